What follows belongs to an exercise in optimizing a design on an open flow for a short achievable clock period and few clock cycles per item; a production flow would make more cautious choices.
Only simulation tests tie the RTL to the original design; equivalence was not proved.
Order is by start time. A run may have started before the one above it ended, and the first run may already hold edits.
Some runs may be left out. An edit can pass the tests and still lose a function that they never use.
Power figures rest on the tool's default switching activity, not on a simulated workload.

### flow/config.mk
export PLATFORM = sky130hd
export DESIGN_NAME = cpu_top
export DESIGN_NICKNAME = cpu_top
export VERILOG_FILES = /design/flow/design.v
export SDC_FILE = /design/flow/constraint.sdc
export NUM_CORES = 4
export LEC_CHECK = 0
export CAP_MARGIN = 20
export CORE_MARGIN = 2
export CORE_UTILIZATION = 40
export SLEW_MARGIN = 20
### flow/constraint.sdc
create_clock -name core_clock -period 7.0 [get_ports {clk}]
set_input_delay 1.4000 -clock core_clock [delete_from_list [all_inputs] [get_ports {clk}]]
set_output_delay 1.4000 -clock core_clock [all_outputs]
set_load 0.01 [all_outputs]
### flow/design.v
`default_nettype none
package cpu_pkg;
    localparam int xlen       = 32;
    localparam int reg_addr_w = 5;
    localparam logic [xlen-1:0] reset_pc = 32'h0000_0000;
    localparam logic [xlen-1:0] nop_inst = 32'h0000_0000;   
    typedef enum logic [5:0] {
        op_special = 6'h00,
        op_j       = 6'h02,
        op_beq     = 6'h04,
        op_bne     = 6'h05,
        op_addiu   = 6'h09,
        op_lui     = 6'h0f,
        op_lw      = 6'h23,
        op_sw      = 6'h2b
    } opcode_e;
    typedef enum logic [5:0] {
        fn_sll  = 6'h00,
        fn_addu = 6'h21,
        fn_subu = 6'h23,
        fn_and  = 6'h24,
        fn_or   = 6'h25,
        fn_slt  = 6'h2a
    } funct_e;
    typedef enum logic [2:0] {
        alu_add,
        alu_sub,
        alu_and,
        alu_or,
        alu_slt,
        alu_sll,      
        alu_pass_b
    } alu_op_e;
    typedef struct packed {
        alu_op_e               alu_op;
        logic [xlen-1:0]       op_a;
        logic [xlen-1:0]       op_b;
        logic [xlen-1:0]       st_data;     
        logic [reg_addr_w-1:0] dest;
        logic                  reg_write;
        logic                  is_load;
        logic                  is_store;
        logic [xlen-1:0]       pc;
    } de_ex_t;
    typedef struct packed {
        logic [xlen-1:0]       result;      
        logic [reg_addr_w-1:0] dest;
        logic                  reg_write;
        logic                  is_load;
        logic [xlen-1:0]       pc;
    } ex_mw_t;
    typedef struct packed {
        logic                  wen;
        logic [reg_addr_w-1:0] waddr;
        logic [xlen-1:0]       wdata;
        logic [xlen-1:0]       pc;
    } wb_t;
    typedef struct packed {
        logic                  valid;       
        logic [reg_addr_w-1:0] dest;
        logic [xlen-1:0]       value;
        logic                  pending;     
    } fwd_t;
endpackage
`default_nettype wire
`timescale 1ns/1ns
`default_nettype none
module fetch_stage (
    input  logic                     clk,
    input  logic                     rst_n,
    input  logic                     stall,
    input  logic                     redirect,           
    input  logic [cpu_pkg::xlen-1:0] redirect_target,
    output logic [cpu_pkg::xlen-1:0] pc
);
    logic [cpu_pkg::xlen-1:0] pc_next;
    always_comb begin
        if (redirect) begin
            pc_next = redirect_target;
        end else if (stall) begin
            pc_next = pc;                                
        end else begin
            pc_next = pc + 32'd4;
        end
    end
    always_ff @(posedge clk) begin
        if (!rst_n) begin
            pc <= cpu_pkg::reset_pc;
        end else begin
            pc <= pc_next;
        end
    end
endmodule
`default_nettype wire
`timescale 1ns/1ns
`default_nettype none
module decode_stage (
    input  logic                           clk,
    input  logic                           rst_n,
    input  logic [cpu_pkg::xlen-1:0]       fetch_pc,
    input  logic [cpu_pkg::xlen-1:0]       inst_rdata,
    input  logic [cpu_pkg::xlen-1:0]       rs_data,
    input  logic [cpu_pkg::xlen-1:0]       rt_data,
    input  cpu_pkg::fwd_t                  ex_fwd,
    input  cpu_pkg::fwd_t                  mw_fwd,
    output logic [cpu_pkg::reg_addr_w-1:0] rs_addr,
    output logic [cpu_pkg::reg_addr_w-1:0] rt_addr,
    output logic                           stall,
    output logic                           redirect,
    output logic [cpu_pkg::xlen-1:0]       redirect_target,
    output cpu_pkg::de_ex_t                de_ex
);
    logic [cpu_pkg::xlen-1:0] pc_q;
    logic [cpu_pkg::xlen-1:0] inst_hold;      
    logic                     held_q;
    logic                     valid_q;
    logic [cpu_pkg::xlen-1:0] inst;
    logic [cpu_pkg::xlen-1:0] pc_plus4;
    logic [cpu_pkg::xlen-1:0] imm_sext;
    logic [cpu_pkg::xlen-1:0] rs_val;
    logic [cpu_pkg::xlen-1:0] rt_val;
    cpu_pkg::opcode_e         opcode;
    cpu_pkg::funct_e          funct;
    cpu_pkg::alu_op_e         alu_op;
    cpu_pkg::de_ex_t          de_ex_next;
    logic uses_rs, uses_rt, use_shamt, use_imm, use_lui;
    logic reg_write, is_load, is_store, is_beq, is_bne, is_j;
    logic load_hazard, branch_hazard, taken;
    assign inst     = !valid_q ? cpu_pkg::nop_inst : (held_q ? inst_hold : inst_rdata);
    assign opcode   = cpu_pkg::opcode_e'(inst[31:26]);
    assign funct    = cpu_pkg::funct_e'(inst[5:0]);
    assign rs_addr  = inst[25:21];
    assign rt_addr  = inst[20:16];
    assign pc_plus4 = pc_q + 32'd4;
    assign imm_sext = {{16{inst[15]}}, inst[15:0]};
    always_comb begin
        if (ex_fwd.valid && ex_fwd.dest == rs_addr) begin
            rs_val = ex_fwd.value;
        end else if (mw_fwd.valid && mw_fwd.dest == rs_addr) begin
            rs_val = mw_fwd.value;
        end else begin
            rs_val = rs_data;
        end
        if (ex_fwd.valid && ex_fwd.dest == rt_addr) begin
            rt_val = ex_fwd.value;
        end else if (mw_fwd.valid && mw_fwd.dest == rt_addr) begin
            rt_val = mw_fwd.value;
        end else begin
            rt_val = rt_data;
        end
    end
    always_comb begin
        alu_op    = cpu_pkg::alu_add;
        uses_rs   = 1'b0;
        uses_rt   = 1'b0;
        use_shamt = 1'b0;
        use_imm   = 1'b0;
        use_lui   = 1'b0;
        reg_write = 1'b0;
        is_load   = 1'b0;
        is_store  = 1'b0;
        is_beq    = 1'b0;
        is_bne    = 1'b0;
        is_j      = 1'b0;
        case (opcode)
            cpu_pkg::op_special: begin
                uses_rs   = 1'b1;
                uses_rt   = 1'b1;
                reg_write = 1'b1;
                case (funct)
                    cpu_pkg::fn_addu: alu_op = cpu_pkg::alu_add;
                    cpu_pkg::fn_subu: alu_op = cpu_pkg::alu_sub;
                    cpu_pkg::fn_and:  alu_op = cpu_pkg::alu_and;
                    cpu_pkg::fn_or:   alu_op = cpu_pkg::alu_or;
                    cpu_pkg::fn_slt:  alu_op = cpu_pkg::alu_slt;
                    cpu_pkg::fn_sll: begin
                        alu_op    = cpu_pkg::alu_sll;
                        uses_rs   = 1'b0;
                        use_shamt = 1'b1;
                    end
                    default: reg_write = 1'b0;                   
                endcase
            end
            cpu_pkg::op_addiu: begin
                uses_rs   = 1'b1;
                use_imm   = 1'b1;
                reg_write = 1'b1;
            end
            cpu_pkg::op_lui: begin
                alu_op    = cpu_pkg::alu_pass_b;
                use_lui   = 1'b1;
                reg_write = 1'b1;
            end
            cpu_pkg::op_lw: begin
                uses_rs   = 1'b1;
                use_imm   = 1'b1;
                reg_write = 1'b1;
                is_load   = 1'b1;
            end
            cpu_pkg::op_sw: begin
                uses_rs  = 1'b1;
                uses_rt  = 1'b1;
                use_imm  = 1'b1;
                is_store = 1'b1;
            end
            cpu_pkg::op_beq: begin
                uses_rs = 1'b1;
                uses_rt = 1'b1;
                is_beq  = 1'b1;
            end
            cpu_pkg::op_bne: begin
                uses_rs = 1'b1;
                uses_rt = 1'b1;
                is_bne  = 1'b1;
            end
            cpu_pkg::op_j: is_j = 1'b1;
            default: ;
        endcase
    end
    assign load_hazard = ex_fwd.valid && ex_fwd.pending
                         && ((uses_rs && ex_fwd.dest == rs_addr)
                             || (uses_rt && ex_fwd.dest == rt_addr));
    assign branch_hazard = (is_beq || is_bne) && ex_fwd.valid
                           && (ex_fwd.dest == rs_addr || ex_fwd.dest == rt_addr);
    assign stall = load_hazard || branch_hazard;
    assign taken    = is_j || (is_beq && rs_val == rt_val) || (is_bne && rs_val != rt_val);
    assign redirect = taken && !stall;
    assign redirect_target = is_j ? {pc_plus4[31:28], inst[25:0], 2'b00}
                                  : pc_plus4 + {imm_sext[29:0], 2'b00};
    always_comb begin
        de_ex_next.alu_op    = alu_op;
        de_ex_next.op_a      = use_shamt ? {27'd0, inst[10:6]} : rs_val;
        de_ex_next.op_b      = use_lui ? {inst[15:0], 16'h0000} : (use_imm ? imm_sext : rt_val);
        de_ex_next.st_data   = rt_val;
        de_ex_next.dest      = (opcode == cpu_pkg::op_special) ? inst[15:11] : rt_addr;
        de_ex_next.reg_write = reg_write;
        de_ex_next.is_load   = is_load;
        de_ex_next.is_store  = is_store;
        de_ex_next.pc        = pc_q;
    end
    always_ff @(posedge clk) begin
        if (!rst_n) begin
            valid_q <= 1'b0;
            held_q  <= 1'b0;
            de_ex   <= '0;
        end else if (stall) begin
            held_q <= 1'b1;
            de_ex  <= '0;                  
        end else begin
            valid_q <= 1'b1;
            held_q  <= 1'b0;
            de_ex   <= de_ex_next;
        end
    end
    always_ff @(posedge clk) begin
        if (stall) begin
            inst_hold <= inst;
        end else begin
            pc_q <= fetch_pc;
        end
    end
endmodule
`default_nettype wire
`timescale 1ns/1ns
`default_nettype none
module reg_file (
    input  logic                           clk,
    input  logic                           rst_n,
    input  logic [cpu_pkg::reg_addr_w-1:0] rs_addr,
    input  logic [cpu_pkg::reg_addr_w-1:0] rt_addr,
    input  cpu_pkg::wb_t                   wb,
    output logic [cpu_pkg::xlen-1:0]       rs_data,
    output logic [cpu_pkg::xlen-1:0]       rt_data
);
    localparam int num_regs = 2 ** cpu_pkg::reg_addr_w;
    logic [cpu_pkg::xlen-1:0] regs [num_regs];
    always_ff @(posedge clk) begin
        if (!rst_n) begin
            for (int i = 0; i < num_regs; i++) begin
                regs[i] <= '0;
            end
        end else if (wb.wen && wb.waddr != '0) begin
            regs[wb.waddr] <= wb.wdata;
        end
    end
    assign rs_data = (rs_addr == '0) ? '0
                   : (wb.wen && wb.waddr == rs_addr) ? wb.wdata : regs[rs_addr];
    assign rt_data = (rt_addr == '0) ? '0
                   : (wb.wen && wb.waddr == rt_addr) ? wb.wdata : regs[rt_addr];
endmodule
`default_nettype wire
`timescale 1ns/1ns
`default_nettype none
module execute_stage (
    input  logic                     clk,
    input  logic                     rst_n,
    input  cpu_pkg::de_ex_t          de_ex,
    output cpu_pkg::ex_mw_t          ex_mw,
    output cpu_pkg::fwd_t            ex_fwd,
    output logic                     data_req,
    output logic                     data_wr,
    output logic [cpu_pkg::xlen-1:0] data_addr,
    output logic [cpu_pkg::xlen-1:0] data_wdata
);
    logic [cpu_pkg::xlen-1:0] alu_result;
    always_comb begin
        case (de_ex.alu_op)
            cpu_pkg::alu_add:    alu_result = de_ex.op_a + de_ex.op_b;
            cpu_pkg::alu_sub:    alu_result = de_ex.op_a - de_ex.op_b;
            cpu_pkg::alu_and:    alu_result = de_ex.op_a & de_ex.op_b;
            cpu_pkg::alu_or:     alu_result = de_ex.op_a | de_ex.op_b;
            cpu_pkg::alu_slt:    alu_result = {31'd0, $signed(de_ex.op_a) < $signed(de_ex.op_b)};
            cpu_pkg::alu_sll:    alu_result = de_ex.op_b << de_ex.op_a[4:0];
            cpu_pkg::alu_pass_b: alu_result = de_ex.op_b;       
            default:             alu_result = de_ex.op_a + de_ex.op_b;
        endcase
    end
    assign data_req   = de_ex.is_load || de_ex.is_store;
    assign data_wr    = de_ex.is_store;
    assign data_addr  = alu_result;
    assign data_wdata = de_ex.st_data;
    assign ex_fwd.valid   = de_ex.reg_write && de_ex.dest != '0;
    assign ex_fwd.dest    = de_ex.dest;
    assign ex_fwd.value   = alu_result;
    assign ex_fwd.pending = de_ex.is_load;                      
    always_ff @(posedge clk) begin
        ex_mw.result <= alu_result;
        ex_mw.dest   <= de_ex.dest;
        ex_mw.pc     <= de_ex.pc;
        if (!rst_n) begin
            ex_mw.reg_write <= 1'b0;
            ex_mw.is_load   <= 1'b0;
        end else begin
            ex_mw.reg_write <= de_ex.reg_write;
            ex_mw.is_load   <= de_ex.is_load;
        end
    end
endmodule
`default_nettype wire
`timescale 1ns/1ns
`default_nettype none
module mem_wb_stage (
    input  logic                     clk,
    input  logic                     rst_n,
    input  cpu_pkg::ex_mw_t          ex_mw,
    input  logic [cpu_pkg::xlen-1:0] data_rdata,
    output cpu_pkg::wb_t             wb,
    output cpu_pkg::fwd_t            mw_fwd
);
    logic [cpu_pkg::xlen-1:0] value;
    logic                     wen_next;
    assign value    = ex_mw.is_load ? data_rdata : ex_mw.result;
    assign wen_next = ex_mw.reg_write && ex_mw.dest != '0;
    assign mw_fwd.valid   = wen_next;
    assign mw_fwd.dest    = ex_mw.dest;
    assign mw_fwd.value   = value;
    assign mw_fwd.pending = 1'b0;
    always_ff @(posedge clk) begin
        if (!rst_n) begin
            wb.wen <= 1'b0;
        end else begin
            wb.wen <= wen_next;
        end
    end
    always_ff @(posedge clk) begin
        if (wen_next) begin
            wb.waddr <= ex_mw.dest;
            wb.wdata <= value;
            wb.pc    <= ex_mw.pc;
        end
    end
endmodule
`default_nettype wire
`timescale 1ns/1ns
`default_nettype none
module cpu_top (
    input  logic                           clk,
    input  logic                           rst_n,
    output logic [cpu_pkg::xlen-1:0]       inst_addr,
    input  logic [cpu_pkg::xlen-1:0]       inst_rdata,
    output logic                           data_req,
    output logic                           data_wr,
    output logic [cpu_pkg::xlen-1:0]       data_addr,
    output logic [cpu_pkg::xlen-1:0]       data_wdata,
    input  logic [cpu_pkg::xlen-1:0]       data_rdata,
    output logic [cpu_pkg::xlen-1:0]       debug_wb_pc,
    output logic                           debug_wb_rf_wen,
    output logic [cpu_pkg::reg_addr_w-1:0] debug_wb_rf_wnum,
    output logic [cpu_pkg::xlen-1:0]       debug_wb_rf_wdata
);
    logic                           stall;
    logic                           redirect;
    logic [cpu_pkg::xlen-1:0]       redirect_target;
    logic [cpu_pkg::reg_addr_w-1:0] rs_addr;
    logic [cpu_pkg::reg_addr_w-1:0] rt_addr;
    logic [cpu_pkg::xlen-1:0]       rs_data;
    logic [cpu_pkg::xlen-1:0]       rt_data;
    cpu_pkg::de_ex_t                de_ex;
    cpu_pkg::ex_mw_t                ex_mw;
    cpu_pkg::wb_t                   wb;
    cpu_pkg::fwd_t                  ex_fwd;
    cpu_pkg::fwd_t                  mw_fwd;
    fetch_stage u_fetch (
        .clk             (clk),
        .rst_n           (rst_n),
        .stall           (stall),
        .redirect        (redirect),
        .redirect_target (redirect_target),
        .pc              (inst_addr)          
    );
    decode_stage u_decode (
        .clk             (clk),
        .rst_n           (rst_n),
        .fetch_pc        (inst_addr),
        .inst_rdata      (inst_rdata),
        .rs_data         (rs_data),
        .rt_data         (rt_data),
        .ex_fwd          (ex_fwd),
        .mw_fwd          (mw_fwd),
        .rs_addr         (rs_addr),
        .rt_addr         (rt_addr),
        .stall           (stall),
        .redirect        (redirect),
        .redirect_target (redirect_target),
        .de_ex           (de_ex)
    );
    reg_file u_reg_file (
        .clk     (clk),
        .rst_n   (rst_n),
        .rs_addr (rs_addr),
        .rt_addr (rt_addr),
        .wb      (wb),
        .rs_data (rs_data),
        .rt_data (rt_data)
    );
    execute_stage u_execute (
        .clk        (clk),
        .rst_n      (rst_n),
        .de_ex      (de_ex),
        .ex_mw      (ex_mw),
        .ex_fwd     (ex_fwd),
        .data_req   (data_req),
        .data_wr    (data_wr),
        .data_addr  (data_addr),
        .data_wdata (data_wdata)
    );
    mem_wb_stage u_mem_wb (
        .clk        (clk),
        .rst_n      (rst_n),
        .ex_mw      (ex_mw),
        .data_rdata (data_rdata),
        .wb         (wb),
        .mw_fwd     (mw_fwd)
    );
    assign debug_wb_pc       = wb.pc;
    assign debug_wb_rf_wen   = wb.wen;
    assign debug_wb_rf_wnum  = wb.waddr;
    assign debug_wb_rf_wdata = wb.wdata;
endmodule
`default_nettype wire
### flow/run.sh
#!/bin/bash
# synth_recipe.tcl (not shown) runs the flow's synth.tcl, then flattens the netlist and writes it again
# the make line also repeats each setting of config.mk as NAME=value (left out here)
make -C /OpenROAD-flow-scripts/flow DESIGN_CONFIG=/design/flow/config.mk WORK_HOME=/design/flow/orfs CLKGATE_MAP_FILE= SYNTH_SCRIPT=/design/flow/synth_recipe.tcl finish
==> results of run 1 <==
-- power by group through the flow --
stage	registers (mW)	logic [mW]	clock network [mW]
floorplan	9.72	2.15	0
global placement	9.80	4.45	0
detailed placement	9.82	4.45	0
CTS	9.64	4.47	8.56
global route	9.68	4.74	8.86
finish	9.65	4.67	8.52
-- area by class of cell --
cell class	instances	share of cell area
Timing Repair Buffer	987	0.0948
Antenna cell	21	0.000542
Tap cell	2672	0.0345
Clock inverter	88	0.00871
Multi-Input combinational cell	5294	0.401
Inverter	185	0.00753
Sequential cell	1402	0.409
Clock buffer	209	0.0445
-- per-stage QoR --
step	worst slack, ps	hold WS (ps)	area [µm²]	utilization	instances
after floorplan	1460	310	81500	-	7566
final	156	325	97000	0.480	10900
after global routing	32.0	328	97000	0.480	10800
after global placement	-694	311	91600	0.453	10500
after CTS	5.46	325	96900	0.479	10800
after detailed placement	-480	312	91700	0.454	10500
-- Yosys cell counts, drive strengths merged, types with 164 or more instances --
| cell | number | area [µm²] |
|---|---|---|
| dfxtp | 245 | 4900 |
| clkbuf | 443 | 1660 |
| mux2i | 258 | 2600 |
| buf | 242 | 1460 |
| inv | 181 | 682 |
| o21ai | 344 | 1730 |
| nor2 | 424 | 1600 |
| nand2 | 610 | 2310 |
| nand3 | 164 | 826 |
| edfxtp | 1157 | 34700 |
| a21oi | 304 | 1530 |
| nor3 | 274 | 1380 |
| mux4 | 256 | 5770 |
| and2 | 855 | 5350 |
-- state kept, by name, summed over array words and instances, names as in the netlist --
signal	flops
u_decode.de_ex	139
u_decode.held_q	1
u_decode.inst_hold	32
u_decode.pc_q	32
u_decode.valid_q	1
u_execute.ex_mw	71
u_fetch.pc	32
u_mem_wb.wb	70
u_reg_file.regs	1024
-- critical path: cells and delay by family, from the launching register on --
family | cells | cell delay, ps
buffers and inverters | 3 | 800
adders and majority gates | 2 | 790
AOI/OAI and AO/OA | 6 | 1920
DFF | 1 | 590
and+or+nand+nor | 2 | 490
-- metal layers --
metal,vias to the layer above,routed length [µm],GRT usage
met2,5797,177000,0.571
met5,-,126,0
li1,29300,-,-
met1,36200,153000,0.496
met4,18,32900,0.269
met3,1309,50000,0.107
-- cell usage in the layout (no fill, tap or decap), types with 232 or more instances in the layout --
| cell | instances |
|---|---|
| edfxtp_1 | 1157 |
| mux4_2 | 256 |
| dfxtp_1 | 238 |
| nand2_1 | 601 |
| mux2i_1 | 252 |
| o21ai_0 | 287 |
| clkdlybuf4s50_1 | 232 |
| a21oi_1 | 298 |
| and2_1 | 854 |
| nor3_1 | 269 |
| buf_4 | 660 |
| nor2_1 | 390 |
-- cells by family (layout without fill, tap and decap cells) --
kind of cell	after synthesis	in the layout	synth area share
AO/OA/AOI/OAI	1650	1650	0.138
XOR/XNOR	93	93	0.0100
adder cells (fa/ha/maj)	130	130	0.0203
buffers and inverters	870	1469	0.0469
flip-flops	1402	1402	0.487
multiplexers	648	648	0.122
other	1	53	0.0000461
AND/OR/NAND/NOR	2741	2741	0.176
-- path summary, 6_finish.rpt --
kind	end	slack [ps]	depth (start not counted)
setup / recovery	data_addr[30]	160	13
hold reg to reg	u_execute.ex_mw[19]	320	0
setup reg to reg	u_fetch.pc[2]	280	21
hold / removal	u_execute.ex_mw[19]	320	0
-- repair_timing --
action | in CTS | in global routing
endpoints found under the setup margin | 5 | 10
gates cloned | 0 | 0
setup buffers | 1 | 0
resized for setup | 3 | 12
pin swaps | 1 | 0
==> run notes, run 1 <==
layout cell share with drive strength beyond 1 0.193; Reg power frac 0.423; critical path cell sequence ha_1 > inv_1 > fa_1 > nor2b_1 > o211a_1 > o211a_1 > a211oi_2 > nand4b_1 > a311oi_1 > o311ai_0 > a31oi_2 > inv_1 > clkdlybuf4s50_1; hold buffers post-CTS 0; register area share after synthesis 0.487; chip height 455 µm; worst r2r src u_decode.de_ex[73]; LEAKAGE 35.6 nW; CP max-delay cell dfxtp_1; Mean Syn Cell Area 10.8 µm²; skew final 43.1 ps; clock root cell clkbuf_16; Hold Vio Cnt, Final 0; worst rel slew slack 0.122; Max-Cap Viols 0; Gate power share 0.204; Pint 15.8 mW; largest net degree at the start of global routing 77; EDFF count, synth 1157; CTS max path bufs 3; nets@finish 8228; Synth cell types 119; Sw Pwr 7.09 mW; DRT iter0 DRCs 11700; post-route ant nets 0; first-pass GRT wire length 559000 µm; Area Overhead vs Synth 19.2%; clock sink total 1402; GRT Overall Usage 0.388; drt drc 0; Starting Density 0.403; HP Start u_decode.de_ex[19]; fmax 146 MHz; storage element area 0.0397 mm²; FFs w/ async S/R, synth 0; status timing/DRC/antenna clean; area of the multi-input gates 0.0389 mm²; CTS tree built; clock-pin slew on the worst setup and hold paths 60 ps; crit-path max FO 7; row count 165; Die X-Extent 455 µm; Post-Route WL 413000 µm; Ports 234; # fillers 18400; core area 0.202 mm²; Pwr Total 22.8 mW; Critical Path RT 5600 ps; Crit. End Element primary output; clock group share of total power 0.373; H-tree depth 4; Port Buf Inserts 233; RSZ-0062 raised after global routing no; WS Path Type reg -> out; Worst VDD drop 0.289 mV; Crit. Startpoint u_decode.de_ex[72]; Yosys reg bits 1402; P per Cell Area 235 mW/mm²; Tcrit/Tclk final 0.978; Worst-Skew Late Latency 880 ps; die area 0.207 mm²; HPWL after detailed placement 285000 µm; worst hold path class reg -> reg; worst-margin pin slew 1320 ps; Ys Warns 5; Avg WL per Cell 38.0 µm; vias per cell 6.69; cts bufs inserted 162; number of global-route vias before repair 67900; Max Slew Vio Count 0; crit path launch type register; minimum clock period 6840 ps; Via Count 72600; gp weighted congestion 1.06; Worst Path Arrival 5440 ps; initial antenna violation count 38; CP max stage delay 590 ps; GRT overflow 0; Mapped Area 0.0814 mm²; cell count after synthesis 7535; Final Setup Violations 0; DR pass1 iterations 7; switching portion of total power 0.310; Primary FF master, synth edfxtp_1; setup TNS 0 ps
Testbench counts, summed over its fixed seeds: cycles 28,304, instrs 25,953.
==> run 2: changes to the inputs <==
==> flow/design.v (replaced) <==
`default_nettype none
package cpu_pkg;
    localparam int xlen       = 32;
    localparam int reg_addr_w = 5;
    localparam logic [xlen-1:0] reset_pc = 32'h0000_0000;
    localparam logic [xlen-1:0] nop_inst = 32'h0000_0000;   
    typedef enum logic [5:0] {
        op_special = 6'h00,
        op_j       = 6'h02,
        op_beq     = 6'h04,
        op_bne     = 6'h05,
        op_addiu   = 6'h09,
        op_lui     = 6'h0f,
        op_lw      = 6'h23,
        op_sw      = 6'h2b
    } opcode_e;
    typedef enum logic [5:0] {
        fn_sll  = 6'h00,
        fn_addu = 6'h21,
        fn_subu = 6'h23,
        fn_and  = 6'h24,
        fn_or   = 6'h25,
        fn_slt  = 6'h2a
    } funct_e;
    typedef enum logic [2:0] {
        alu_add,
        alu_sub,
        alu_and,
        alu_or,
        alu_slt,
        alu_sll,      
        alu_pass_b
    } alu_op_e;
    typedef struct packed {
        alu_op_e               alu_op;
        logic [xlen-1:0]       op_a;
        logic [xlen-1:0]       op_b;
        logic [xlen-1:0]       st_data;     
        logic [reg_addr_w-1:0] dest;
        logic                  reg_write;
        logic                  is_load;
        logic                  is_store;
        logic [xlen-1:0]       pc;
    } de_ex_t;
    typedef struct packed {
        logic [xlen-1:0]       result;      
        logic [reg_addr_w-1:0] dest;
        logic                  reg_write;
        logic                  is_load;
        logic [xlen-1:0]       pc;
    } ex_mw_t;
    typedef struct packed {
        logic                  wen;
        logic [reg_addr_w-1:0] waddr;
        logic [xlen-1:0]       wdata;
        logic [xlen-1:0]       pc;
    } wb_t;
    typedef struct packed {
        logic                  valid;       
        logic [reg_addr_w-1:0] dest;
        logic [xlen-1:0]       value;
        logic                  pending;     
    } fwd_t;
endpackage
`default_nettype wire
`timescale 1ns/1ns
`default_nettype none
module cpu_top (
    input  logic                           clk,
    input  logic                           rst_n,
    output logic [cpu_pkg::xlen-1:0]       inst_addr,
    input  logic [cpu_pkg::xlen-1:0]       inst_rdata,
    output logic                           data_req,
    output logic                           data_wr,
    output logic [cpu_pkg::xlen-1:0]       data_addr,
    output logic [cpu_pkg::xlen-1:0]       data_wdata,
    input  logic [cpu_pkg::xlen-1:0]       data_rdata,
    output logic [cpu_pkg::xlen-1:0]       debug_wb_pc,
    output logic                           debug_wb_rf_wen,
    output logic [cpu_pkg::reg_addr_w-1:0] debug_wb_rf_wnum,
    output logic [cpu_pkg::xlen-1:0]       debug_wb_rf_wdata
);
    logic [31:0] pc_f;           
    logic [31:0] pc_i;           
    logic        vi;             
    logic        held;           
    logic [31:0] hold_inst, hold_pc;
    logic        e_v;
    logic [31:0] e_pc, e_a, e_b, e_st, e_tgt, e_pc8;
    logic [4:0]  e_sh, e_dest;
    logic        e_wen, e_ld, e_sw, e_beq, e_bne;
    logic        e_fa, e_fb, e_fst;       
    logic        e_la, e_lb, e_lst;       
    logic        o_add, o_sub, o_and, o_or, o_slt, o_sll, o_lui;
    logic [31:0] res_m, pc_m;
    logic [4:0]  m_dest;
    logic        m_wen, m_ld;
    logic [31:0] res_w, pc_w;
    logic [4:0]  w_dest;
    logic        w_wen, w_ld;
    logic [31:0] rf [1:31];
    logic        rst_q;
    always_ff @(posedge clk) rst_q <= rst_n;
    logic [31:0] a, b, st, sum, diff, res;
    logic        eq, mispredict;
    logic [31:0] corr;
    assign a  = e_fa  ? res_m : (e_la  ? data_rdata : e_a);
    assign b  = e_fb  ? res_m : (e_lb  ? data_rdata : e_b);
    assign st = e_fst ? res_m : (e_lst ? data_rdata : e_st);
    assign sum  = a + b;
    assign diff = a - b;
    assign eq   = (a == b);
    assign res  = ({32{o_add}} & sum)
                | ({32{o_sub}} & diff)
                | ({32{o_and}} & (a & b))
                | ({32{o_or}}  & (a | b))
                | ({32{o_slt}} & {31'd0, ($signed(a) < $signed(b))})
                | ({32{o_sll}} & (b << e_sh))
                | ({32{o_lui}} & b);
    assign mispredict = (e_beq || e_bne) && eq;
    assign corr = e_beq ? e_tgt : e_pc8;
    logic [31:0] ir, pc_d;
    logic        d_v;
    assign ir   = held ? hold_inst : inst_rdata;
    assign pc_d = held ? hold_pc : pc_i;
    assign d_v  = held || vi;
    logic [5:0]  op, fn;
    logic [4:0]  rs, rt, rd;
    logic [31:0] imm_s, pcp4_d, tgt_d;
    logic        is_r, r_addu, r_subu, r_and, r_or, r_slt, r_sll;
    logic        i_addiu, i_lui, i_lw, i_sw, i_beq, i_bne, i_j;
    logic        uses_rs, uses_rt, b_is_rt, writes;
    logic [4:0]  dest;
    logic        stall, d_go, dr;
    logic [31:0] rs_val, rt_val, val_w;
    assign op = ir[31:26];
    assign fn = ir[5:0];
    assign rs = ir[25:21];
    assign rt = ir[20:16];
    assign rd = ir[15:11];
    assign imm_s = {{16{ir[15]}}, ir[15:0]};
    assign is_r    = op == 6'h00;
    assign r_addu  = is_r && fn == 6'h21;
    assign r_subu  = is_r && fn == 6'h23;
    assign r_and   = is_r && fn == 6'h24;
    assign r_or    = is_r && fn == 6'h25;
    assign r_slt   = is_r && fn == 6'h2a;
    assign r_sll   = is_r && fn == 6'h00;
    assign i_addiu = op == 6'h09;
    assign i_lui   = op == 6'h0f;
    assign i_lw    = op == 6'h23;
    assign i_sw    = op == 6'h2b;
    assign i_beq   = op == 6'h04;
    assign i_bne   = op == 6'h05;
    assign i_j     = op == 6'h02;
    assign uses_rs = r_addu || r_subu || r_and || r_or || r_slt || i_addiu || i_lw || i_sw
                     || i_beq || i_bne;
    assign b_is_rt = r_addu || r_subu || r_and || r_or || r_slt || r_sll || i_beq || i_bne;
    assign uses_rt = b_is_rt || i_sw;
    assign writes  = r_addu || r_subu || r_and || r_or || r_slt || r_sll || i_addiu || i_lui
                     || i_lw;
    assign dest    = is_r ? rd : rt;
    assign pcp4_d = pc_f;
    assign tgt_d  = i_j ? {pcp4_d[31:28], ir[25:0], 2'b00} : pcp4_d + {imm_s[29:0], 2'b00};
    assign stall = d_v && ((uses_rs && e_ld && e_wen && e_dest == rs)
                        || (uses_rt && e_ld && e_wen && e_dest == rt));
    assign d_go  = d_v && !stall;
    assign dr    = d_go && (i_bne || i_j);
    assign val_w  = w_ld ? data_rdata : res_w;
    always_comb begin
        if (m_wen && m_dest == rs)      rs_val = res_m;
        else if (w_wen && w_dest == rs) rs_val = val_w;
        else if (rs == 5'd0)            rs_val = 32'd0;
        else                            rs_val = rf[rs];
        if (m_wen && m_dest == rt)      rt_val = res_m;
        else if (w_wen && w_dest == rt) rt_val = val_w;
        else if (rt == 5'd0)            rt_val = 32'd0;
        else                            rt_val = rf[rt];
    end
    always_ff @(posedge clk) begin
        if (!rst_q) begin
            pc_f <= 32'd0;
            vi   <= 1'b0;
            held <= 1'b0;
        end else begin
            if (mispredict)   pc_f <= corr;
            else if (stall)   pc_f <= pc_f;
            else if (dr)      pc_f <= tgt_d;
            else              pc_f <= pc_f + 32'd4;
            vi   <= !mispredict;
            held <= stall;
        end
    end
    always_ff @(posedge clk) begin
        pc_i <= pc_f;
        if (stall) begin
            hold_inst <= ir;
            hold_pc   <= pc_d;
        end
    end
    always_ff @(posedge clk) begin
        if (!rst_q) begin
            e_v   <= 1'b0;
            e_wen <= 1'b0;
            e_ld  <= 1'b0;
            e_sw  <= 1'b0;
            e_beq <= 1'b0;
            e_bne <= 1'b0;
        end else begin
            e_v   <= d_go;
            e_wen <= d_go && writes && dest != 5'd0;
            e_ld  <= d_go && i_lw;
            e_sw  <= d_go && i_sw;
            e_beq <= d_go && i_beq;
            e_bne <= d_go && i_bne;
        end
    end
    always_ff @(posedge clk) begin
        e_pc   <= pc_d;
        e_a    <= rs_val;
        e_b    <= i_lui ? {ir[15:0], 16'h0000} : ((i_addiu || i_lw || i_sw) ? imm_s : rt_val);
        e_st   <= rt_val;
        e_sh   <= ir[10:6];
        e_dest <= dest;
        e_tgt  <= tgt_d;
        e_pc8  <= pc_f + 32'd4;
        e_fa   <= uses_rs && e_wen && !e_ld && e_dest == rs;
        e_fb   <= b_is_rt && e_wen && !e_ld && e_dest == rt;
        e_fst  <= i_sw && e_wen && !e_ld && e_dest == rt;
        e_la   <= uses_rs && m_ld && m_dest == rs;
        e_lb   <= b_is_rt && m_ld && m_dest == rt;
        e_lst  <= i_sw && m_ld && m_dest == rt;
        o_add  <= r_addu || i_addiu || i_lw || i_sw;
        o_sub  <= r_subu;
        o_and  <= r_and;
        o_or   <= r_or;
        o_slt  <= r_slt;
        o_sll  <= r_sll;
        o_lui  <= i_lui;
    end
    always_ff @(posedge clk) begin
        if (!rst_q) begin
            data_req <= 1'b0;
            m_wen    <= 1'b0;
            m_ld     <= 1'b0;
            w_wen    <= 1'b0;
            w_ld     <= 1'b0;
            debug_wb_rf_wen <= 1'b0;
        end else begin
            data_req <= e_ld || e_sw;
            m_wen    <= e_wen;
            m_ld     <= e_ld && e_wen;
            w_wen    <= m_wen;
            w_ld     <= m_ld;
            debug_wb_rf_wen <= w_wen;
        end
    end
    always_ff @(posedge clk) begin
        data_wr    <= e_sw;
        data_addr  <= sum;
        data_wdata <= st;
        res_m  <= res;
        m_dest <= e_dest;
        pc_m   <= e_pc;
        res_w  <= res_m;
        w_dest <= m_dest;
        pc_w   <= pc_m;
        debug_wb_pc       <= pc_w;
        debug_wb_rf_wnum  <= w_dest;
        debug_wb_rf_wdata <= val_w;
    end
    always_ff @(posedge clk) begin
        for (int i = 1; i < 32; i++) begin
            if (!rst_q) rf[i] <= 32'd0;
            else if (w_wen && w_dest == 5'(i)) rf[i] <= val_w;
        end
    end
    assign inst_addr = pc_f;
endmodule
`default_nettype wire
--- a/flow/config.mk
+++ b/flow/config.mk
@@ -7,5 +7,9 @@
 export LEC_CHECK = 0
+export ABC_CLOCK_PERIOD_IN_PS = 2500
 export CAP_MARGIN = 20
 export CORE_MARGIN = 2
-export CORE_UTILIZATION = 40
+export CORE_UTILIZATION = 60
+export CTS_CLUSTER_DIAMETER = 80
+export CTS_CLUSTER_SIZE = 30
+export SETUP_SLACK_MARGIN = 4.5
 export SLEW_MARGIN = 20
==> run notes, run 2 <==
gp weighted congestion 1.07; Ports 234; Port Buf Inserts 233; clock root cell clkbuf_16; multiplexer share of the synthesized area 0.0461; Yosys top cell area share 0.417; Stopped at global routing; Starting Density 0.604; chip height 357 µm; EDFF count, synth 64; post-synthesis compound-gate area fraction 0.288; H-tree depth 3; number of global-route vias before repair 93300; Post-synth top cells dfxtp_1, nor2_1, a211oi_1, clkbuf_1, a22oi_1; cell count after synthesis 8448; most numerous cell in the Yosys netlist dfxtp_1; Yosys reg bits 1619; GRT Overall Usage 0.810; register area share after synthesis 0.443; leading area contributor after synthesis dfxtp_1; adder-cell share of the synthesized area 0.0219; status did not finish; Ys Warns 34; HPWL after detailed placement 231000 µm; tool error [ERROR GRT-0116] Global routing finished with congestion. Check the congestion regions in the DRC Viewer.; post-synthesis simple-gate area fraction 0.134; cts bufs inserted 74; Area contributors post-synth dfxtp_1, a211oi_1, nor2_1, a22oi_1, clkbuf_1; GRT overflow 665; row count 129; CTS max path bufs 3; Primary FF master, synth dfxtp_1; first-pass GRT wire length 751000 µm; largest net degree at the start of global routing 251; post-synthesis xor/xnor area fraction 0.0136; Mapped Area 0.0747 mm²; clock sink total 1619; FFs w/ async S/R, synth 0; Die X-Extent 357 µm; Mean Syn Cell Area 8.84 µm²; main combinational cell family by area after synthesis compound AO/OA/AOI/OAI gates; hold buffers post-CTS 0; Synth cell types 96
-- run 2: cell count changes after synthesis, moves of 254 or more --
cell / delta
a211oi_1: +909
a22oi_1: +352
and2_1: -839
dfxtp_1: +1310
edfxtp_1: -1093
nand2_1: -254
nor2_1: +877
-- run 2: cells by family after synthesis --
family,count (synthesis)
buf+inv,1035
fa+ha+maj,129
xor+xnor,116
flops,1619
mux,319
compound gates,2930
simple gates,2300
-- run 2: routing by layer --
metal	global-route usage	overflow
met5	0.458	13
met2	0.927	305
met1	0.828	65
met3	0.704	62
met4	0.762	220
-- run 2: how the worst max path moves through the flow --
stage / cells after the start / endpoint
3_3_place_gp: 15 / res_m[29]
4_1_cts: 15 / res_m[30]
3_5_place_dp: 15 / res_m[29]
2_1_floorplan: 15 / res_m[28]
-- run 2: per-stage QoR --
| step | cell area [µm²] | worst slack (ps) | utilization | cells |
|---|---|---|---|---|
| after floorplan | 77600 | 2560 | - | 8448 |
| after global placement | 80400 | 1160 | 0.650 | 9741 |
| after detailed placement | 80500 | 1130 | 0.651 | 9745 |
| after CTS | 98700 | 3150 | 0.798 | 10900 |
-- run 2: what timing repair did --
| action | 4_1_cts |
|---|---|
| gates cloned | 100 |
| setup buffers | 923 |
| hold endpoints to repair | 0 |
| resized for setup | 2455 |
| setup endpoints to repair | 1308 |
| pin swaps | 616 |
-- run 2: power by group through the flow --
stage	Clock, mW	Sequential (mW)	Combinational [mW]
after CTS	5.60	9.47	2.23
after detailed placement	0	9.69	1.59
after global placement	0	9.69	1.57
after floorplan	0	9.66	0.913
Testbench counts for the RTL of run 2, summed over its fixed seeds: cycles 27,598, instrs 25,953.
==> run 3: changes to the inputs <==
==> flow/design.v (replaced) <==
`default_nettype none
package cpu_pkg;
    localparam int xlen       = 32;
    localparam int reg_addr_w = 5;
    localparam logic [xlen-1:0] reset_pc = 32'h0000_0000;
    localparam logic [xlen-1:0] nop_inst = 32'h0000_0000;   
    typedef enum logic [5:0] {
        op_special = 6'h00,
        op_j       = 6'h02,
        op_beq     = 6'h04,
        op_bne     = 6'h05,
        op_addiu   = 6'h09,
        op_lui     = 6'h0f,
        op_lw      = 6'h23,
        op_sw      = 6'h2b
    } opcode_e;
    typedef enum logic [5:0] {
        fn_sll  = 6'h00,
        fn_addu = 6'h21,
        fn_subu = 6'h23,
        fn_and  = 6'h24,
        fn_or   = 6'h25,
        fn_slt  = 6'h2a
    } funct_e;
    typedef enum logic [2:0] {
        alu_add,
        alu_sub,
        alu_and,
        alu_or,
        alu_slt,
        alu_sll,      
        alu_pass_b
    } alu_op_e;
    typedef struct packed {
        alu_op_e               alu_op;
        logic [xlen-1:0]       op_a;
        logic [xlen-1:0]       op_b;
        logic [xlen-1:0]       st_data;     
        logic [reg_addr_w-1:0] dest;
        logic                  reg_write;
        logic                  is_load;
        logic                  is_store;
        logic [xlen-1:0]       pc;
    } de_ex_t;
    typedef struct packed {
        logic [xlen-1:0]       result;      
        logic [reg_addr_w-1:0] dest;
        logic                  reg_write;
        logic                  is_load;
        logic [xlen-1:0]       pc;
    } ex_mw_t;
    typedef struct packed {
        logic                  wen;
        logic [reg_addr_w-1:0] waddr;
        logic [xlen-1:0]       wdata;
        logic [xlen-1:0]       pc;
    } wb_t;
    typedef struct packed {
        logic                  valid;       
        logic [reg_addr_w-1:0] dest;
        logic [xlen-1:0]       value;
        logic                  pending;     
    } fwd_t;
endpackage
`default_nettype wire
`timescale 1ns/1ns
`default_nettype none
module fwd_unit (
    input  logic [4:0]  r,
    input  logic [31:0] rfv,         
    input  logic        x1_wen,
    input  logic [4:0]  x1_dest,
    input  logic        x1_ld,
    input  logic        x1_slt,
    input  logic        x2_wen,
    input  logic [4:0]  x2_dest,
    input  logic        x2_ld,
    input  logic [15:0] x2_lo,       
    input  logic        m_wen,
    input  logic [4:0]  m_dest,
    input  logic        m_ld,
    input  logic [31:0] m_res,
    input  logic        w_wen,
    input  logic [4:0]  w_dest,
    input  logic [31:0] w_val,       
    output logic        st,          
    output logic        h1,          
    output logic        h2,          
    output logic [15:0] lo,          
    output logic [15:0] hi           
);
    logic hit1, hit2, hit3, hit4;
    assign hit1 = x1_wen && x1_dest == r;
    assign hit2 = x2_wen && x2_dest == r;
    assign hit3 = m_wen && m_dest == r;
    assign hit4 = w_wen && w_dest == r;
    assign st = (hit1 && (x1_ld || x1_slt)) || (!hit1 && hit2 && x2_ld)
              || (!hit1 && !hit2 && hit3 && m_ld);
    assign h1 = hit1;
    assign h2 = !hit1 && hit2;
    always_comb begin
        if (hit2)      lo = x2_lo;
        else if (hit3) lo = m_res[15:0];
        else if (hit4) lo = w_val[15:0];
        else           lo = rfv[15:0];
        if (hit3)      hi = m_res[31:16];
        else if (hit4) hi = w_val[31:16];
        else           hi = rfv[31:16];
    end
endmodule
`default_nettype wire
`timescale 1ns/1ns
`default_nettype none
module cpu_top (
    input  logic                           clk,
    input  logic                           rst_n,
    output logic [cpu_pkg::xlen-1:0]       inst_addr,
    input  logic [cpu_pkg::xlen-1:0]       inst_rdata,
    output logic                           data_req,
    output logic                           data_wr,
    output logic [cpu_pkg::xlen-1:0]       data_addr,
    output logic [cpu_pkg::xlen-1:0]       data_wdata,
    input  logic [cpu_pkg::xlen-1:0]       data_rdata,
    output logic [cpu_pkg::xlen-1:0]       debug_wb_pc,
    output logic                           debug_wb_rf_wen,
    output logic [cpu_pkg::reg_addr_w-1:0] debug_wb_rf_wnum,
    output logic [cpu_pkg::xlen-1:0]       debug_wb_rf_wdata
);
    logic rst_q;
    always_ff @(posedge clk) rst_q <= rst_n;
    logic [31:0] pc_f;           
    logic [31:0] pc_i;           
    logic        vi;             
    logic        held;           
    logic [31:0] hold_inst, hold_pc;
    logic        x1_v, x1_wen, x1_ld, x1_sw, x1_beq, x1_bne;
    logic [4:0]  x1_dest, x1_sh;
    logic [31:0] x1_pc, x1_tgt, x1_pc8;
    logic        x1_add, x1_sub, x1_and, x1_or, x1_slt, x1_sll, x1_lui;
    logic [15:0] x1_alo, x1_blo, x1_slo, x1_ahi, x1_bhi, x1_shi;
    logic        x1_h1a, x1_h1b, x1_h1s;     
    logic [15:0] x1_calo, x1_cahi, x1_cblo, x1_cbhi;
    logic        x2_v, x2_wen, x2_ld, x2_sw, x2_beq, x2_bne;
    logic [4:0]  x2_dest, x2_sh;
    logic [31:0] x2_pc, x2_tgt, x2_pc8;
    logic        x2_add, x2_sub, x2_and, x2_or, x2_slt, x2_sll, x2_lui;
    logic [15:0] x2_rlo, x2_alo, x2_blo, x2_slo, x2_ahi, x2_bhi, x2_shi;
    logic        x2_cs, x2_cd;               
    logic        x2_late;                    
    logic [31:0] x2_ca, x2_cb;
    logic [31:0] m_res, m_pc, w_res, w_pc;
    logic [4:0]  m_dest, w_dest;
    logic        m_wen, m_ld, w_wen, w_ld;
    logic [31:0] rf [1:31];
    logic [15:0] alo, blo, slo, res_lo, early_lo;
    logic [16:0] sum_lo, diff_lo;
    logic [31:0] sll_lo_full;
    assign alo = x1_alo;
    assign blo = x1_blo;
    assign slo = x1_slo;
    assign sum_lo  = {1'b0, alo} + {1'b0, blo};
    assign diff_lo = {1'b0, alo} + {1'b0, ~blo} + 17'd1;
    assign sll_lo_full = {16'd0, blo} << x1_sh;
    assign early_lo = ({16{x1_and}} & (alo & blo))
                    | ({16{x1_or}}  & (alo | blo))
                    | ({16{x1_sll}} & sll_lo_full[15:0]);
    assign res_lo = ({16{x1_add}} & sum_lo[15:0])
                  | ({16{x1_sub}} & diff_lo[15:0])
                  | early_lo;
    logic [15:0] s0_hi, s1_hi, d0_hi, d1_hi, sum_hi, diff_hi, res_hi, early_hi, lo_fin;
    logic [31:0] sll_full, res32;
    logic        slt_bit;
    assign s0_hi = x2_ahi + x2_bhi;
    assign s1_hi = x2_ahi + x2_bhi + 16'd1;
    assign d0_hi = x2_ahi + ~x2_bhi;
    assign d1_hi = x2_ahi - x2_bhi;
    assign sum_hi  = x2_cs ? s1_hi : s0_hi;
    assign diff_hi = x2_cd ? d1_hi : d0_hi;
    assign sll_full = {x2_bhi, x2_blo} << x2_sh;
    assign early_hi = ({16{x2_and}} & (x2_ahi & x2_bhi))
                    | ({16{x2_or}}  & (x2_ahi | x2_bhi))
                    | ({16{x2_sll}} & sll_full[31:16])
                    | ({16{x2_lui}} & x2_bhi);
    assign res_hi = ({16{x2_add & ~x2_cs}} & s0_hi)
                  | ({16{x2_add &  x2_cs}} & s1_hi)
                  | ({16{x2_sub & ~x2_cd}} & d0_hi)
                  | ({16{x2_sub &  x2_cd}} & d1_hi)
                  | early_hi;
    assign slt_bit = (x2_ahi[15] & ~x2_bhi[15]) | (~(x2_ahi[15] ^ x2_bhi[15]) & diff_hi[15]);
    assign lo_fin  = x2_slt ? {15'd0, slt_bit} : x2_rlo;
    assign res32   = {res_hi, lo_fin};
    logic        e1_ok, eq1, eq2, mp1, mp2, mispredict;
    logic [15:0] calo, cahi, cblo, cbhi;
    logic [31:0] corr;
    assign calo  = x1_calo;
    assign cblo  = x1_cblo;
    assign cahi  = x1_cahi;
    assign cbhi  = x1_cbhi;
    assign e1_ok = !x1_h1a && !x1_h1b;
    assign eq1   = ({cahi, calo} == {cbhi, cblo});
    assign mp1   = (x1_beq || x1_bne) && e1_ok && eq1;
    assign eq2   = (x2_ca == x2_cb);
    assign mp2   = (x2_beq || x2_bne) && x2_late && eq2;
    assign mispredict = mp1 || mp2;
    assign corr = mp2 ? (x2_beq ? x2_tgt : x2_pc8) : (x1_beq ? x1_tgt : x1_pc8);
    logic [31:0] ir, pc_d;
    logic        d_v, kill;
    assign ir   = held ? hold_inst : inst_rdata;
    assign pc_d = held ? hold_pc : pc_i;
    assign d_v  = held || vi;
    assign kill = mp2 && x1_v;
    logic [5:0]  op, fn;
    logic [4:0]  rs, rt, rd;
    logic [31:0] imm_s, pcp4_d, tgt_d;
    logic        is_r, r_addu, r_subu, r_and, r_or, r_slt, r_sll;
    logic        i_addiu, i_lui, i_lw, i_sw, i_beq, i_bne, i_j, i_br;
    logic        uses_rs, uses_rt, b_is_rt, b_imm, writes;
    logic [4:0]  dest;
    logic        stall, d_go, dr;
    logic [31:0] val_w, pc_norm;
    assign op = ir[31:26];
    assign fn = ir[5:0];
    assign rs = ir[25:21];
    assign rt = ir[20:16];
    assign rd = ir[15:11];
    assign imm_s = {{16{ir[15]}}, ir[15:0]};
    assign is_r    = op == 6'h00;
    assign r_addu  = is_r && fn == 6'h21;
    assign r_subu  = is_r && fn == 6'h23;
    assign r_and   = is_r && fn == 6'h24;
    assign r_or    = is_r && fn == 6'h25;
    assign r_slt   = is_r && fn == 6'h2a;
    assign r_sll   = is_r && fn == 6'h00;
    assign i_addiu = op == 6'h09;
    assign i_lui   = op == 6'h0f;
    assign i_lw    = op == 6'h23;
    assign i_sw    = op == 6'h2b;
    assign i_beq   = op == 6'h04;
    assign i_bne   = op == 6'h05;
    assign i_j     = op == 6'h02;
    assign i_br    = i_beq || i_bne;
    assign uses_rs = r_addu || r_subu || r_and || r_or || r_slt || i_addiu || i_lw || i_sw
                     || i_br;
    assign b_is_rt = r_addu || r_subu || r_and || r_or || r_slt || r_sll || i_br;
    assign uses_rt = b_is_rt || i_sw;
    assign b_imm   = i_addiu || i_lw || i_sw || i_lui;
    assign writes  = r_addu || r_subu || r_and || r_or || r_slt || r_sll || i_addiu || i_lui
                     || i_lw;
    assign dest    = is_r ? rd : rt;
    assign pcp4_d = pc_f;
    assign tgt_d  = i_j ? {pcp4_d[31:28], ir[25:0], 2'b00} : pcp4_d + {imm_s[29:0], 2'b00};
    assign val_w = w_ld ? data_rdata : w_res;
    logic        s_rs, s_rt, h1_rs, h1_rt, h2_rs, h2_rt;
    logic [15:0] lo_rs, lo_rt, hi_rs, hi_rt;
    logic [31:0] rf_rs, rf_rt;
    assign rf_rs = (rs == 5'd0) ? 32'd0 : rf[rs];
    assign rf_rt = (rt == 5'd0) ? 32'd0 : rf[rt];
    fwd_unit u_fwd_rs (
        .r(rs), .rfv(rf_rs),
        .x1_wen(x1_wen), .x1_dest(x1_dest), .x1_ld(x1_ld), .x1_slt(x1_slt),
        .x2_wen(x2_wen), .x2_dest(x2_dest), .x2_ld(x2_ld), .x2_lo(lo_fin),
        .m_wen(m_wen), .m_dest(m_dest), .m_ld(m_ld), .m_res(m_res),
        .w_wen(w_wen), .w_dest(w_dest), .w_val(val_w),
        .st(s_rs), .h1(h1_rs), .h2(h2_rs), .lo(lo_rs), .hi(hi_rs)
    );
    fwd_unit u_fwd_rt (
        .r(rt), .rfv(rf_rt),
        .x1_wen(x1_wen), .x1_dest(x1_dest), .x1_ld(x1_ld), .x1_slt(x1_slt),
        .x2_wen(x2_wen), .x2_dest(x2_dest), .x2_ld(x2_ld), .x2_lo(lo_fin),
        .m_wen(m_wen), .m_dest(m_dest), .m_ld(m_ld), .m_res(m_res),
        .w_wen(w_wen), .w_dest(w_dest), .w_val(val_w),
        .st(s_rt), .h1(h1_rt), .h2(h2_rt), .lo(lo_rt), .hi(hi_rt)
    );
    assign stall = d_v && ((uses_rs && s_rs) || (uses_rt && s_rt));
    assign d_go  = d_v && !stall;
    assign dr    = d_go && (i_bne || i_j);
    assign pc_norm = stall ? pc_f : (dr ? tgt_d : pc_f + 32'd4);
    always_ff @(posedge clk) begin
        if (!rst_q) begin
            pc_f <= 32'd0;
            vi   <= 1'b0;
            held <= 1'b0;
        end else begin
            pc_f <= mispredict ? corr : pc_norm;
            vi   <= !mispredict;
            held <= stall && !kill;
        end
    end
    always_ff @(posedge clk) begin
        pc_i <= pc_f;
        if (stall) begin
            hold_inst <= ir;
            hold_pc   <= pc_d;
        end
    end
    logic go;
    assign go = d_go && !kill;
    always_ff @(posedge clk) begin
        if (!rst_q) begin
            x1_v   <= 1'b0;
            x1_wen <= 1'b0;
            x1_ld  <= 1'b0;
            x1_sw  <= 1'b0;
            x1_beq <= 1'b0;
            x1_bne <= 1'b0;
        end else begin
            x1_v   <= go;
            x1_wen <= go && writes && dest != 5'd0;
            x1_ld  <= go && i_lw;
            x1_sw  <= go && i_sw;
            x1_beq <= go && i_beq;
            x1_bne <= go && i_bne;
        end
    end
    always_ff @(posedge clk) begin
        x1_pc   <= pc_d;
        x1_dest <= dest;
        x1_sh   <= ir[10:6];
        x1_tgt  <= tgt_d;
        x1_pc8  <= pc_f + 32'd4;
        x1_add  <= r_addu || i_addiu || i_lw || i_sw;
        x1_sub  <= r_subu;
        x1_and  <= r_and;
        x1_or   <= r_or;
        x1_slt  <= r_slt;
        x1_sll  <= r_sll;
        x1_lui  <= i_lui;
        x1_alo  <= h1_rs ? res_lo : lo_rs;
        x1_ahi  <= h2_rs ? res_hi : hi_rs;
        x1_h1a  <= h1_rs;
        x1_blo  <= (!b_imm && h1_rt) ? res_lo
                 : (b_imm ? (i_lui ? 16'd0 : ir[15:0]) : lo_rt);
        x1_bhi  <= (!b_imm && h2_rt) ? res_hi
                 : (b_imm ? (i_lui ? ir[15:0] : {16{ir[15]}}) : hi_rt);
        x1_h1b  <= !b_imm && h1_rt;
        x1_slo  <= h1_rt ? res_lo : lo_rt;
        x1_shi  <= h2_rt ? res_hi : hi_rt;
        x1_h1s  <= h1_rt;
        x1_calo <= (i_br && h1_rs) ? res_lo : (i_br ? lo_rs : 16'd0);
        x1_cahi <= (i_br && h2_rs) ? res_hi : (i_br ? hi_rs : 16'd0);
        x1_cblo <= (i_br && h1_rt) ? res_lo : (i_br ? lo_rt : 16'd0);
        x1_cbhi <= (i_br && h2_rt) ? res_hi : (i_br ? hi_rt : 16'd0);
    end
    always_ff @(posedge clk) begin
        if (!rst_q) begin
            x2_v   <= 1'b0;
            x2_wen <= 1'b0;
            x2_ld  <= 1'b0;
            x2_sw  <= 1'b0;
            x2_beq <= 1'b0;
            x2_bne <= 1'b0;
        end else begin
            x2_v   <= x1_v;
            x2_wen <= x1_wen;
            x2_ld  <= x1_ld;
            x2_sw  <= x1_sw;
            x2_beq <= x1_beq;
            x2_bne <= x1_bne;
        end
    end
    always_ff @(posedge clk) begin
        x2_pc   <= x1_pc;
        x2_dest <= x1_dest;
        x2_sh   <= x1_sh;
        x2_tgt  <= x1_tgt;
        x2_pc8  <= x1_pc8;
        x2_add  <= x1_add;
        x2_sub  <= x1_sub;
        x2_and  <= x1_and;
        x2_or   <= x1_or;
        x2_slt  <= x1_slt;
        x2_sll  <= x1_sll;
        x2_lui  <= x1_lui;
        x2_late <= !e1_ok;
        x2_rlo  <= res_lo;
        x2_cs   <= sum_lo[16];
        x2_cd   <= diff_lo[16];
        x2_alo  <= alo;
        x2_blo  <= blo;
        x2_slo  <= slo;
        x2_ahi  <= x1_h1a ? res_hi : x1_ahi;
        x2_bhi  <= x1_h1b ? res_hi : x1_bhi;
        x2_shi  <= x1_h1s ? res_hi : x1_shi;
        x2_ca   <= {(x1_h1a ? res_hi : cahi), calo};
        x2_cb   <= {(x1_h1b ? res_hi : cbhi), cblo};
    end
    always_ff @(posedge clk) begin
        if (!rst_q) begin
            data_req <= 1'b0;
            m_wen    <= 1'b0;
            m_ld     <= 1'b0;
            w_wen    <= 1'b0;
            w_ld     <= 1'b0;
            debug_wb_rf_wen <= 1'b0;
        end else begin
            data_req <= x2_ld || x2_sw;
            m_wen    <= x2_wen;
            m_ld     <= x2_ld && x2_wen;
            w_wen    <= m_wen;
            w_ld     <= m_ld;
            debug_wb_rf_wen <= w_wen;
        end
    end
    always_ff @(posedge clk) begin
        data_wr    <= x2_sw;
        data_addr  <= {sum_hi, x2_rlo};
        data_wdata <= {x2_shi, x2_slo};
        m_res  <= res32;
        m_dest <= x2_dest;
        m_pc   <= x2_pc;
        w_res  <= m_res;
        w_dest <= m_dest;
        w_pc   <= m_pc;
        debug_wb_pc       <= w_pc;
        debug_wb_rf_wnum  <= w_dest;
        debug_wb_rf_wdata <= val_w;
    end
    always_ff @(posedge clk) begin
        for (int i = 1; i < 32; i++) begin
            if (!rst_q) rf[i] <= 32'd0;
            else if (w_wen && w_dest == 5'(i)) rf[i] <= val_w;
        end
    end
    assign inst_addr = pc_f;
endmodule
`default_nettype wire
--- a/flow/config.mk
+++ b/flow/config.mk
@@ -10,6 +10,4 @@
 export CORE_MARGIN = 2
-export CORE_UTILIZATION = 60
-export CTS_CLUSTER_DIAMETER = 80
-export CTS_CLUSTER_SIZE = 30
-export SETUP_SLACK_MARGIN = 4.5
+export CORE_UTILIZATION = 40
+export SETUP_SLACK_MARGIN = 4.0
 export SLEW_MARGIN = 20
==> run notes, run 3 <==
status timing/DRC/antenna clean; Hold Vio Cnt, Final 0; hold buffers post-CTS 0; most numerous cell in the Yosys netlist dfxtp_1; Synth cell types 117; crit-path max FO 8; crit path launch type register; chip height 469 µm; register area share after synthesis 0.462; number of buffer and inverter stages on the critical path 5; Ports 234; clock root cell clkbuf_16; CP max stage delay 840 ps; final worst-path setup slack 3030 ps; EDFF count, synth 64; Starting Density 0.403; top cell family by delay on the critical path simple AND/OR/NAND/NOR gates; Critical Path Stages 14; Area contributors post-synth dfxtp_1, a211oi_1, nor2_1, a22oi_1, clkbuf_1; Avg WL per Cell 40.8 µm; Worst VDD drop 0.326 mV; most common cell after layout, fill and taps aside dfxtp_1; nets@finish 10700; first-pass GRT wire length 721000 µm; largest net degree at the start of global routing 209; Crit. End Element register; Tcrit/Tclk final 0.568; minimum clock period 3970 ps; GRT Overall Usage 0.476; FFs w/ async S/R, synth 0; vias per cell 6.99; RSZ-0062 raised after global routing yes; clock-pin slew on the worst setup and hold paths 70 ps; setup TNS 0 ps; worst-margin pin slew 1350 ps; WS Path Type reg -> reg; R2R cell count 14; Die X-Extent 469 µm; fmax 252 MHz; Ys Warns 35; GRT overflow 0; Worst-Skew Late Latency 970 ps; cts bufs inserted 205; CTS max path bufs 3; Setup WS pre-CTS 728 ps; HPWL after detailed placement 320000 µm; gp weighted congestion 1.05; Area Overhead vs Synth 40.5%; max reg flops 992; skew final 82.1 ps; DR pass1 iterations 13; Port Buf Inserts 233; Max Slew Vio Count 0; worst hold path class reg -> reg; Mapped Area 0.0865 mm²; Max-Cap Viols 0; Critical Path RT 7770 ps; clock sink total 1962; Via Count 94800; Post-synth top cells dfxtp_1, nor2_1, a211oi_1, clkbuf_1, a22oi_1; Yosys top cell area share 0.439; H-tree depth 4; LEAKAGE 43.6 nW; Yosys reg bits 1962; Post-Route WL 553000 µm; CTS tree built; DRT iter0 DRCs 18300; Final Setup Violations 0; most frequent cells in the layout dfxtp_1, nor2_1, a211oi_1; CP max-delay cell nor4_4; leading area contributor after synthesis dfxtp_1; initial antenna violation count 74; row count 170; Worst Path Arrival 4740 ps; drt drc 0; Biggest register rf; number of global-route vias before repair 83000; worst rel slew slack 0.102; post-route ant nets 0; cell count after synthesis 9467; Primary FF master, synth dfxtp_1; P per Cell Area 215 mW/mm²; layout cell share with drive strength beyond 1 0.302; core area 0.215 mm²; worst hold stages 0; critical path cell sequence buf_12 > buf_6 > buf_12 > buf_16 > nand4b_1 > buf_4 > and2_4 > o22ai_1 > or3_4 > nor4_4 > or3_4 > a31oi_4 > mux2i_1 > o22ai_1; die area 0.220 mm²; Mean Syn Cell Area 9.13 µm²
==> run 3: cell types whose count changed after synthesis, moves of 64 or more <==
cell / delta
dfxtp_1: +343
a22oi_1: +238
a221oi_1: -129
mux2i_1: -97
a21oi_1: +93
a22o_1: -77
and2_1: +73
o22ai_1: +72
nand2_1: +64
==> run 3: area by class of cell <==
type	count	area, µm²
Clock buffer	294	6090
Tap cell	2838	3550
Clock inverter	87	1310
Timing Repair Buffer	1633	18600
Antenna cell	79	198
Inverter	217	938
Sequential cell	1962	40100
Timing Repair inverter	12	239
Fill cell	18500	93300
Multi-Input combinational cell	6443	50500
==> run 3: layer usage <==
metal  GRT usage  part of all wire  wire (µm)
met1       0.548              0.35     191000
met2       0.639              0.38     212000
met3       0.251              0.15      85500
met4       0.400              0.11      61900
met5      0.0582            0.0043       2400
==> run 3: stage by stage <==
step	instance area [µm²]	instances	utilization	total power [mW]	hold WS (ps)
finish	122000	13600	0.566	26.1	272
detailed placement	94300	12000	0.439	13.5	312
global placement	94100	12000	0.438	13.5	310
floorplan	89100	9467	-	12.7	310
global route	121000	13500	0.565	26.5	273
CTS	114000	13100	0.532	25.6	274
==> run 3: kinds of logic after synthesis <==
family	synth area share
AOI/OAI and AO/OA	0.271
xor gates and xnor gates	0.0183
adders and majority gates	0.0202
buffers and inverters	0.0512
DFF	0.462
muxes	0.0376
and+or+nand+nor	0.140
==> run 3: worst paths after layout <==
path,startpoint,to,slack [ps]
setup reg to reg,held,x1_blo[6],3030
setup / recovery,held,x1_blo[6],3030
hold / removal,x2_pc[7],m_pc[7],270
hold reg to reg,x2_pc[7],m_pc[7],270
==> run 3: timing repair <==
item | CTS | global route
setup buffers | 617 | 355
pin swaps | 342 | 442
cloned | 66 | 22
resized for setup | 1578 | 725
setup endpoints to repair | 1006 | 929
==> run 3: report_power, final <==
| part | internal (mW) | total, mW | switching (mW) | leakage (nW) |
|---|---|---|---|---|
| Combinational | 0.921 | 2.64 | 1.72 | 24.0 |
| Clock | 6.81 | 11.9 | 5.11 | 3.61 |
| Sequential | 11.4 | 11.5 | 0.136 | 16.0 |
Testbench counts for the RTL of run 3, summed over its fixed seeds: cycles 29,121, instrs 25,953.
==> run 4: changes to the inputs <==
--- a/flow/design.v
+++ b/flow/design.v
@@ -67,5 +67,31 @@
 `default_nettype none
+module fetch_ctl (
+    input  logic [31:0] inst,
+    input  logic [31:0] pc_next,     
+    input  logic [31:0] pv,          
+    output logic        stall,
+    output logic        redirect,
+    output logic [31:0] target
+);
+    logic [5:0] op, fn;
+    logic       is_r, alu_rr, uses_rs, uses_rt;
+    assign op      = inst[31:26];
+    assign fn      = inst[5:0];
+    assign is_r    = op == 6'h00;
+    assign alu_rr  = is_r && (fn == 6'h21 || fn == 6'h23 || fn == 6'h24 || fn == 6'h25
+                              || fn == 6'h2a);
+    assign uses_rs = alu_rr || op == 6'h09 || op == 6'h23 || op == 6'h2b || op == 6'h04
+                     || op == 6'h05;
+    assign uses_rt = alu_rr || (is_r && fn == 6'h00) || op == 6'h2b || op == 6'h04
+                     || op == 6'h05;
+    assign stall   = (uses_rs && pv[inst[25:21]]) || (uses_rt && pv[inst[20:16]]);
+    assign redirect = op == 6'h05 || op == 6'h02;
+    assign target  = (op == 6'h02) ? {pc_next[31:28], inst[25:0], 2'b00}
+                                   : pc_next + {{14{inst[15]}}, inst[15:0], 2'b00};
+endmodule
+`default_nettype wire
+`timescale 1ns/1ns
+`default_nettype none
 module fwd_unit (
     input  logic [4:0]  r,
-    input  logic [31:0] rfv,         
     input  logic        x1_wen,
@@ -88,4 +114,6 @@
     output logic        h2,          
-    output logic [15:0] lo,          
-    output logic [15:0] hi           
+    output logic        lo_any,      
+    output logic [15:0] lo_ov,
+    output logic        hi_any,      
+    output logic [15:0] hi_ov
 );
@@ -100,10 +128,10 @@
     assign h2 = !hit1 && hit2;
+    assign lo_any = hit2 || hit3 || hit4;
+    assign hi_any = hit3 || hit4;
     always_comb begin
-        if (hit2)      lo = x2_lo;
-        else if (hit3) lo = m_res[15:0];
-        else if (hit4) lo = w_val[15:0];
-        else           lo = rfv[15:0];
-        if (hit3)      hi = m_res[31:16];
-        else if (hit4) hi = w_val[31:16];
-        else           hi = rfv[31:16];
+        if (hit2)      lo_ov = x2_lo;
+        else if (hit3) lo_ov = m_res[15:0];
+        else           lo_ov = w_val[15:0];
+        if (hit3)      hi_ov = m_res[31:16];
+        else           hi_ov = w_val[31:16];
     end
@@ -113,2 +141,36 @@
 `default_nettype none
+module rf_read (
+    input  logic [1023:0] regs,      
+    input  logic [4:0]    addr,
+    output logic [31:0]   data
+);
+    assign data = (addr == 5'd0) ? 32'd0 : regs[{addr, 5'd0} +: 32];
+endmodule
+`default_nettype wire
+`timescale 1ns/1ns
+`default_nettype none
+module add16 (
+    input  logic [15:0] a,
+    input  logic [15:0] b,
+    output logic [16:0] s
+);
+    assign s = {1'b0, a} + {1'b0, b};
+endmodule
+module add16i (
+    input  logic [15:0] a,
+    input  logic [15:0] b,
+    output logic [16:0] s
+);
+    assign s = {1'b0, a} + {1'b0, b} + 17'd1;
+endmodule
+module eq32 (
+    input  logic [31:0] a,
+    input  logic [31:0] b,
+    output logic        eq
+);
+    assign eq = (a == b);
+endmodule
+`default_nettype wire
+`timescale 1ns/1ns
+`default_nettype none
 module cpu_top (
@@ -141,3 +203,2 @@
     logic        x1_h1a, x1_h1b, x1_h1s;     
-    logic [15:0] x1_calo, x1_cahi, x1_cblo, x1_cbhi;
     logic        x2_v, x2_wen, x2_ld, x2_sw, x2_beq, x2_bne;
@@ -149,3 +210,7 @@
     logic        x2_late;                    
-    logic [31:0] x2_ca, x2_cb;
+    logic [31:0] x1_ca, x1_cb, x2_ca, x2_cb;
+    logic        x1_e1ok;
+    logic [31:0] x1_doh, x2_doh, m_doh, w_doh;
+    logic        x1_bad;
+    logic [31:0] x1_dv, pv;
     logic [31:0] m_res, m_pc, w_res, w_pc;
@@ -160,4 +225,4 @@
     assign slo = x1_slo;
-    assign sum_lo  = {1'b0, alo} + {1'b0, blo};
-    assign diff_lo = {1'b0, alo} + {1'b0, ~blo} + 17'd1;
+    add16  u_add_lo (.a(alo), .b(blo),  .s(sum_lo));
+    add16i u_sub_lo (.a(alo), .b(~blo), .s(diff_lo));
     assign sll_lo_full = {16'd0, blo} << x1_sh;
@@ -172,6 +237,11 @@
     logic        slt_bit;
-    assign s0_hi = x2_ahi + x2_bhi;
-    assign s1_hi = x2_ahi + x2_bhi + 16'd1;
-    assign d0_hi = x2_ahi + ~x2_bhi;
-    assign d1_hi = x2_ahi - x2_bhi;
+    logic [16:0] s0_x, s1_x, d0_x, d1_x;
+    add16  u_s0_hi (.a(x2_ahi), .b(x2_bhi),  .s(s0_x));
+    add16i u_s1_hi (.a(x2_ahi), .b(x2_bhi),  .s(s1_x));
+    add16  u_d0_hi (.a(x2_ahi), .b(~x2_bhi), .s(d0_x));
+    add16i u_d1_hi (.a(x2_ahi), .b(~x2_bhi), .s(d1_x));
+    assign s0_hi = s0_x[15:0];
+    assign s1_hi = s1_x[15:0];
+    assign d0_hi = d0_x[15:0];
+    assign d1_hi = d1_x[15:0];
     assign sum_hi  = x2_cs ? s1_hi : s0_hi;
@@ -192,12 +262,7 @@
     logic        e1_ok, eq1, eq2, mp1, mp2, mispredict;
-    logic [15:0] calo, cahi, cblo, cbhi;
     logic [31:0] corr;
-    assign calo  = x1_calo;
-    assign cblo  = x1_cblo;
-    assign cahi  = x1_cahi;
-    assign cbhi  = x1_cbhi;
-    assign e1_ok = !x1_h1a && !x1_h1b;
-    assign eq1   = ({cahi, calo} == {cbhi, cblo});
+    assign e1_ok = x1_e1ok;
+    eq32 u_eq1 (.a(x1_ca), .b(x1_cb), .eq(eq1));
     assign mp1   = (x1_beq || x1_bne) && e1_ok && eq1;
-    assign eq2   = (x2_ca == x2_cb);
+    eq32 u_eq2 (.a(x2_ca), .b(x2_cb), .eq(eq2));
     assign mp2   = (x2_beq || x2_bne) && x2_late && eq2;
@@ -250,11 +315,33 @@
     assign pcp4_d = pc_f;
-    assign tgt_d  = i_j ? {pcp4_d[31:28], ir[25:0], 2'b00} : pcp4_d + {imm_s[29:0], 2'b00};
+    logic        st_r, st_h, rd_r, rd_h, redir;
+    logic [31:0] tgt_r, tgt_h;
+    fetch_ctl u_fc_r (.inst(inst_rdata), .pc_next(pcp4_d), .pv(pv),
+                      .stall(st_r), .redirect(rd_r), .target(tgt_r));
+    fetch_ctl u_fc_h (.inst(hold_inst), .pc_next(pcp4_d), .pv(pv),
+                      .stall(st_h), .redirect(rd_h), .target(tgt_h));
+    assign tgt_d = held ? tgt_h : tgt_r;
     assign val_w = w_ld ? data_rdata : w_res;
     logic        s_rs, s_rt, h1_rs, h1_rt, h2_rs, h2_rt;
+    logic        la_rs, la_rt, ha_rs, ha_rt;
     logic [15:0] lo_rs, lo_rt, hi_rs, hi_rt;
-    logic [31:0] rf_rs, rf_rt;
-    assign rf_rs = (rs == 5'd0) ? 32'd0 : rf[rs];
-    assign rf_rt = (rt == 5'd0) ? 32'd0 : rf[rt];
+    logic [4:0]  rs_a, rt_a;
+    logic [31:0] rf_rs, rf_rt, cap_rs, cap_rt;
+    assign rs_a  = inst_rdata[25:21];
+    assign rt_a  = inst_rdata[20:16];
+    logic [1023:0] rf_flat;
+    logic [31:0]   rd_rs, rd_rt;
+    always_comb begin
+        rf_flat[31:0] = 32'd0;
+        for (int i = 1; i < 32; i++) rf_flat[32*i +: 32] = rf[i];
+    end
+    rf_read u_rd_rs (.regs(rf_flat), .addr(rs_a), .data(rd_rs));
+    rf_read u_rd_rt (.regs(rf_flat), .addr(rt_a), .data(rd_rt));
+    assign rf_rs = held ? cap_rs : rd_rs;
+    assign rf_rt = held ? cap_rt : rd_rt;
+    always_ff @(posedge clk) begin
+        cap_rs <= (w_wen && w_dest == rs) ? val_w : rf_rs;
+        cap_rt <= (w_wen && w_dest == rt) ? val_w : rf_rt;
+    end
     fwd_unit u_fwd_rs (
-        .r(rs), .rfv(rf_rs),
+        .r(rs),
         .x1_wen(x1_wen), .x1_dest(x1_dest), .x1_ld(x1_ld), .x1_slt(x1_slt),
@@ -263,6 +350,7 @@
         .w_wen(w_wen), .w_dest(w_dest), .w_val(val_w),
-        .st(s_rs), .h1(h1_rs), .h2(h2_rs), .lo(lo_rs), .hi(hi_rs)
+        .st(s_rs), .h1(h1_rs), .h2(h2_rs),
+        .lo_any(la_rs), .lo_ov(lo_rs), .hi_any(ha_rs), .hi_ov(hi_rs)
     );
     fwd_unit u_fwd_rt (
-        .r(rt), .rfv(rf_rt),
+        .r(rt),
         .x1_wen(x1_wen), .x1_dest(x1_dest), .x1_ld(x1_ld), .x1_slt(x1_slt),
@@ -271,10 +359,30 @@
         .w_wen(w_wen), .w_dest(w_dest), .w_val(val_w),
-        .st(s_rt), .h1(h1_rt), .h2(h2_rt), .lo(lo_rt), .hi(hi_rt)
+        .st(s_rt), .h1(h1_rt), .h2(h2_rt),
+        .lo_any(la_rt), .lo_ov(lo_rt), .hi_any(ha_rt), .hi_ov(hi_rt)
     );
-    assign stall = d_v && ((uses_rs && s_rs) || (uses_rt && s_rt));
+    assign x1_dv = x1_doh & {32{x1_v}};
+    assign pv    = (x1_dv & {32{x1_bad}})
+                 | (~x1_dv & x2_doh & {32{x2_ld}})
+                 | (~x1_dv & ~x2_doh & m_doh & {32{m_ld}});
+    logic sa_res_lo, sa_ov_lo, sa_rf_lo, sa_res_hi, sa_ov_hi, sa_rf_hi;
+    logic st_res_lo, st_ov_lo, st_rf_lo, st_res_hi, st_ov_hi, st_rf_hi;
+    assign sa_res_lo = h1_rs;
+    assign sa_ov_lo  = !h1_rs && la_rs;
+    assign sa_rf_lo  = !h1_rs && !la_rs;
+    assign sa_res_hi = h2_rs;
+    assign sa_ov_hi  = !h1_rs && !h2_rs && ha_rs;
+    assign sa_rf_hi  = !h2_rs && !ha_rs;
+    assign st_res_lo = h1_rt;
+    assign st_ov_lo  = !h1_rt && la_rt;
+    assign st_rf_lo  = !h1_rt && !la_rt;
+    assign st_res_hi = h2_rt;
+    assign st_ov_hi  = !h1_rt && !h2_rt && ha_rt;
+    assign st_rf_hi  = !h2_rt && !ha_rt;
+    assign stall = held ? st_h : (vi && st_r);
+    assign redir = held ? rd_h : (vi && rd_r);
     assign d_go  = d_v && !stall;
-    assign dr    = d_go && (i_bne || i_j);
-    assign pc_norm = stall ? pc_f : (dr ? tgt_d : pc_f + 32'd4);
+    assign dr    = d_go && redir;
+    assign pc_norm = stall ? pc_f : (redir ? tgt_d : pc_f + 32'd4);
     always_ff @(posedge clk) begin
-        if (!rst_q) begin
+        if (!rst_n) begin
             pc_f <= 32'd0;
@@ -290,6 +398,4 @@
         pc_i <= pc_f;
-        if (stall) begin
-            hold_inst <= ir;
-            hold_pc   <= pc_d;
-        end
+        hold_inst <= ir;
+        hold_pc   <= pc_d;
     end
@@ -298,3 +404,3 @@
     always_ff @(posedge clk) begin
-        if (!rst_q) begin
+        if (!rst_n) begin
             x1_v   <= 1'b0;
@@ -317,2 +423,3 @@
         x1_dest <= dest;
+        x1_bad  <= i_lw || r_slt;
         x1_sh   <= ir[10:6];
@@ -327,20 +434,27 @@
         x1_lui  <= i_lui;
-        x1_alo  <= h1_rs ? res_lo : lo_rs;
-        x1_ahi  <= h2_rs ? res_hi : hi_rs;
+        x1_alo  <= ({16{sa_res_lo}} & res_lo) | ({16{sa_ov_lo}} & lo_rs)
+                 | ({16{sa_rf_lo}} & rf_rs[15:0]);
+        x1_ahi  <= ({16{sa_res_hi}} & res_hi) | ({16{sa_ov_hi}} & hi_rs)
+                 | ({16{sa_rf_hi}} & rf_rs[31:16]);
         x1_h1a  <= h1_rs;
-        x1_blo  <= (!b_imm && h1_rt) ? res_lo
-                 : (b_imm ? (i_lui ? 16'd0 : ir[15:0]) : lo_rt);
-        x1_bhi  <= (!b_imm && h2_rt) ? res_hi
-                 : (b_imm ? (i_lui ? ir[15:0] : {16{ir[15]}}) : hi_rt);
+        x1_blo  <= ({16{!b_imm}} & (({16{st_res_lo}} & res_lo) | ({16{st_ov_lo}} & lo_rt)
+                                     | ({16{st_rf_lo}} & rf_rt[15:0])))
+                 | ({16{b_imm && !i_lui}} & ir[15:0]);
+        x1_bhi  <= ({16{!b_imm}} & (({16{st_res_hi}} & res_hi) | ({16{st_ov_hi}} & hi_rt)
+                                     | ({16{st_rf_hi}} & rf_rt[31:16])))
+                 | ({16{b_imm}} & (i_lui ? ir[15:0] : {16{ir[15]}}));
         x1_h1b  <= !b_imm && h1_rt;
-        x1_slo  <= h1_rt ? res_lo : lo_rt;
-        x1_shi  <= h2_rt ? res_hi : hi_rt;
+        x1_e1ok <= !h1_rs && !h1_rt && !h2_rs && !h2_rt;
+        x1_ca   <= (i_br && !h1_rs && !h2_rs)
+                 ? {(ha_rs ? hi_rs : rf_rs[31:16]), (la_rs ? lo_rs : rf_rs[15:0])} : 32'd0;
+        x1_cb   <= (i_br && !h1_rt && !h2_rt)
+                 ? {(ha_rt ? hi_rt : rf_rt[31:16]), (la_rt ? lo_rt : rf_rt[15:0])} : 32'd0;
+        x1_slo  <= ({16{st_res_lo}} & res_lo) | ({16{st_ov_lo}} & lo_rt)
+                 | ({16{st_rf_lo}} & rf_rt[15:0]);
+        x1_shi  <= ({16{st_res_hi}} & res_hi) | ({16{st_ov_hi}} & hi_rt)
+                 | ({16{st_rf_hi}} & rf_rt[31:16]);
         x1_h1s  <= h1_rt;
-        x1_calo <= (i_br && h1_rs) ? res_lo : (i_br ? lo_rs : 16'd0);
-        x1_cahi <= (i_br && h2_rs) ? res_hi : (i_br ? hi_rs : 16'd0);
-        x1_cblo <= (i_br && h1_rt) ? res_lo : (i_br ? lo_rt : 16'd0);
-        x1_cbhi <= (i_br && h2_rt) ? res_hi : (i_br ? hi_rt : 16'd0);
     end
     always_ff @(posedge clk) begin
-        if (!rst_q) begin
+        if (!rst_n) begin
             x2_v   <= 1'b0;
@@ -374,2 +488,4 @@
         x2_late <= !e1_ok;
+        x2_ca   <= (x1_beq || x1_bne) ? {(x1_h1a ? res_hi : x1_ahi), alo} : 32'd0;
+        x2_cb   <= (x1_beq || x1_bne) ? {(x1_h1b ? res_hi : x1_bhi), blo} : 32'd0;
         x2_rlo  <= res_lo;
@@ -383,7 +499,5 @@
         x2_shi  <= x1_h1s ? res_hi : x1_shi;
-        x2_ca   <= {(x1_h1a ? res_hi : cahi), calo};
-        x2_cb   <= {(x1_h1b ? res_hi : cbhi), cblo};
     end
     always_ff @(posedge clk) begin
-        if (!rst_q) begin
+        if (!rst_n) begin
             data_req <= 1'b0;
@@ -418,5 +532,17 @@
     always_ff @(posedge clk) begin
+        x1_doh <= (writes && dest != 5'd0) ? (32'd1 << dest) : 32'd0;
+        if (!rst_q) begin
+            x2_doh <= 32'd0;
+            m_doh  <= 32'd0;
+            w_doh  <= 32'd0;
+        end else begin
+            x2_doh <= x1_dv;
+            m_doh  <= x2_doh;
+            w_doh  <= m_doh;
+        end
+    end
+    always_ff @(posedge clk) begin
         for (int i = 1; i < 32; i++) begin
             if (!rst_q) rf[i] <= 32'd0;
-            else if (w_wen && w_dest == 5'(i)) rf[i] <= val_w;
+            else if (w_doh[i]) rf[i] <= val_w;
         end
--- a/flow/config.mk
+++ b/flow/config.mk
@@ -13 +13,3 @@
 export SLEW_MARGIN = 20
+export SYNTH_HIERARCHICAL = 1
+export SYNTH_MINIMUM_KEEP_SIZE = 0
==> run notes, run 4 <==
status timing/DRC/antenna clean; HPWL after detailed placement 231000 µm; hold buffers post-CTS 0; Hold Vio Cnt, Final 0; Reg power frac 0.433; first-pass GRT wire length 576000 µm; gp weighted congestion 0.938; most frequent cells in the layout dfxtp_1, nand2_1, o211a_1; Area Overhead vs Synth 27.7%; minimum clock period 3660 ps; Avg WL per Cell 29.5 µm; Critical Path RT 7830 ps; die area 0.260 mm²; crit-path max FO 8; Max-Cap Viols 0; crit path launch type register; setup TNS 0 ps; max reg flops 992; cell count after synthesis 9848; P per Cell Area 224 mW/mm²; row count 185; Worst Path Arrival 4490 ps; nets@finish 10600; GRT overflow 0; core area 0.254 mm²; Worst VDD drop 0.245 mV; cts bufs inserted 221; switching portion of total power 0.275; clock group share of total power 0.424; clock sink total 2118; CP max stage delay 510 ps; Die X-Extent 510 µm; Sw Pwr 8.07 mW; clock root cell clkbuf_16; DRT iter0 DRCs 11100; DR pass1 iterations 12; GRT Overall Usage 0.298; RSZ-0062 raised after global routing yes; Mean Syn Cell Area 10.4 µm²; Ys Warns 9; chip height 510 µm; vias per cell 6.30; Tcrit/Tclk final 0.523; largest net degree at the start of global routing 219; final core utilization 0.515; CTS tree built; initial antenna violation count 20; Starting Density 0.403; number of global-route vias before repair 82000; Biggest register rf; LEAKAGE 57.2 nW; worst rel slew slack 0.159; Post-Route WL 412000 µm; WS Path Type reg -> reg; worst-margin pin slew 1260 ps; FF-to-FF setup slack 3340 ps; H-tree depth 4; CP max-delay cell mux4_2; drt drc 0; most common cell after layout, fill and taps aside dfxtp_1; Ports 234; clock-pin slew on the worst setup and hold paths 70 ps; fmax 273 MHz; worst hold stages 0; CTS max path bufs 3; R2R cell count 16; Gate power share 0.143; critical path cell sequence clkbuf_16 > nand2_1 > nor2_1 > a21oi_2 > a21oi_2 > mux4_2 > mux4_2 > mux2_4 > o21ai_2 > o21ai_1 > nand2_2 > o21a_4 > nor2_4 > buf_6 > or4_1 > and3_1; layout cell share with drive strength beyond 1 0.314; Crit. End Element register; Port Buf Inserts 233; Worst-Skew Late Latency 940 ps; post-route ant nets 0; worst hold path class reg -> reg; skew final 96.8 ps; Mapped Area 0.103 mm²; Final Setup Violations 0; Max Slew Vio Count 0; Pint 21.3 mW; Via Count 88000
run 4: final cells by class:
| type | count | area (µm²) |
|---|---|---|
| Timing Repair inverter | 1 | 16.3 |
| Multi-Input combinational cell | 6729 | 62300 |
| Clock buffer | 318 | 6490 |
| Antenna cell | 12 | 30.0 |
| Timing Repair Buffer | 1128 | 12700 |
| Sequential cell | 2118 | 43100 |
| Tap cell | 3366 | 4210 |
| Fill cell | 21800 | 123000 |
| Clock inverter | 99 | 1270 |
| Inverter | 186 | 796 |
run 4: timing repair:
action,4_1_cts,5_1_grt
endpoints found under the hold margin,0,0
endpoints found under the setup margin,605,340
pin swaps,277,237
setup buffers,431,232
cloned,78,23
gates resized for setup,1385,608
run 4: through the flow:
step | power (mW) | setup slack, ps | instance area [µm²] | cells | hold WS (ps)
floorplan | 14.8 | 2870 | 104000 | 9912 | 310
global placement | 15.9 | 1680 | 108000 | 12800 | 310
detailed placement | 15.9 | 1600 | 108000 | 12800 | 312
CTS | 29.0 | 3380 | 126000 | 13700 | 285
global route | 30.2 | 3210 | 131000 | 13900 | 283
finish | 29.4 | 3340 | 131000 | 14000 | 270
run 4: final timing paths:
path | startpoint | endpoint
max | m_ld | pc_f[6]
max reg2reg | m_ld | pc_f[6]
min | x2_shi[11] | data_wdata[27]
min reg2reg | x2_shi[11] | data_wdata[27]
run 4: power by group through the flow:
stage | registers (mW) | logic [mW] | clock network, mW
detailed placement | 13.0 | 2.97 | 0
global route | 12.7 | 4.37 | 13.1
finish | 12.7 | 4.21 | 12.5
CTS | 12.7 | 3.73 | 12.6
global placement | 13.0 | 2.95 | 0
floorplan | 12.8 | 2.01 | 0
run 4: per-layer routing:
metal | vias to the layer above | part of all wire | GRT usage
li1 | 37500 | - | -
met1 | 44000 | 0.39 | 0.386
met2 | 5179 | 0.45 | 0.462
met3 | 1198 | 0.10 | 0.0634
met4 | 16 | 0.068 | 0.169
met5 | - | 0.00087 | 0
run 4: worst max-delay path, delay by kind of cell (launching register included):
family,cells,cell delay [ps]
compound gates,5,580
buf+inv,2,340
flops,1,420
mux,3,1340
simple gates,6,890
Testbench counts for the RTL of run 4, summed over its fixed seeds: cycles 29,057, instrs 25,953.
==> run 5: changes to the inputs <==
--- a/flow/design.v
+++ b/flow/design.v
@@ -88,4 +88,11 @@
     assign redirect = op == 6'h05 || op == 6'h02;
-    assign target  = (op == 6'h02) ? {pc_next[31:28], inst[25:0], 2'b00}
-                                   : pc_next + {{14{inst[15]}}, inst[15:0], 2'b00};
+    logic [16:0] lo;
+    logic [13:0] hi_p1, hi_m1, hi;
+    assign lo     = {1'b0, pc_next[17:2]} + {1'b0, inst[15:0]};
+    assign hi_p1  = pc_next[31:18] + 14'd1;
+    assign hi_m1  = pc_next[31:18] - 14'd1;
+    assign hi     = (lo[16] && !inst[15]) ? hi_p1
+                  : ((!lo[16] && inst[15]) ? hi_m1 : pc_next[31:18]);
+    assign target = (op == 6'h02) ? {pc_next[31:28], inst[25:0], 2'b00}
+                                  : {hi, lo[15:0], 2'b00};
 endmodule
@@ -96,2 +103,3 @@
     input  logic [4:0]  r,
+    input  logic [31:0] rfv,         
     input  logic        x1_wen,
@@ -114,6 +122,4 @@
     output logic        h2,          
-    output logic        lo_any,      
-    output logic [15:0] lo_ov,
-    output logic        hi_any,      
-    output logic [15:0] hi_ov
+    output logic [15:0] lo,          
+    output logic [15:0] hi           
 );
@@ -128,10 +134,10 @@
     assign h2 = !hit1 && hit2;
-    assign lo_any = hit2 || hit3 || hit4;
-    assign hi_any = hit3 || hit4;
     always_comb begin
-        if (hit2)      lo_ov = x2_lo;
-        else if (hit3) lo_ov = m_res[15:0];
-        else           lo_ov = w_val[15:0];
-        if (hit3)      hi_ov = m_res[31:16];
-        else           hi_ov = w_val[31:16];
+        if (hit2)      lo = x2_lo;
+        else if (hit3) lo = m_res[15:0];
+        else if (hit4) lo = w_val[15:0];
+        else           lo = rfv[15:0];
+        if (hit3)      hi = m_res[31:16];
+        else if (hit4) hi = w_val[31:16];
+        else           hi = rfv[31:16];
     end
@@ -141,36 +147,2 @@
 `default_nettype none
-module rf_read (
-    input  logic [1023:0] regs,      
-    input  logic [4:0]    addr,
-    output logic [31:0]   data
-);
-    assign data = (addr == 5'd0) ? 32'd0 : regs[{addr, 5'd0} +: 32];
-endmodule
-`default_nettype wire
-`timescale 1ns/1ns
-`default_nettype none
-module add16 (
-    input  logic [15:0] a,
-    input  logic [15:0] b,
-    output logic [16:0] s
-);
-    assign s = {1'b0, a} + {1'b0, b};
-endmodule
-module add16i (
-    input  logic [15:0] a,
-    input  logic [15:0] b,
-    output logic [16:0] s
-);
-    assign s = {1'b0, a} + {1'b0, b} + 17'd1;
-endmodule
-module eq32 (
-    input  logic [31:0] a,
-    input  logic [31:0] b,
-    output logic        eq
-);
-    assign eq = (a == b);
-endmodule
-`default_nettype wire
-`timescale 1ns/1ns
-`default_nettype none
 module cpu_top (
@@ -210,4 +182,2 @@
     logic        x2_late;                    
-    logic [31:0] x1_ca, x1_cb, x2_ca, x2_cb;
-    logic        x1_e1ok;
     logic [31:0] x1_doh, x2_doh, m_doh, w_doh;
@@ -225,4 +195,4 @@
     assign slo = x1_slo;
-    add16  u_add_lo (.a(alo), .b(blo),  .s(sum_lo));
-    add16i u_sub_lo (.a(alo), .b(~blo), .s(diff_lo));
+    assign sum_lo  = {1'b0, alo} + {1'b0, blo};
+    assign diff_lo = {1'b0, alo} + {1'b0, ~blo} + 17'd1;
     assign sll_lo_full = {16'd0, blo} << x1_sh;
@@ -237,11 +207,6 @@
     logic        slt_bit;
-    logic [16:0] s0_x, s1_x, d0_x, d1_x;
-    add16  u_s0_hi (.a(x2_ahi), .b(x2_bhi),  .s(s0_x));
-    add16i u_s1_hi (.a(x2_ahi), .b(x2_bhi),  .s(s1_x));
-    add16  u_d0_hi (.a(x2_ahi), .b(~x2_bhi), .s(d0_x));
-    add16i u_d1_hi (.a(x2_ahi), .b(~x2_bhi), .s(d1_x));
-    assign s0_hi = s0_x[15:0];
-    assign s1_hi = s1_x[15:0];
-    assign d0_hi = d0_x[15:0];
-    assign d1_hi = d1_x[15:0];
+    assign s0_hi = x2_ahi + x2_bhi;
+    assign s1_hi = x2_ahi + x2_bhi + 16'd1;
+    assign d0_hi = x2_ahi + ~x2_bhi;
+    assign d1_hi = x2_ahi - x2_bhi;
     assign sum_hi  = x2_cs ? s1_hi : s0_hi;
@@ -263,6 +228,6 @@
     logic [31:0] corr;
-    assign e1_ok = x1_e1ok;
-    eq32 u_eq1 (.a(x1_ca), .b(x1_cb), .eq(eq1));
+    assign e1_ok = !x1_h1a && !x1_h1b;
+    assign eq1   = ({x1_ahi, alo} == {x1_bhi, blo});
     assign mp1   = (x1_beq || x1_bne) && e1_ok && eq1;
-    eq32 u_eq2 (.a(x2_ca), .b(x2_cb), .eq(eq2));
+    assign eq2   = ({x2_ahi, x2_alo} == {x2_bhi, x2_blo});
     assign mp2   = (x2_beq || x2_bne) && x2_late && eq2;
@@ -324,3 +289,2 @@
     logic        s_rs, s_rt, h1_rs, h1_rt, h2_rs, h2_rt;
-    logic        la_rs, la_rt, ha_rs, ha_rt;
     logic [15:0] lo_rs, lo_rt, hi_rs, hi_rt;
@@ -330,12 +294,4 @@
     assign rt_a  = inst_rdata[20:16];
-    logic [1023:0] rf_flat;
-    logic [31:0]   rd_rs, rd_rt;
-    always_comb begin
-        rf_flat[31:0] = 32'd0;
-        for (int i = 1; i < 32; i++) rf_flat[32*i +: 32] = rf[i];
-    end
-    rf_read u_rd_rs (.regs(rf_flat), .addr(rs_a), .data(rd_rs));
-    rf_read u_rd_rt (.regs(rf_flat), .addr(rt_a), .data(rd_rt));
-    assign rf_rs = held ? cap_rs : rd_rs;
-    assign rf_rt = held ? cap_rt : rd_rt;
+    assign rf_rs = held ? cap_rs : ((rs_a == 5'd0) ? 32'd0 : rf[rs_a]);
+    assign rf_rt = held ? cap_rt : ((rt_a == 5'd0) ? 32'd0 : rf[rt_a]);
     always_ff @(posedge clk) begin
@@ -345,3 +301,3 @@
     fwd_unit u_fwd_rs (
-        .r(rs),
+        .r(rs), .rfv(rf_rs),
         .x1_wen(x1_wen), .x1_dest(x1_dest), .x1_ld(x1_ld), .x1_slt(x1_slt),
@@ -350,7 +306,6 @@
         .w_wen(w_wen), .w_dest(w_dest), .w_val(val_w),
-        .st(s_rs), .h1(h1_rs), .h2(h2_rs),
-        .lo_any(la_rs), .lo_ov(lo_rs), .hi_any(ha_rs), .hi_ov(hi_rs)
+        .st(s_rs), .h1(h1_rs), .h2(h2_rs), .lo(lo_rs), .hi(hi_rs)
     );
     fwd_unit u_fwd_rt (
-        .r(rt),
+        .r(rt), .rfv(rf_rt),
         .x1_wen(x1_wen), .x1_dest(x1_dest), .x1_ld(x1_ld), .x1_slt(x1_slt),
@@ -359,4 +314,3 @@
         .w_wen(w_wen), .w_dest(w_dest), .w_val(val_w),
-        .st(s_rt), .h1(h1_rt), .h2(h2_rt),
-        .lo_any(la_rt), .lo_ov(lo_rt), .hi_any(ha_rt), .hi_ov(hi_rt)
+        .st(s_rt), .h1(h1_rt), .h2(h2_rt), .lo(lo_rt), .hi(hi_rt)
     );
@@ -366,16 +320,2 @@
                  | (~x1_dv & ~x2_doh & m_doh & {32{m_ld}});
-    logic sa_res_lo, sa_ov_lo, sa_rf_lo, sa_res_hi, sa_ov_hi, sa_rf_hi;
-    logic st_res_lo, st_ov_lo, st_rf_lo, st_res_hi, st_ov_hi, st_rf_hi;
-    assign sa_res_lo = h1_rs;
-    assign sa_ov_lo  = !h1_rs && la_rs;
-    assign sa_rf_lo  = !h1_rs && !la_rs;
-    assign sa_res_hi = h2_rs;
-    assign sa_ov_hi  = !h1_rs && !h2_rs && ha_rs;
-    assign sa_rf_hi  = !h2_rs && !ha_rs;
-    assign st_res_lo = h1_rt;
-    assign st_ov_lo  = !h1_rt && la_rt;
-    assign st_rf_lo  = !h1_rt && !la_rt;
-    assign st_res_hi = h2_rt;
-    assign st_ov_hi  = !h1_rt && !h2_rt && ha_rt;
-    assign st_rf_hi  = !h2_rt && !ha_rt;
     assign stall = held ? st_h : (vi && st_r);
@@ -434,23 +374,12 @@
         x1_lui  <= i_lui;
-        x1_alo  <= ({16{sa_res_lo}} & res_lo) | ({16{sa_ov_lo}} & lo_rs)
-                 | ({16{sa_rf_lo}} & rf_rs[15:0]);
-        x1_ahi  <= ({16{sa_res_hi}} & res_hi) | ({16{sa_ov_hi}} & hi_rs)
-                 | ({16{sa_rf_hi}} & rf_rs[31:16]);
+        x1_alo  <= h1_rs ? res_lo : lo_rs;
+        x1_ahi  <= h2_rs ? res_hi : hi_rs;
         x1_h1a  <= h1_rs;
-        x1_blo  <= ({16{!b_imm}} & (({16{st_res_lo}} & res_lo) | ({16{st_ov_lo}} & lo_rt)
-                                     | ({16{st_rf_lo}} & rf_rt[15:0])))
-                 | ({16{b_imm && !i_lui}} & ir[15:0]);
-        x1_bhi  <= ({16{!b_imm}} & (({16{st_res_hi}} & res_hi) | ({16{st_ov_hi}} & hi_rt)
-                                     | ({16{st_rf_hi}} & rf_rt[31:16])))
-                 | ({16{b_imm}} & (i_lui ? ir[15:0] : {16{ir[15]}}));
+        x1_blo  <= (!b_imm && h1_rt) ? res_lo
+                 : (b_imm ? (i_lui ? 16'd0 : ir[15:0]) : lo_rt);
+        x1_bhi  <= (!b_imm && h2_rt) ? res_hi
+                 : (b_imm ? (i_lui ? ir[15:0] : {16{ir[15]}}) : hi_rt);
         x1_h1b  <= !b_imm && h1_rt;
-        x1_e1ok <= !h1_rs && !h1_rt && !h2_rs && !h2_rt;
-        x1_ca   <= (i_br && !h1_rs && !h2_rs)
-                 ? {(ha_rs ? hi_rs : rf_rs[31:16]), (la_rs ? lo_rs : rf_rs[15:0])} : 32'd0;
-        x1_cb   <= (i_br && !h1_rt && !h2_rt)
-                 ? {(ha_rt ? hi_rt : rf_rt[31:16]), (la_rt ? lo_rt : rf_rt[15:0])} : 32'd0;
-        x1_slo  <= ({16{st_res_lo}} & res_lo) | ({16{st_ov_lo}} & lo_rt)
-                 | ({16{st_rf_lo}} & rf_rt[15:0]);
-        x1_shi  <= ({16{st_res_hi}} & res_hi) | ({16{st_ov_hi}} & hi_rt)
-                 | ({16{st_rf_hi}} & rf_rt[31:16]);
+        x1_slo  <= h1_rt ? res_lo : lo_rt;
+        x1_shi  <= h2_rt ? res_hi : hi_rt;
         x1_h1s  <= h1_rt;
@@ -488,4 +417,2 @@
         x2_late <= !e1_ok;
-        x2_ca   <= (x1_beq || x1_bne) ? {(x1_h1a ? res_hi : x1_ahi), alo} : 32'd0;
-        x2_cb   <= (x1_beq || x1_bne) ? {(x1_h1b ? res_hi : x1_bhi), blo} : 32'd0;
         x2_rlo  <= res_lo;
@@ -543,6 +470,7 @@
     end
+    logic [31:0] rf_wd;
+    assign rf_wd = val_w & {32{rst_q}};
     always_ff @(posedge clk) begin
         for (int i = 1; i < 32; i++) begin
-            if (!rst_q) rf[i] <= 32'd0;
-            else if (w_doh[i]) rf[i] <= val_w;
+            if (w_doh[i] || !rst_q) rf[i] <= rf_wd;
         end
--- a/flow/config.mk
+++ b/flow/config.mk
@@ -11,5 +11,4 @@
 export CORE_UTILIZATION = 40
+export PLACE_DENSITY = 0.5
 export SETUP_SLACK_MARGIN = 4.0
 export SLEW_MARGIN = 20
-export SYNTH_HIERARCHICAL = 1
-export SYNTH_MINIMUM_KEEP_SIZE = 0
==> run notes, run 5 <==
EDFF count, synth 1024; clock-pin slew on the worst setup and hold paths 60 ps; Worst Path Arrival 4510 ps; layout cell share with drive strength beyond 1 0.357; Avg WL per Cell 41.2 µm; drt drc 0; P per Cell Area 273 mW/mm²; cts bufs inserted 209; max reg flops 992; R2R cell count 13; largest net degree at the start of global routing 115; storage element area 0.0506 mm²; GR peak layer met2; # fillers 17100; minimum clock period 3710 ps; clock sink total 2001; Hold Vio Cnt, Final 0; register area share after synthesis 0.596; Yosys top cell area share 0.364; Die X-Extent 464 µm; DR pass1 iterations 17; Max-Cap Viols 0; core area 0.210 mm²; Ports 234; crit path launch type primary input; chip height 464 µm; Port Buf Inserts 233; CP max-delay cell nor4_4; cell count after synthesis 7258; Mean Syn Cell Area 11.6 µm²; Worst Hold End w_pc[6]; number of global-route vias before repair 73700; Placed Area 0.0928 mm²; Mapped Area 0.0845 mm²; row count 168; Primary FF master, synth edfxtp_1; fin area 0.120 mm²; status timing/DRC/antenna clean; post-route ant nets 0; critical path cell sequence buf_16 > buf_12 > nand2b_4 > buf_6 > buf_6 > nor3_4 > buf_6 > buf_4 > a22oi_1 > nand4_1 > nor4_4 > a2bb2oi_2 > mux2i_2 > a221o_1 > a22o_1; Worst VDD drop 0.244 mV; most common cell after layout, fill and taps aside edfxtp_1; clock root cell clkbuf_16; Yosys reg bits 2001; CTS tree built; Via Count 81100; worst-margin pin slew 1400 ps; HP Start m_pc[6]; Post-Route WL 481000 µm; FF-to-FF setup slack 3360 ps; nets@finish 8839; Final Setup Violations 0; CP max stage delay 780 ps; Cells after DPL 10100; HPWL after detailed placement 255000 µm; most numerous cell in the Yosys netlist edfxtp_1; worst hold path class reg -> reg; Worst-Skew Late Latency 920 ps; CTS max path bufs 3; RSZ-0062 raised after global routing yes; worst rel slew slack 0.0429; Critical Path RT 7800 ps; CP dominant cell by count buf_6; area of the multi-input gates 0.0394 mm²; die area 0.215 mm²; GRT Overall Usage 0.426; leading area contributor after synthesis edfxtp_1; Area Overhead vs Synth 42.3%; worst hold stages 0; hold buffers post-CTS 0; LEAKAGE 46.8 nW; Synth cell types 102; fmax 269 MHz; most frequent cells in the layout edfxtp_1, dfxtp_1, buf_4; skew final 48.2 ps; Area contributors post-synth edfxtp_1, dfxtp_1, a22oi_1, mux2i_1, ha_1; Biggest register rf; Max Slew Vio Count 0; first-pass GRT wire length 630000 µm; GRT overflow 0; FF-to-FF End pc_f[2]; DRT iter0 DRCs 15100; gp weighted congestion 0.974; Ys Warns 35; initial antenna violation count 51; Tcrit/Tclk final 0.531; setup TNS 0 ps; WS Path Type in -> reg; H-tree depth 4; Crit. End Element register; Post-synth top cells edfxtp_1, dfxtp_1, a22oi_1, nand2_1, clkbuf_1; fin cells 11700; crit-path max FO 7; Starting Density 0.403; met2 global-route usage 0.596; FFs w/ async S/R, synth 0; worst r2r src x1_v; met1 Use GR 0.496; vias per cell 6.94; met3 Use GR 0.211
-- run 5: changes by cell type in the layout (fill, tap and decap cells not counted), moves of 225 or more --
cell	change
nand2_1	-930
a22oi_1	+537
dfxtp_1	-1056
edfxtp_1	+992
buf_4	+225
mux4_2	-507
o211a_1	-996
-- run 5: what timing repair did --
action	4_1_cts	5_1_grt
pin swaps	523	414
endpoints found under the setup margin	505	300
cloned	80	10
setup buffers	791	258
resized for setup	1670	555
-- run 5: stage by stage --
step	hold slack, ps	worst slack [ps]	utilization	total power, mW
3_3_place_gp	310	738	0.442	19.3
5_1_grt	317	3350	0.573	33.6
4_1_cts	310	3390	0.548	32.0
2_1_floorplan	310	3300	-	17.0
3_5_place_dp	312	953	0.443	19.3
6_report	310	3290	0.573	32.9
-- run 5: power by group --
part | internal [mW] | switching (mW)
clock network | 6.69 | 5.08
registers | 13.7 | 1.05
logic | 2.52 | 3.79
total | 22.9 | 9.92
-- run 5: how the worst max path moves through the flow --
stage                    from          to  slack [ps]  cells after the start
2_1_floorplan  inst_rdata[22]      x1_beq        3300                     10
3_5_place_dp   inst_rdata[19]   x1_blo[5]         950                     12
5_1_grt                  m_ld     pc_f[2]        3350                     13
4_1_cts         hold_inst[26]    pc_f[29]        3390                     12
3_3_place_gp   inst_rdata[19]  x1_blo[13]         740                     13
6_report       inst_rdata[17]  x1_blo[10]        3290                     15
-- run 5: logic make-up after synthesis --
group / Yosys count / share of synthesized area
compound gates: 2117 / 0.178
other cells: 1 / 0.0000444
flops: 2001 / 0.596
simple gates: 1790 / 0.111
mux: 338 / 0.0444
buf+inv: 701 / 0.0322
xor+xnor: 170 / 0.0176
fa+ha+maj: 140 / 0.0214
-- run 5: critical path, delay by kind of cell --
family	cells	cell delay (ps)
buf+inv	6	770
simple gates	4	1270
mux	1	110
compound gates	4	950
-- run 5: layout make-up --
cell class | count | share of cell area
multi-input combinational | 4585 | 0.328
clock inverter | 124 | 0.0117
clock buffer | 270 | 0.0481
inverter | 220 | 0.00747
timing repair buffer | 1616 | 0.153
sequential | 2001 | 0.421
tap | 2805 | 0.0292
antenna | 57 | 0.00119
-- run 5: per-layer routing --
metal,share of wire,vias up
met4,0.10,54
met3,0.15,2864
met5,0.0051,-
met2,0.40,7979
met1,0.34,39300
li1,-,30900
Testbench counts for the RTL of run 5, summed over its fixed seeds: cycles 29,041, instrs 25,953.
==> run 6: changes to the inputs <==
==> flow/design.v: back to that of run 4 <==
--- a/flow/config.mk
+++ b/flow/config.mk
@@ -14 +14,3 @@
 export SLEW_MARGIN = 20
+export SYNTH_HIERARCHICAL = 1
+export SYNTH_MINIMUM_KEEP_SIZE = 0
==> run notes, run 6 <==
row count 185; WL met1 179000 µm; Area Overhead vs Synth 27.9%; FF-to-FF setup slack 3410 ps; DR pass1 iterations 6; vias per cell 6.15; gp weighted congestion 0.908; Starting Density 0.403; FF-to-FF End pc_f[22]; clock sink total 2118; worst rel slew slack 0.177; GRT overflow 0; RSZ-0062 raised after global routing yes; worst r2r src x1_v; R2R cell count 17; top cell family by delay on the critical path multiplexers; Mean Syn Cell Area 10.4 µm²; DR top layer met5; initial antenna violation count 17; LEAKAGE 57.1 nW; max reg flops 992; cell count after synthesis 9848; Met3 Wirelength 31600 µm; Port Buf Inserts 233; skew final 112 ps; Final Setup Violations 0; first-pass GRT wire length 603000 µm; worst-margin pin slew 1230 ps; crit path launch type register; Biggest register rf; fmax 278 MHz; setup TNS 0 ps; CP max stage delay 500 ps; layout cell share with drive strength beyond 1 0.308; Worst Path Arrival 4430 ps; most common cell after layout, fill and taps aside dfxtp_1; Hold Vio Cnt, Final 0; Die X-Extent 510 µm; cts bufs inserted 234; Ports 234; most frequent cells in the layout dfxtp_1, nand2_1, o211a_1; GRT Overall Usage 0.318; crit-path max FO 17; CP max-delay cell mux4_2; core area 0.254 mm²; Worst VDD drop 0.237 mV; Critical Path RT 7830 ps; Via Count 85600; drt drc 0; number of buffer and inverter stages on the critical path 3; CP dominant cell by count mux4_2; post-route ant nets 0; Max-Cap Viols 0; P per Cell Area 227 mW/mm²; Hold WS 275 ps; met2 routed WL 196000 µm; minimum clock period 3590 ps; clock-pin slew on the worst setup and hold paths 70 ps; chip height 510 µm; Worst-Skew Late Latency 950 ps; critical path cell sequence buf_12 > nand2_1 > nor2_1 > a21oi_4 > mux4_2 > mux4_2 > mux2_4 > o21ai_4 > o21ai_2 > nand2_2 > o211ai_1 > buf_4 > buf_8 > a32oi_2 > a21oi_2 > a311oi_1 > nor3_1; Ys Warns 9; Critical Path Stages 17; worst hold path class reg -> reg; DRT iter0 DRCs 9476; largest net degree at the start of global routing 246; CTS max path bufs 3; number of global-route vias before repair 80600; Crit. Startpoint x1_v; Post-Route WL 431000 µm; die area 0.260 mm²; clock root cell clkbuf_16; nets@finish 10600; status timing/DRC/antenna clean; Tcrit/Tclk final 0.513; Avg WL per Cell 30.9 µm; Crit. End Element register; WS Path Type reg -> reg; CP endpoint pc_f[22]; H-tree depth 4; CTS tree built; Max Slew Vio Count 0; Mapped Area 0.103 mm²; HPWL after detailed placement 248000 µm
[run 6: metrics by stage]
stage	instances	setup slack, ps	cell area [µm²]	power, mW	util
global placement	12800	1570	108000	16.0	0.425
detailed placement	12800	1530	108000	16.0	0.426
floorplan	9912	2870	104000	14.8	-
CTS	13800	3380	127000	29.6	0.501
finish	13900	3410	131000	29.8	0.515
global route	13900	3240	131000	30.7	0.515
[run 6: worst min-delay path by stage]
stage | to | from | slack [ps] | depth (start not counted)
finish | debug_wb_pc[20] | w_pc[20] | 280 | 0
CTS | debug_wb_pc[20] | w_pc[20] | 280 | 0
detailed placement | data_wdata[29] | x2_shi[13] | 310 | 0
global placement | m_pc[30] | x2_pc[30] | 310 | 0
global route | debug_wb_pc[20] | w_pc[20] | 280 | 0
floorplan | data_wdata[0] | x2_slo[0] | 310 | 0
[run 6: cell type report]
cell class / count / area, µm²
clock inverter: 111 / 1400
timing repair buffer: 1080 / 12600
sequential: 2118 / 43200
antenna: 3 / 7.51
multi-input combinational: 6715 / 62100
fill: 22300 / 123000
timing repair inverter: 1 / 16.3
clock buffer: 332 / 6760
inverter: 186 / 822
tap: 3366 / 4210
[run 6: metal layers]
metal	up-vias	track usage
met5	-	0
met3	910	0.0474
met1	43300	0.426
li1	37400	-
met4	6	0.151
met2	3992	0.505
[run 6: power by group]
| group | internal, mW | switching, mW |
|---|---|---|
| clock | 7.40 | 5.56 |
| sequential | 12.4 | 0.315 |
| combinational | 1.80 | 2.37 |
[run 6: timing repair]
action,CTS,global route
setup endpoints to repair,599,361
setup buffers,440,140
resized for setup,1507,505
cloned,78,7
hold buffers,0,0
pin swaps,251,207
Testbench counts for the RTL of run 6, summed over its fixed seeds: cycles 29,057, instrs 25,953.
==> run 7: changes to the inputs <==
--- a/flow/config.mk
+++ b/flow/config.mk
@@ -11,3 +11,3 @@
 export CORE_UTILIZATION = 40
-export PLACE_DENSITY = 0.5
+export PLACE_DENSITY = 0.45
 export SETUP_SLACK_MARGIN = 4.0
==> run notes, run 7 <==
Avg WL per Cell 31.4 µm; RSZ-0062 raised after global routing yes; Pwr Total 30.2 mW; DRT iter0 DRCs 8386; vias per cell 6.05; CP max-delay cell mux4_2; cell count after synthesis 9848; status timing/DRC/antenna clean; WS Path Type reg -> reg; number of global-route vias before repair 81000; Starting Density 0.403; Worst Path Arrival 4490 ps; Mapped Area 0.103 mm²; LEAKAGE 57.9 nW; nets@finish 10700; P per Cell Area 228 mW/mm²; area of the multi-input gates 0.0624 mm²; storage element area 0.0432 mm²; die area 0.260 mm²; minimum clock period 3690 ps; Final Setup Violations 0; # fillers 22300; max reg flops 992; Worst VDD drop 0.282 mV; DR pass1 iterations 8; post-route ant nets 0; H-tree depth 4; Via Count 84800; Tcrit/Tclk final 0.527; Max-Cap Viols 0; fmax 271 MHz; most frequent cells in the layout dfxtp_1, nand2_1, o211a_1; Biggest register rf; skew final 101 ps; cts bufs inserted 237; clock sink total 2118; Hold Vio Cnt, Final 0; Ys Warns 9; gp weighted congestion 0.894; initial antenna violation count 23; Post-Route WL 440000 µm; GRT Overall Usage 0.325; chip height 510 µm; clock root cell clkbuf_16; setup TNS 0 ps; Ports 234; first-pass GRT wire length 615000 µm; drt drc 0; worst hold path class reg -> reg; clock-pin slew on the worst setup and hold paths 70 ps; Die X-Extent 510 µm; most common cell after layout, fill and taps aside dfxtp_1; Max Slew Vio Count 0; Port Buf Inserts 233; largest net degree at the start of global routing 206; hold buffers post-CTS 0; CTS tree built; worst rel slew slack 0.227; Worst-Skew Late Latency 940 ps; Area Overhead vs Synth 29.3%; HPWL after detailed placement 262000 µm; CTS max path bufs 3; CP max stage delay 500 ps; worst-margin pin slew 1160 ps; core area 0.254 mm²; GRT overflow 0; layout cell share with drive strength beyond 1 0.318; Critical Path RT 7800 ps; crit path launch type register; critical path cell sequence buf_8 > nand2_1 > nor2_1 > a21oi_2 > a21oi_2 > mux4_2 > mux4_2 > mux2_4 > o21ai_2 > o21ai_2 > nand2_2 > buf_4 > o21a_1 > nor2_1 > buf_6 > or4_1 > and3_1; row count 185; Mean Syn Cell Area 10.4 µm²; crit-path max FO 7; Crit. End Element register
## run 7: cell type report
| class | count | area share |
|---|---|---|
| multi-input combinational | 6710 | 0.470 |
| clock buffer | 351 | 0.0528 |
| inverter | 186 | 0.00616 |
| tap | 3366 | 0.0318 |
| clock inverter | 94 | 0.0101 |
| timing repair inverter | 1 | 0.000123 |
| timing repair buffer | 1197 | 0.103 |
| sequential | 2118 | 0.326 |
| antenna | 10 | 0.000189 |
## run 7: path summary, 6_finish.rpt
path | startpoint | to | slack, ps | cells after the start
max reg2reg | m_ld | pc_f[6] | 3310 | 17
min | x2_pc[8] | m_pc[8] | 280 | 0
min reg2reg | x2_pc[8] | m_pc[8] | 280 | 0
max | m_ld | pc_f[6] | 3310 | 17
## run 7: timing repair
| item | 4_1_cts | 5_1_grt |
|---|---|---|
| gates resized for setup | 1639 | 490 |
| endpoints found under the setup margin | 596 | 354 |
| hold endpoints to repair | 0 | 0 |
| setup buffers | 521 | 165 |
| gates cloned | 61 | 15 |
| pin swaps | 285 | 252 |
## run 7: report_power, final
part | switching [mW] | internal, mW
registers | 0.314 | 12.4
clock network | 5.57 | 7.63
logic | 2.41 | 1.90
## run 7: worst max-delay path, delay by kind of cell (launching register included)
| kind | cells | cell delay [ps] |
|---|---|---|
| and+or+nand+nor | 6 | 820 |
| DFF | 1 | 420 |
| AOI/OAI and AO/OA | 5 | 540 |
| buffers and inverters | 3 | 430 |
| muxes | 3 | 1340 |
## run 7: stage by stage
stage	util	std cells	instance area (µm²)	worst slack, ps	hold slack (ps)
floorplan	-	9912	104000	2870	310
global placement	0.426	12800	108000	1480	310
detailed placement	0.426	12800	108000	1600	312
CTS	0.505	13800	129000	3360	275
global route	0.521	14000	133000	3250	286
finish	0.521	14000	133000	3310	285
## run 7: metal layers
metal  global-route usage  up-vias  part of all wire
met4                0.139       16             0.050
met1                0.432    43200              0.42
met3               0.0448      745             0.064
met2                0.529     3206              0.47
li1                     -    37700                 -
met5                    0        -           0.00027
==> run 8: changes to the inputs <==
--- a/flow/config.mk
+++ b/flow/config.mk
@@ -11,4 +11,4 @@
 export CORE_UTILIZATION = 40
-export PLACE_DENSITY = 0.45
-export SETUP_SLACK_MARGIN = 4.0
+export PLACE_DENSITY = 0.5
+export SETUP_SLACK_MARGIN = 4.3
 export SLEW_MARGIN = 20
==> run notes, run 8 <==
status timing/DRC/antenna clean; met3 Use GR 0.0515; Post-Route WL 438000 µm; largest net degree at the start of global routing 232; max reg flops 992; Max Slew Vio Count 0; Die X-Extent 510 µm; Worst-Skew Late Latency 970 ps; minimum clock period 3620 ps; Mean Syn Cell Area 10.4 µm²; HP Start m_pc[23]; CTS tree built; RSZ-0062 raised after global routing yes; GRT overflow 0; clock sink total 2118; GRT Overall Usage 0.323; fmax 277 MHz; cell count after synthesis 9848; Crit. Startpoint m_ld; drt drc 0; Biggest register rf; Area Overhead vs Synth 32.5%; Hold WS 287 ps; critical path cell sequence buf_8 > nand2_1 > nor2_1 > a21oi_1 > a21oi_2 > mux4_2 > mux4_2 > mux2_4 > o21ai_2 > o21ai_1 > nand2_2 > o211ai_1 > buf_2 > a32oi_1 > a21oi_1 > nor3_1 > nor3_1; Avg WL per Cell 31.0 µm; most common cell after layout, fill and taps aside dfxtp_1; die area 0.260 mm²; Port Buf Inserts 233; cts bufs inserted 232; LEAKAGE 58.8 nW; clock-pin slew on the worst setup and hold paths 60 ps; vias per cell 6.13; Ys Warns 9; top cell family by delay on the critical path multiplexers; CP max-delay cell mux4_2; most frequent cells in the layout dfxtp_1, nand2_1, o211a_1; HPWL after detailed placement 249000 µm; CTS max path bufs 3; worst r2r src m_ld; setup TNS 0 ps; met2 global-route usage 0.510; layout cell share with drive strength beyond 1 0.363; gp weighted congestion 0.913; crit-path max FO 7; worst-margin pin slew 1240 ps; Final Setup Violations 0; chip height 510 µm; core area 0.254 mm²; CP max stage delay 490 ps; GR peak layer met2; Critical Path RT 7840 ps; number of global-route vias before repair 82200; hold buffers post-CTS 0; Crit. End Element register; P per Cell Area 224 mW/mm²; H-tree depth 4; Via Count 86500; first-pass GRT wire length 612000 µm; Hold Vio Cnt, Final 0; Ports 234; number of buffer and inverter stages on the critical path 2; row count 185; met1 Use GR 0.425; DR pass1 iterations 7; Worst VDD drop 0.289 mV; WS Path Type reg -> reg; DRT iter0 DRCs 9310; Max-Cap Viols 0; Mapped Area 0.103 mm²; Worst Path Arrival 4460 ps; worst rel slew slack 0.174; Tcrit/Tclk final 0.517; worst hold path class reg -> reg; skew final 91.0 ps; crit path launch type register; post-route ant nets 0; nets@finish 10800; initial antenna violation count 13; Starting Density 0.403; clock root cell clkbuf_16
[run 8: power by group]
part / leakage [nW] / switching, mW / internal (mW)
Clock: 3.98 / 5.56 / 7.47
Sequential: 17.4 / 0.328 / 12.4
Combinational: 37.4 / 2.53 / 2.10
Total: 58.8 / 8.42 / 22.0
[run 8: cell type report]
type | instances | area [µm²]
Timing Repair inverter | 1 | 16.3
Antenna cell | 9 | 22.5
Clock inverter | 93 | 1350
Timing Repair Buffer | 1303 | 15500
Tap cell | 3366 | 4210
Fill cell | 21800 | 119000
Inverter | 186 | 838
Sequential cell | 2118 | 43300
Multi-Input combinational cell | 6706 | 63800
Clock buffer | 339 | 6850
[run 8: path summary, 6_finish.rpt]
| path | end | slack [ps] | cells after the start |
|---|---|---|---|
| max | pc_f[26] | 3380 | 17 |
| min | w_pc[23] | 290 | 0 |
| min reg2reg | w_pc[23] | 290 | 0 |
| max reg2reg | pc_f[26] | 3380 | 17 |
[run 8: repair_timing]
action,4_1_cts,5_1_grt
gates cloned,95,11
setup buffers,578,191
setup endpoints to repair,801,584
gates resized for setup,2452,614
pin swaps,310,279
[run 8: metal layers]
layer  vias up  wire length [µm]
met4         6             27800
met1     43600            178000
met3      1005             33500
met2      4062            198000
li1      37900                 -
met5         -                37
[run 8: stage by stage]
stage	setup slack, ps	cells	power [mW]	utilization	cell area [µm²]
floorplan	2870	9912	14.9	-	104000
global placement	1470	12800	16.0	0.426	108000
detailed placement	1490	12800	16.0	0.427	109000
CTS	3430	13900	30.1	0.516	131000
global route	3310	14100	31.2	0.534	136000
finish	3380	14100	30.4	0.534	136000
[run 8: worst reg2reg max path, delay by kind of cell (launching register included)]
kind,cells,cell delay (ps)
compound gates,7,910
simple gates,5,530
buf+inv,2,410
flops,1,420
mux,3,1280

## re-timing with driven ports
No port has a modelled driver above. Below, the same layouts with a new extraction and two added sets of constraints. Step 1 assumes that a clkbuf_16 drives the clock port and a buf_2 every other input. Step 2 also shifts input and output timing later by t, the mid clock arrival at the registers, as if the neighbouring blocks saw the same clock. a / b / c = ideal / step 1 / step 2; a / b = the first two.
| run | t, ns | slack for setup (ns) | hold slack, ns | worst register clock-pin slew, ns | worst data-port slew with drivers (ns) |
|---|---|---|---|---|---|
| run 1 | 0.955 | 0.156 / 0.055 / -0.703 | 0.325 / 0.325 / 0.325 | 0.07 / 0.07 | 0.06 |
| run 3 | 1.037 | 3.027 / 3.008 / 1.971 | 0.272 / 0.272 / 0.272 | 0.07 / 0.07 | 0.25 |
| run 4 | 0.986 | 3.337 / 3.320 / 2.334 | 0.270 / 0.270 / 0.270 | 0.08 / 0.08 | 0.59 |
| run 5 | 1.000 | 3.286 / 3.210 / 2.210 | 0.310 / 0.310 / 0.310 | 0.08 / 0.08 | 0.33 |
| run 6 | 0.986 | 3.406 / 3.222 / 2.236 | 0.275 / 0.275 / 0.275 | 0.07 / 0.07 | 0.53 |
| run 7 | 0.985 | 3.314 / 3.144 / 2.159 | 0.285 / 0.285 / 0.285 | 0.07 / 0.07 | 0.54 |
| run 8 | 1.006 | 3.384 / 3.247 / 2.241 | 0.287 / 0.287 / 0.287 | 0.07 / 0.07 | 0.69 |
Met with ideal ports but missed after step 2: setup timing in run 1. The setup slack of run 6, which loses most, moves by -0.184 ns with the drivers and by -1.170 ns with both steps.
